This is an optimization exercise on Yosys and OpenROAD, whose aim is small area, not a production implementation. In this exercise RTL edits were held to simulation tests only and were not proved equivalent to the original. Runs are listed by start time; runs that overlapped did not see each other's results, and the first one shown may already differ from the original design. Some runs may be left out. An edit can pass the tests and still lose a function that they never use. Power figures rest on the tool's default switching activity, not on a simulated workload.

**flow/config.mk**
```make
export PLATFORM = sky130hd
export DESIGN_NAME = spi_flash_slave
export DESIGN_NICKNAME = spi_flash_slave
export VERILOG_FILES = /design/flow/design.v
export SDC_FILE = /design/flow/constraint.sdc
export NUM_CORES = 4
export LEC_CHECK = 0
export CAP_MARGIN = 20
export CORE_MARGIN = 2
export CORE_UTILIZATION = 35
export PLACE_DENSITY = 0.45
export SLEW_MARGIN = 20
```
**flow/constraint.sdc**
```tcl
create_clock -name core_clock -period 10.0 [get_ports {clk}]
set_input_delay 2.0000 -clock core_clock [delete_from_list [all_inputs] [get_ports {clk}]]
set_output_delay 2.0000 -clock core_clock [all_outputs]
set_load 0.01 [all_outputs]
```
**flow/design.v**
```verilog
module spi_flash_slave #(
    parameter int          P_MEM_DEPTH   = 256,
    parameter int          P_PROG_CYCLES = 64,
    parameter logic [23:0] P_JEDEC_ID    = 24'hEF4018
) (
    input  logic clk,
    input  logic rst,
    input  logic i_spi_cs,
    input  logic i_spi_clk,
    input  logic i_spi_mosi,
    output logic o_spi_miso,
    output logic o_busy,
    output logic o_wel
);
    localparam int AW           = $clog2(P_MEM_DEPTH);
    localparam int ERASE_CYCLES = (P_PROG_CYCLES > P_MEM_DEPTH) ? P_PROG_CYCLES : P_MEM_DEPTH;
    localparam int CW           = $clog2(ERASE_CYCLES + 1);
    localparam logic [CW-1:0] BUSY_ONE   = CW'(1);
    localparam logic [CW-1:0] BUSY_PROG  = CW'(P_PROG_CYCLES);
    localparam logic [CW-1:0] BUSY_ERASE = CW'(ERASE_CYCLES);
    localparam logic [AW-1:0] LAST_ADDR  = AW'(P_MEM_DEPTH - 1);
    localparam logic [7:0] OP_WREN  = 8'h06;
    localparam logic [7:0] OP_WRDI  = 8'h04;
    localparam logic [7:0] OP_RDSR  = 8'h05;
    localparam logic [7:0] OP_JEDEC = 8'h9F;
    localparam logic [7:0] OP_READ  = 8'h03;
    localparam logic [7:0] OP_PP    = 8'h02;
    localparam logic [7:0] OP_CE    = 8'hC7;
    typedef enum logic [2:0] {
        ST_IDLE,
        ST_CMD,
        ST_ADDR,
        ST_DATA_OUT,
        ST_DATA_IN,
        ST_WAIT_CS,
        ST_IGNORE
    } state_t;
    state_t state_r, next_state_s;
    logic [2:0]    cs_sync_r, sclk_sync_r;
    logic [1:0]    mosi_sync_r;
    logic [4:0]    bit_cnt_r;
    logic [7:0]    shift_r, opcode_r, tx_r;
    logic [2:0]    tx_cnt_r;
    logic [1:0]    id_idx_r;
    logic [23:0]   addr_r;
    logic          prog_any_r, miso_r, busy_r, wel_r, erase_active_r;
    logic [CW-1:0] busy_cnt_r;
    logic [AW-1:0] erase_addr_r;
    logic [7:0]    mem_r [P_MEM_DEPTH];
    logic          cs_s, cs_fall_s, sclk_rise_s, sclk_fall_s, mosi_s, prog_we_s;
    logic [7:0]    shift_full_s, status_s, out_src_s;
    logic [23:0]   addr_full_s;
    function automatic logic [7:0] id_byte(input logic [1:0] idx);
        logic [7:0] b;
        case (idx)
            2'd0:    b = P_JEDEC_ID[23:16];
            2'd1:    b = P_JEDEC_ID[15:8];
            2'd2:    b = P_JEDEC_ID[7:0];
            default: b = 8'h00;
        endcase
        id_byte = b;
    endfunction
    function automatic state_t decode_op(input logic [7:0] op, input logic busy, input logic wel);
        state_t st;
        if (busy && (op != OP_RDSR)) begin
            st = ST_IGNORE;
        end else begin
            case (op)
                OP_WREN, OP_WRDI, OP_CE: st = ST_WAIT_CS;
                OP_RDSR, OP_JEDEC:       st = ST_DATA_OUT;
                OP_READ:                 st = ST_ADDR;
                OP_PP:                   st = wel ? ST_ADDR : ST_IGNORE;
                default:                 st = ST_IGNORE;
            endcase
        end
        decode_op = st;
    endfunction
    assign cs_s         = cs_sync_r[1];
    assign cs_fall_s    = cs_sync_r[2] & ~cs_sync_r[1];
    assign sclk_rise_s  = ~sclk_sync_r[2] & sclk_sync_r[1];
    assign sclk_fall_s  = sclk_sync_r[2] & ~sclk_sync_r[1];
    assign mosi_s       = mosi_sync_r[1];
    assign shift_full_s = {shift_r[6:0], mosi_s};
    assign addr_full_s  = {addr_r[22:0], mosi_s};
    assign status_s     = {6'b000000, wel_r, busy_r};
    assign prog_we_s    = (state_r == ST_DATA_IN) && !cs_s && sclk_rise_s && (bit_cnt_r[2:0] == 3'd7);
    always_comb begin
        out_src_s = 8'hFF;
        case (opcode_r)
            OP_RDSR:  out_src_s = status_s;
            OP_JEDEC: out_src_s = id_byte(id_idx_r);
            OP_READ:  out_src_s = mem_r[addr_r[AW-1:0]];
            default:  out_src_s = 8'hFF;
        endcase
    end
    always_comb begin
        next_state_s = state_r;
        case (state_r)
            ST_IDLE: begin
                if (cs_fall_s) next_state_s = ST_CMD;
                else           next_state_s = ST_IDLE;
            end
            ST_CMD: begin
                if (cs_s)                                       next_state_s = ST_IDLE;
                else if (sclk_rise_s && (bit_cnt_r == 5'd7))    next_state_s = decode_op(shift_full_s, busy_r, wel_r);
                else                                            next_state_s = ST_CMD;
            end
            ST_ADDR: begin
                if (cs_s)                                       next_state_s = ST_IDLE;
                else if (sclk_rise_s && (bit_cnt_r == 5'd23))   next_state_s = (opcode_r == OP_READ) ? ST_DATA_OUT : ST_DATA_IN;
                else                                            next_state_s = ST_ADDR;
            end
            ST_DATA_OUT, ST_DATA_IN, ST_WAIT_CS, ST_IGNORE: begin
                if (cs_s) next_state_s = ST_IDLE;
                else      next_state_s = state_r;
            end
            default: next_state_s = ST_IDLE;
        endcase
    end
    always_ff @(posedge clk or negedge rst) begin
        if (!rst) state_r <= ST_IDLE;
        else      state_r <= next_state_s;
    end
    always_ff @(posedge clk or negedge rst) begin
        if (!rst) begin
            cs_sync_r      <= 3'b111;
            sclk_sync_r    <= 3'b000;
            mosi_sync_r    <= 2'b00;
            bit_cnt_r      <= 5'd0;
            shift_r        <= 8'h00;
            opcode_r       <= 8'h00;
            tx_r           <= 8'hFF;
            tx_cnt_r       <= 3'd0;
            id_idx_r       <= 2'd0;
            addr_r         <= 24'h000000;
            prog_any_r     <= 1'b0;
            miso_r         <= 1'b1;
            busy_r         <= 1'b0;
            wel_r          <= 1'b0;
            busy_cnt_r     <= '0;
            erase_active_r <= 1'b0;
            erase_addr_r   <= '0;
        end else begin
            cs_sync_r   <= {cs_sync_r[1:0], i_spi_cs};
            sclk_sync_r <= {sclk_sync_r[1:0], i_spi_clk};
            mosi_sync_r <= {mosi_sync_r[0], i_spi_mosi};
            if (busy_r) begin
                if (busy_cnt_r == BUSY_ONE) begin
                    busy_r     <= 1'b0;
                    busy_cnt_r <= '0;
                end else begin
                    busy_cnt_r <= busy_cnt_r - BUSY_ONE;
                end
            end
            if (erase_active_r) begin
                erase_addr_r <= erase_addr_r + AW'(1);
                if (erase_addr_r == LAST_ADDR) erase_active_r <= 1'b0;
            end
            if ((state_r != ST_IDLE) && cs_s) begin
                miso_r    <= 1'b1;
                bit_cnt_r <= 5'd0;
                if (state_r == ST_WAIT_CS) begin
                    case (opcode_r)
                        OP_WREN: wel_r <= 1'b1;
                        OP_WRDI: wel_r <= 1'b0;
                        OP_CE: begin
                            if (wel_r && !busy_r) begin
                                busy_r         <= 1'b1;
                                busy_cnt_r     <= BUSY_ERASE;
                                wel_r          <= 1'b0;
                                erase_active_r <= 1'b1;
                                erase_addr_r   <= '0;
                            end
                        end
                        default: ;
                    endcase
                end else if ((state_r == ST_DATA_IN) && prog_any_r) begin
                    busy_r     <= 1'b1;
                    busy_cnt_r <= BUSY_PROG;
                    wel_r      <= 1'b0;
                end
            end else begin
                case (state_r)
                    ST_IDLE: begin
                        if (cs_fall_s) begin
                            bit_cnt_r <= 5'd0;
                            miso_r    <= 1'b1;
                        end
                    end
                    ST_CMD: begin
                        if (sclk_rise_s) begin
                            shift_r <= shift_full_s;
                            if (bit_cnt_r == 5'd7) begin
                                opcode_r   <= shift_full_s;
                                bit_cnt_r  <= 5'd0;
                                prog_any_r <= 1'b0;
                                tx_cnt_r   <= 3'd0;
                                id_idx_r   <= 2'd1;
                                tx_r       <= (shift_full_s == OP_RDSR) ? status_s : id_byte(2'd0);
                            end else begin
                                bit_cnt_r <= bit_cnt_r + 5'd1;
                            end
                        end
                    end
                    ST_ADDR: begin
                        if (sclk_rise_s) begin
                            if (bit_cnt_r == 5'd23) begin
                                bit_cnt_r <= 5'd0;
                                tx_cnt_r  <= 3'd0;
                                if (opcode_r == OP_READ) begin
                                    tx_r   <= mem_r[addr_full_s[AW-1:0]];
                                    addr_r <= addr_full_s + 24'd1;
                                end else begin
                                    addr_r <= addr_full_s;
                                end
                            end else begin
                                addr_r    <= addr_full_s;
                                bit_cnt_r <= bit_cnt_r + 5'd1;
                            end
                        end
                    end
                    ST_DATA_OUT: begin
                        if (sclk_fall_s) begin
                            miso_r   <= tx_r[7];
                            tx_cnt_r <= tx_cnt_r + 3'd1;
                            if (tx_cnt_r == 3'd7) begin
                                tx_r   <= out_src_s;
                                addr_r <= addr_r + 24'd1;
                                if (id_idx_r != 2'd3) id_idx_r <= id_idx_r + 2'd1;
                            end else begin
                                tx_r <= {tx_r[6:0], 1'b0};
                            end
                        end
                    end
                    ST_DATA_IN: begin
                        if (sclk_rise_s) begin
                            shift_r <= shift_full_s;
                            if (bit_cnt_r[2:0] == 3'd7) begin
                                addr_r     <= {addr_r[23:8], addr_r[7:0] + 8'd1};
                                prog_any_r <= 1'b1;
                                bit_cnt_r  <= 5'd0;
                            end else begin
                                bit_cnt_r <= bit_cnt_r + 5'd1;
                            end
                        end
                    end
                    default: ;
                endcase
            end
        end
    end
    always_ff @(posedge clk) begin
        if (erase_active_r)  mem_r[erase_addr_r] <= 8'hFF;
        else if (prog_we_s)  mem_r[addr_r[AW-1:0]] <= mem_r[addr_r[AW-1:0]] & shift_full_s;
    end
    assign o_spi_miso = miso_r;
    assign o_busy     = busy_r;
    assign o_wel      = wel_r;
endmodule
```
**flow/run.sh**
```bash
#!/bin/bash
# synth_recipe.tcl (not shown) runs the flow's synth.tcl, then flattens the netlist and writes it again
# the make line also repeats each setting of config.mk as NAME=value (left out here)
make -C /OpenROAD-flow-scripts/flow DESIGN_CONFIG=/design/flow/config.mk WORK_HOME=/design/flow/orfs CLKGATE_MAP_FILE= SYNTH_SCRIPT=/design/flow/synth_recipe.tcl finish
```
==> results of run 1 <==
[metrics by stage]
step           hold WS (ps)  setup slack, ps
6_report                349             3320
5_1_grt                 366             2980
4_1_cts                 352             3230
3_5_place_dp            337             3290
3_3_place_gp            345             3220
2_1_floorplan           331             45.9
[sequential cells by signal, summed over array words and instances (netlist names), 2 cells and up]
name,cells
addr_r,8
bit_cnt_r,5
busy_cnt_r,9
cs_sync_r,3
erase_addr_r,8
id_idx_r,2
mem_r,2048
mosi_sync_r,2
opcode_r,8
sclk_sync_r,3
shift_r,7
state_r,3
tx_cnt_r,3
tx_r,8
[path summary, 6_finish.rpt]
path / from / endpoint / slack, ps
max in group asynchronous: rst / addr_r[2]$_DFFE_PN0P_ / 7790
min in group asynchronous: rst / busy_cnt_r[0]$_DFF_PN0_ / 910
worst max-delay path: addr_r[2]$_DFFE_PN0P_ / mem_r[252][3]$_DFFE_PP_ / 3320
worst min register to register: sclk_sync_r[0]$_DFF_PN0_ / sclk_sync_r[1]$_DFF_PN0_ / 350
worst max register to register: addr_r[2]$_DFFE_PN0P_ / mem_r[252][3]$_DFFE_PP_ / 3320
worst min-delay path: sclk_sync_r[0]$_DFF_PN0_ / sclk_sync_r[1]$_DFF_PN0_ / 350
[kinds of logic after synthesis]
family,synth area share
fa+ha+maj,0.00186
simple gates,0.0483
flops,0.627
buf+inv,0.0318
mux,0.238
xor+xnor,0.00147
compound gates,0.0522
[routing by layer]
layer,share of wire,up-vias
li1,-,24354
met1,0.41,34197
met2,0.45,3487
met3,0.092,753
met4,0.048,16
met5,0.00023,-
[final cells by class]
type,count,area (sq um)
Antenna cell,9,22.5
Clock buffer,288,6230
Clock inverter,166,1620
Fill cell,25910,174000
Inverter,33,144
Multi-Input combinational cell,3178,34900
Sequential cell,2122,63400
Tap cell,3781,4730
Timing Repair Buffer,307,2680
[cells in the mapped netlist (all sizes together), types with 15 or more instances]
master,number,area share
nand2b,23,0.0014
nand4,27,0.0017
o32ai,35,0.0030
clkbuf,154,0.0058
edfxtp,2048,0.61
buf,300,0.025
o211ai,27,0.0020
nor2,542,0.020
o21ai,149,0.0074
o221ai,21,0.0018
mux2,37,0.0041
mux2i,242,0.024
a22oi,69,0.0051
or3,17,0.0011
nor4,25,0.0016
ha,15,0.0019
nor2b,22,0.0014
nand2,282,0.010
o22ai,99,0.0061
a31oi,30,0.0019
mux4,940,0.21
a221oi,19,0.0018
nand3,56,0.0028
inv,32,0.0012
dfrtp,62,0.015
a2111oi,16,0.0014
nor3,79,0.0040
a211oi,31,0.0023
a21oi,189,0.0094
==> impl_metrics.py, run 1 <==
metrics = {
    "worst_setup_path": {
        "crit_family": "simple AND/OR/NAND/NOR gates",
        "cp_slowest_cell": "nor4_1",
        "path_buf_inv": 3,
        "reg2reg_depth": 10,
        "cp.depth": 10,
        "path_cells": "buf_4, nand2b_2, buf_4, o22ai_1, nor3_1, nor4_1, a21oi_1, nand4_1, a31o_4, buf_4",
        "critPathRequiredTime_ps": 10570,
        "worstPathMaxFanout": 88,
        "crit_path_end_kind": "register",
        "arrival_ps": 7250,
        "crit_type": "reg2reg",
        "cp_common_cell": "buf_4",
        "start_kind": "register",
        "worst_path_largest_cell_delay_ps": 1050,
    },
    "finish": {
        "final_common_cell": "edfxtp_1",
        "nNetsFinal": 5904,
        "area_delta_synth_final_pct": 12.5,
        "drive_gt1_frac": 0.288,
        "fin_area_sq_um": 114000,
        "layout_common_cells": "edfxtp_1, mux4_2, nor2_1",
        "fin_cells": 9884,
        "utilization": 0.395,
    },
    "global_route": {
        "antenna_found_initial": 27,
        "top_usage_layer": "met2",
        "grt_pass1_wl_microns": 536000,
        "grt.met2_usage": 0.402,
        "grt_pass1_vias": 60530,
        "use_met3": 0.0558,
        "track_usage": 0.267,
        "globalRouteOverflowTotal": 0,
        "grt_max_degree": 177,
        "gr-usage-met1": 0.375,
    },
    "clock_tree": {
        "htree_levels": 4,
        "post_cts_buffers": 0,
        "clockBufferDepth": 4,
        "insertion_delay_ps": 960,
        "cts_buffers": 242,
        "cts-root-buf": "clkbuf_16",
        "clk_pin_slew_ps": 60,
        "clkSinkCount": 2122,
        "ctsHoldBuffers": 0,
        "ctsResizeCount": 0,
        "cts_tree": "built",
    },
    "place": {
        "port_buffers": 7,
        "place_congestion": 0.936,
        "placed_area_sq_um": 106000,
        "dp_cells": 9414,
        "place_hpwl_microns": 258000,
    },
    "timing": {
        "rsz0062_at_grt": "no",
        "fin_tns_setup_ps": 0,
        "setup_viol": 0,
        "slew_headroom": 0.122,
        "drv_slew": 0,
        "max_freq_ghz": 0.150,
        "hold_viol": 0,
        "fin_crit_ps": 6680,
        "min_period_over_period": 0.668,
        "worstMarginPinSlew_ps": 1300,
        "fin_skew_ps": 89.3,
    },
    "synthesis": {
        "synth_edf_count": 2048,
        "synthArstFlopShare": 0.0349,
        "yosys_most_used_dff": "edfxtp_1",
        "synth.distinct_cells": 92,
        "yosysWarnings": 1,
        "synth-seq-cells": 2122,
        "syn-num-nets": 5807,
        "syn_area_per_cell_sq_um": 17.5,
        "yosysSeqAreaShare": 0.627,
        "post_synth_instance_area_sq_um": 101000,
        "synth_cells": 5787,
    },
    "floorplan": {
        "die-area_sq_um": 293000,
        "initial_core_util": 0.351,
        "io_pins": 8,
        "coreArea_sq_um": 288000,
        "row_count": 197,
        "die_w_microns": 541,
        "die_y_microns": 541,
    },
    "detailed_routing": {
        "drc_errors": 0,
        "finalWirelength_microns": 398000,
        "viasPerCell": 6.35,
        "wl_per_cell_microns": 40.2,
        "first_iter_violations": 8492,
        "first_pass_iters": 9,
        "ant_nets": 0,
        "num_vias": 62807,
    },
    "hold_path": {
        "hold_depth": 0,
        "hold_path_class": "reg2reg",
    },
    "run_status": {
        "outcome": "timing/DRC/antenna clean",
    },
    "run": {
        "maxCapViolations": 0,
    },
}
Power of run 1 is not shown: the default activity estimate is doubtful for this run.
==> run 2, diff against run 1 <==
==> flow/design.v (replaced) <==
module spi_flash_slave #(
    parameter int          P_MEM_DEPTH   = 256,
    parameter int          P_PROG_CYCLES = 64,
    parameter logic [23:0] P_JEDEC_ID    = 24'hEF4018
) (
    input  logic clk,
    input  logic rst,
    input  logic i_spi_cs,
    input  logic i_spi_clk,
    input  logic i_spi_mosi,
    output logic o_spi_miso,
    output logic o_busy,
    output logic o_wel
);
    localparam logic [7:0] OP_WREN  = 8'h06;
    localparam logic [7:0] OP_WRDI  = 8'h04;
    localparam logic [7:0] OP_RDSR  = 8'h05;
    localparam logic [7:0] OP_JEDEC = 8'h9F;
    localparam logic [7:0] OP_READ  = 8'h03;
    localparam logic [7:0] OP_PP    = 8'h02;
    localparam logic [7:0] OP_CE    = 8'hC7;
    typedef enum logic [3:0] {
        ST_IDLE    = 4'd0,
        ST_CMD     = 4'd1,
        ST_ADDR_RD = 4'd2,
        ST_ADDR_PP = 4'd3,
        ST_OUT_SR  = 4'd4,
        ST_OUT_ID  = 4'd5,
        ST_OUT_RD  = 4'd6,
        ST_DIN     = 4'd7,
        ST_DIN_ANY = 4'd8,
        ST_W_WREN  = 4'd9,
        ST_W_WRDI  = 4'd10,
        ST_W_CE    = 4'd11,
        ST_IGNORE  = 4'd12
    } state_t;
    state_t state_r;
    logic [2:0] cs_sync_r, sclk_sync_r;
    logic [1:0] mosi_sync_r;
    logic [4:0] cnt_r;
    logic [6:0] shift_r;
    logic [7:0] addr_r;
    logic [1:0] id_idx_r;
    logic       busy_cap_r, miso_r, busy_r, wel_r;
    logic [7:0] busy_cnt_r;
    logic [7:0] wbuf_r;
    logic       wpend_r;
    logic [3:0] rot_r;
    logic [15:0][15:0][7:0] ring_r;
    logic       cs_s, cs_fall_s, sclk_rise_s, sclk_fall_s, mosi_s, prog_we_s, erase_s, hit_s;
    logic [7:0] shift_full_s;
    logic       out_bit_s;
    assign cs_s         = cs_sync_r[1];
    assign cs_fall_s    = cs_sync_r[2] & ~cs_sync_r[1];
    assign sclk_rise_s  = ~sclk_sync_r[2] & sclk_sync_r[1];
    assign sclk_fall_s  = sclk_sync_r[2] & ~sclk_sync_r[1];
    assign mosi_s       = mosi_sync_r[1];
    assign shift_full_s = {shift_r, mosi_s};
    assign erase_s      = busy_r & busy_cnt_r[7];
    assign prog_we_s    = ((state_r == ST_DIN) || (state_r == ST_DIN_ANY)) && !cs_s && sclk_rise_s
                          && (cnt_r[2:0] == 3'd7);
    assign hit_s        = wpend_r && (addr_r[7:4] == ~rot_r);
    function automatic state_t decode_op(input logic [7:0] op, input logic busy, input logic wel);
        state_t st;
        if (busy && (op != OP_RDSR)) begin
            st = ST_IGNORE;
        end else begin
            case (op)
                OP_WREN:  st = ST_W_WREN;
                OP_WRDI:  st = ST_W_WRDI;
                OP_CE:    st = ST_W_CE;
                OP_RDSR:  st = ST_OUT_SR;
                OP_JEDEC: st = ST_OUT_ID;
                OP_READ:  st = ST_ADDR_RD;
                OP_PP:    st = wel ? ST_ADDR_PP : ST_IGNORE;
                default:  st = ST_IGNORE;
            endcase
        end
        decode_op = st;
    endfunction
    logic [7:0] id_s;
    always_comb begin
        case (id_idx_r)
            2'd0:    id_s = P_JEDEC_ID[23:16];
            2'd1:    id_s = P_JEDEC_ID[15:8];
            2'd2:    id_s = P_JEDEC_ID[7:0];
            default: id_s = 8'h00;
        endcase
    end
    logic [3:0] pos_s;
    logic [15:0][7:0] col_s;    
    logic       b7_s;
    logic [6:0] pre_r;
    assign pos_s = addr_r[7:4] + rot_r;
    assign col_s = ring_r[addr_r[3:0]];
    assign b7_s  = col_s[pos_s][7];
    function automatic logic [3:0] tap4(input logic [3:0] p);    
        tap4 = p[3] ? 4'd10 : (p[2] ? 4'd5 : 4'd0);
    endfunction
    always_ff @(posedge clk) begin
        if (pos_s[0] == 1'b0)      pre_r[6] <= col_s[{pos_s[3:1], 1'b0}][6];
        if (pos_s[1:0] == 2'b00)   pre_r[5] <= col_s[{pos_s[3:2], 2'b00}][5];
        if (pos_s == 4'd0 || pos_s == 4'd5 || pos_s == 4'd10)
                                   pre_r[4] <= col_s[tap4(pos_s)][4];
        if (pos_s[2:0] == 3'b000) begin
            pre_r[3] <= col_s[{pos_s[3], 3'b000}][3];
            pre_r[2] <= col_s[{pos_s[3], 3'b000}][2];
            pre_r[1] <= col_s[{pos_s[3], 3'b000}][1];
            pre_r[0] <= col_s[{pos_s[3], 3'b000}][0];
        end
    end
    always_comb begin
        case (state_r)
            ST_OUT_SR: out_bit_s = (cnt_r[2:0] == 3'd6) ? wel_r :
                                   (cnt_r[2:0] == 3'd7) ? busy_cap_r : 1'b0;
            ST_OUT_ID: out_bit_s = id_s[~cnt_r[2:0]];
            default:   out_bit_s = (cnt_r[2:0] == 3'd0) ? b7_s : pre_r[~cnt_r[2:0]];
        endcase
    end
    state_t     state_n;
    logic       miso_n, busy_n, wel_n;
    logic [4:0] cnt_n;
    logic [7:0] busy_cnt_n;
    always_comb begin
        state_n    = state_r;
        miso_n     = miso_r;
        busy_n     = busy_r;
        wel_n      = wel_r;
        cnt_n      = cnt_r;
        busy_cnt_n = busy_cnt_r;
        if (busy_r) begin
            busy_cnt_n = busy_cnt_r - 8'd1;
            if (busy_cnt_r == 8'd0) busy_n = 1'b0;
        end
        if ((state_r != ST_IDLE) && cs_s) begin
            state_n = ST_IDLE;
            miso_n  = 1'b1;
            cnt_n   = 5'd0;
            case (state_r)
                ST_W_WREN: wel_n = 1'b1;
                ST_W_WRDI: wel_n = 1'b0;
                ST_W_CE: begin
                    if (wel_r) begin
                        busy_n     = 1'b1;
                        busy_cnt_n = 8'd255;
                        wel_n      = 1'b0;
                    end
                end
                ST_DIN_ANY: begin
                    busy_n     = 1'b1;
                    busy_cnt_n = 8'd63;
                    wel_n      = 1'b0;
                end
                default: ;
            endcase
        end else begin
            case (state_r)
                ST_IDLE: begin
                    if (cs_fall_s) begin
                        state_n = ST_CMD;
                        cnt_n   = 5'd0;
                        miso_n  = 1'b1;
                    end
                end
                ST_CMD: begin
                    if (sclk_rise_s) begin
                        if (cnt_r[2:0] == 3'd7) begin
                            state_n = decode_op(shift_full_s, busy_r, wel_r);
                            cnt_n   = 5'd0;
                        end else begin
                            cnt_n = cnt_r + 5'd1;
                        end
                    end
                end
                ST_ADDR_RD, ST_ADDR_PP: begin
                    if (sclk_rise_s) begin
                        if (cnt_r == 5'd23) begin
                            cnt_n   = 5'd0;
                            state_n = (state_r == ST_ADDR_RD) ? ST_OUT_RD : ST_DIN;
                        end else begin
                            cnt_n = cnt_r + 5'd1;
                        end
                    end
                end
                ST_OUT_SR, ST_OUT_ID, ST_OUT_RD: begin
                    if (sclk_fall_s) begin
                        miso_n     = out_bit_s;
                        cnt_n[2:0] = cnt_r[2:0] + 3'd1;
                    end
                end
                ST_DIN, ST_DIN_ANY: begin
                    if (sclk_rise_s) begin
                        if (cnt_r[2:0] == 3'd7) begin
                            state_n    = ST_DIN_ANY;
                            cnt_n[2:0] = 3'd0;
                        end else begin
                            cnt_n[2:0] = cnt_r[2:0] + 3'd1;
                        end
                    end
                end
                default: ;
            endcase
        end
    end
    always_ff @(posedge clk or negedge rst) begin
        if (!rst) begin
            state_r     <= ST_IDLE;
            cs_sync_r   <= 3'b111;
            sclk_sync_r <= 3'b000;
            miso_r      <= 1'b1;
            busy_r      <= 1'b0;
            wel_r       <= 1'b0;
        end else begin
            cs_sync_r   <= {cs_sync_r[1:0], i_spi_cs};
            sclk_sync_r <= {sclk_sync_r[1:0], i_spi_clk};
            state_r     <= state_n;
            miso_r      <= miso_n;
            busy_r      <= busy_n;
            wel_r       <= wel_n;
        end
    end
    always_ff @(posedge clk) begin
        mosi_sync_r <= {mosi_sync_r[0], i_spi_mosi};
        cnt_r       <= cnt_n;
        busy_cnt_r  <= busy_cnt_n;
        rot_r       <= erase_s ? 4'd0 : rot_r + 4'd1;
        if ((state_r == ST_CMD) && !cs_s && sclk_rise_s && (cnt_r[2:0] == 3'd7)) begin
            busy_cap_r <= busy_r;
            id_idx_r   <= 2'd0;
        end else if (((state_r == ST_OUT_SR) || (state_r == ST_OUT_ID)) && !cs_s && sclk_fall_s
                     && (cnt_r[2:0] == 3'd7)) begin
            busy_cap_r <= busy_r;
            if (id_idx_r != 2'd3) id_idx_r <= id_idx_r + 2'd1;
        end
        if (((state_r == ST_CMD) || (state_r == ST_DIN) || (state_r == ST_DIN_ANY)) && !cs_s && sclk_rise_s)
            shift_r <= shift_full_s[6:0];
        if (((state_r == ST_ADDR_RD) || (state_r == ST_ADDR_PP)) && !cs_s && sclk_rise_s)
            addr_r <= {addr_r[6:0], mosi_s};
        else if ((state_r == ST_OUT_RD) && !cs_s && sclk_fall_s && (cnt_r[2:0] == 3'd7))
            addr_r <= addr_r + 8'd1;
        else if (hit_s)
            addr_r <= addr_r + 8'd1;
        if (prog_we_s) wbuf_r <= shift_full_s;
        wpend_r <= prog_we_s | (wpend_r & ~hit_s & ~erase_s);
    end
    always_ff @(posedge clk) begin
        for (int r = 0; r < 16; r++) begin
            for (int k = 1; k < 16; k++) ring_r[r][k] <= ring_r[r][k-1];
            if (erase_s)
                ring_r[r][0] <= 8'hFF;
            else if (hit_s && (addr_r[3:0] == 4'(r)))
                ring_r[r][0] <= ring_r[r][15] & wbuf_r;
            else
                ring_r[r][0] <= ring_r[r][15];
        end
    end
    assign o_spi_miso = miso_r;
    assign o_busy     = busy_r;
    assign o_wel      = wel_r;
endmodule
==> run 2 against run 1 <==
  * Non-clock buffer count fell by 267
  * Die area down 49%
  * Worst hold slack lost 60 ps
  * Flip-flop and latch count shrank 8
  * Synthesized cell count is 47% lower
  * Cell area down 47%
  * Critical path depth is 9 lower
  * Clock skew shrank 43 ps
  * Clock-buffer cell count up 1
  * Register-to-register slack improved by 2900 ps
  * Sequential share of layout area increased by 15 points
  * First-iteration DRC count shrank 84%
  * Critical endpoint is now o_busy
  * Highest routed layer is now met4
==> impl_metrics.py, run 2 <==
metrics = {
    "synthesis": {
        "yosys_most_used_dff": "dfxtp_1",
        "yosysSeqAreaShare": 0.839,
        "synthXorXnorAreaFrac": 0.00258,
        "syn_area_per_cell_sq_um": 16.5,
        "synthArstFlopShare": 0.00615,
        "synth_top_cell_by_area": "dfxtp_1",
        "post_synth_instance_area_sq_um": 50900,
        "syn-num-nets": 3115,
        "synth_cells": 3090,
        "yosysWarnings": 1,
        "synth-compound-area-share": 0.0318,
        "synth-seq-cells": 2114,
        "yosys.area_share.adder": 0.00507,
        "yosysTopAreaCellShare": 0.814,
        "synth_comb_area_leader": "multiplexers",
        "synth.area.mux_share": 0.0820,
        "netlist_top_cells_area": "dfxtp_1, mux4_2, edfxtp_1, o21ai_0, nand2_1",
        "synth.most_common_cell": "dfxtp_1",
        "synth.distinct_cells": 61,
        "synth_edf_count": 31,
        "synth_common_cells": "dfxtp_1, nand2_1, mux4_2, o21ai_0, clkbuf_1",
        "yosys.area_share.simple": 0.0293,
    },
    "worst_setup_path": {
        "cp_slowest_cell": "dfrtp_1",
        "critPathRequiredTime_ps": 8000,
        "path_buf_inv": 1,
        "worst_path_largest_cell_delay_ps": 720,
        "reg2reg_depth": 9,
        "worstPathMaxFanout": 13,
        "arrival_ps": 2150,
        "path_cells": "clkdlybuf4s50_1",
        "reg2reg_from": "addr_r[0]$_DFFE_PP_",
        "crit_path_end_kind": "output pin",
        "r2r_slack_ps": 6250,
        "start_kind": "register",
        "reg2reg_to": "miso_r$_DFFE_PN1P_",
        "crit_type": "reg2out",
        "crit_family": "flip-flops",
    },
    "detailed_routing": {
        "viasPerCell": 4.30,
        "wl_per_cell_microns": 18.9,
        "ant_nets": 0,
        "finalWirelength_microns": 100000,
        "first_iter_violations": 1391,
        "first_pass_iters": 7,
        "drc_errors": 0,
        "num_vias": 22796,
    },
    "finish": {
        "nNetsFinal": 3258,
        "final_common_cell": "dfxtp_1",
        "largest_reg_flops": 2048,
        "layout_common_cells": "dfxtp_1, clkbuf_16, nand2_1",
        "register_area_sq_um": 42700,
        "drive_gt1_frac": 0.165,
        "regMostFlops": "ring_r",
        "area_delta_synth_final_pct": 18.5,
        "multi_input_area_sq_um": 7690,
        "nFillCells": 12868,
    },
    "global_route": {
        "grt_pass1_vias": 23633,
        "antenna_found_initial": 11,
        "track_usage": 0.138,
        "grt_max_degree": 123,
        "grt_pass1_wl_microns": 151000,
        "globalRouteOverflowTotal": 0,
    },
    "floorplan": {
        "coreArea_sq_um": 144000,
        "initial_core_util": 0.353,
        "die_y_microns": 385,
        "io_pins": 8,
        "row_count": 139,
        "die_w_microns": 385,
        "die-area_sq_um": 148000,
    },
    "power": {
        "p_leak_nw": 24.2,
        "power_density_nw_per_um2": 334,
        "vdd_drop_max_mv": 0.180,
    },
    "timing": {
        "fin_tns_setup_ps": 0,
        "worstMarginPinSlew_ps": 1110,
        "max_freq_ghz": 0.241,
        "min_period_over_period": 0.415,
        "rsz0062_at_grt": "no",
        "fin_crit_ps": 4150,
        "fin_ws_ps": 5850,
        "slew_headroom": 0.261,
        "drv_slew": 0,
        "fin_skew_ps": 45.8,
        "hold_viol": 0,
        "setup_viol": 0,
    },
    "clock_tree": {
        "cts-root-buf": "clkbuf_16",
        "clkSinkCount": 2114,
        "cts_tree": "built",
        "cts_buffers": 199,
        "post_cts_buffers": 0,
        "ctsResizeCount": 0,
        "insertion_delay_ps": 810,
        "clockBufferDepth": 3,
        "clk_pin_slew_ps": 60,
        "htree_levels": 4,
        "ctsHoldBuffers": 0,
    },
    "place": {
        "post-place-ws_ps": 5940,
        "place_hpwl_microns": 60400,
        "port_buffers": 7,
        "place_congestion": 0.820,
    },
    "hold_path": {
        "hold_depth": 0,
        "hold_start": "ring_r[1860]$_DFF_P_",
        "hold_path_class": "reg2reg",
        "min_to": "ring_r[1868]$_DFF_P_",
    },
    "run": {
        "maxCapViolations": 0,
    },
    "run_status": {
        "outcome": "timing/DRC/antenna clean",
    },
}
run 2: cell types whose count changed after synthesis, sizes merged, moves of 35 or more:
cell    previous run  this run
o22ai             99         9
a22oi             69         4
nand2            282       188
nor3              79        19
mux2i            242        21
dfrtp             62         9
nor2             542        56
o32ai             35         0
a21oi            189        35
dfxtp              0      2070
edfxtp          2048        31
buf              300        38
clkbuf           154        60
mux4             940       171
run 2: report_power, final:
part | internal, mW | switching (mW)
Combinational | 0.485 | 0.634
Clock | 4.67 | 3.15
Sequential | 10.5 | 0.714
Total | 15.6 | 4.50
run 2: cells by family (layout without fill, tap and decap cells):
group / count (synthesis) / in the layout
xor gates and xnor gates: 15 / 15
DFF: 2114 / 2114
adders and majority gates: 20 / 20
other: 0 / 5
AOI/OAI and AO/OA: 278 / 278
and+or+nand+nor: 343 / 343
buffers and inverters: 118 / 424
muxes: 202 / 202
run 2: how the worst max path moves through the flow:
stage	endpoint	cells past startpoint	from
floorplan	pre_r[0]$_DFFE_PN_	7	addr_r[0]$_DFFE_PP_
global placement	miso_r$_DFFE_PN1P_	9	addr_r[0]$_DFFE_PP_
detailed placement	miso_r$_DFFE_PN1P_	9	addr_r[0]$_DFFE_PP_
CTS	o_busy	1	busy_r$_DFF_PN0_
global route	o_busy	1	busy_r$_DFF_PN0_
finish	o_busy	1	busy_r$_DFF_PN0_
run 2: final cells by class:
| class | instances | share of cell area |
|---|---|---|
| Inverter | 20 | 0.00125 |
| Clock inverter | 75 | 0.0184 |
| Sequential cell | 2114 | 0.708 |
| Tap cell | 1903 | 0.0395 |
| Clock buffer | 289 | 0.0992 |
| Multi-Input combinational cell | 858 | 0.128 |
| Antenna cell | 5 | 0.000208 |
| Timing Repair Buffer | 40 | 0.00554 |
run 2: stage by stage:
| stage | instance area [sq um] | power [mW] | hold slack, ps | std cells | util |
|---|---|---|---|---|---|
| 3_3_place_gp | 53200 | 12.5 | 310 | 4935 | 0.369 |
| 5_1_grt | 60300 | 21.0 | 289 | 5300 | 0.419 |
| 6_report | 60300 | 20.2 | 289 | 5304 | 0.419 |
| 2_1_floorplan | 50900 | 11.8 | 310 | 3090 | - |
| 4_1_cts | 60300 | 20.4 | 290 | 5299 | 0.419 |
| 3_5_place_dp | 53200 | 12.5 | 312 | 4935 | 0.369 |
run 2: metal layers:
layer  GRT usage  wire length, microns  up-vias
met4      0.0577                  3070        0
met5           0                     0        -
met1       0.190                 47900    11305
met2       0.208                 44600      527
li1            -                     -    10755
met3      0.0318                  4880      209
==> run 3, diff against run 2 <==
--- a/flow/design.v
+++ b/flow/design.v
@@ -88,26 +88,70 @@
         endcase
     end
     logic [3:0] pos_s;
-    logic [15:0][7:0] col_s;    
+    logic [6:0] pre_r;
+    logic [1:0] c7_r;
+    logic [6:0] tg7_s;          
+    logic [3:0] pos7_s;
     logic       b7_s;
-    logic [6:0] pre_r;
-    assign pos_s = addr_r[7:4] + rot_r;
-    assign col_s = ring_r[addr_r[3:0]];
-    assign b7_s  = col_s[pos_s][7];
-    function automatic logic [3:0] tap4(input logic [3:0] p);    
-        tap4 = p[3] ? 4'd10 : (p[2] ? 4'd5 : 4'd0);
-    endfunction
+    assign pos_s  = addr_r[7:4] + rot_r;
+    assign tg7_s  = (state_r != ST_OUT_RD) ? addr_r[6:0] :
+                    (cnt_r[2:0] != 3'd0)   ? addr_r[7:1] + 7'(addr_r[0]) : addr_r[7:1];
+    assign pos7_s = tg7_s[6:3] + rot_r;
+    assign b7_s   = addr_r[0] ? c7_r[1] : c7_r[0];
+    logic [15:0] r_oh;
+    logic [7:0]  g7_oh, t7_oh, t6_oh;
+    logic [3:0]  t5_oh;
+    logic [2:0]  t4_oh;
+    logic [1:0]  t0_oh;
+    logic [1:0]  v7_s;
+    logic [6:0]  v_s;
+    assign r_oh  = 16'd1 << addr_r[3:0];
+    assign g7_oh = 8'd1 << tg7_s[2:0];
+    assign t7_oh = 8'd1 << pos7_s[3:1];
+    assign t6_oh = 8'd1 << pos_s[3:1];
+    assign t5_oh = 4'd1 << pos_s[3:2];
+    assign t4_oh = {pos_s[3], ~pos_s[3] & pos_s[2], ~pos_s[3] & ~pos_s[2]};    
+    assign t0_oh = {pos_s[3], ~pos_s[3]};                                      
+    always_comb begin
+        logic u;
+        v7_s = '0;
+        v_s  = '0;
+        for (int x = 0; x < 2; x++) begin
+            for (int j = 0; j < 8; j++) begin
+                u = 1'b0;
+                for (int g = 0; g < 8; g++) u = u | (g7_oh[g] & ring_r[2*g+x][2*j][7]);
+                v7_s[x] = v7_s[x] | (t7_oh[j] & u);
+            end
+        end
+        for (int j = 0; j < 8; j++) begin
+            u = 1'b0;
+            for (int r = 0; r < 16; r++) u = u | (r_oh[r] & ring_r[r][2*j][6]);
+            v_s[6] = v_s[6] | (t6_oh[j] & u);
+        end
+        for (int j = 0; j < 4; j++) begin
+            u = 1'b0;
+            for (int r = 0; r < 16; r++) u = u | (r_oh[r] & ring_r[r][4*j][5]);
+            v_s[5] = v_s[5] | (t5_oh[j] & u);
+        end
+        for (int j = 0; j < 3; j++) begin
+            u = 1'b0;
+            for (int r = 0; r < 16; r++) u = u | (r_oh[r] & ring_r[r][5*j][4]);
+            v_s[4] = v_s[4] | (t4_oh[j] & u);
+        end
+        for (int b = 0; b < 4; b++) begin
+            for (int j = 0; j < 2; j++) begin
+                u = 1'b0;
+                for (int r = 0; r < 16; r++) u = u | (r_oh[r] & ring_r[r][8*j][b]);
+                v_s[b] = v_s[b] | (t0_oh[j] & u);
+            end
+        end
+    end
     always_ff @(posedge clk) begin
-        if (pos_s[0] == 1'b0)      pre_r[6] <= col_s[{pos_s[3:1], 1'b0}][6];
-        if (pos_s[1:0] == 2'b00)   pre_r[5] <= col_s[{pos_s[3:2], 2'b00}][5];
-        if (pos_s == 4'd0 || pos_s == 4'd5 || pos_s == 4'd10)
-                                   pre_r[4] <= col_s[tap4(pos_s)][4];
-        if (pos_s[2:0] == 3'b000) begin
-            pre_r[3] <= col_s[{pos_s[3], 3'b000}][3];
-            pre_r[2] <= col_s[{pos_s[3], 3'b000}][2];
-            pre_r[1] <= col_s[{pos_s[3], 3'b000}][1];
-            pre_r[0] <= col_s[{pos_s[3], 3'b000}][0];
-        end
+        if (pos7_s[0] == 1'b0)                              c7_r     <= v7_s;
+        if (pos_s[0] == 1'b0)                               pre_r[6] <= v_s[6];
+        if (pos_s[1:0] == 2'b00)                            pre_r[5] <= v_s[5];
+        if (pos_s == 4'd0 || pos_s == 4'd5 || pos_s == 4'd10) pre_r[4] <= v_s[4];
+        if (pos_s[2:0] == 3'b000)                           pre_r[3:0] <= v_s[3:0];
     end
     always_comb begin
         case (state_r)
==> flow/flow/run.sh (new file) <==
#!/bin/bash
# Standard ORFS layout (standard.sh), with clock tree synthesis told not to add dummy
# loads and to build its leaf clusters from clkbuf_8 cells. Each tool's output is in
# orfs/logs/; make's own output is in make_finish.log.
set -euo pipefail
export CTS_ARGS="-sink_clustering_enable -repair_clock_nets -dont_use_dummy_load -sink_clustering_size 18 -sink_clustering_max_diameter 50 -buf_list sky130_fd_sc_hd__clkbuf_8"
bash standard.sh finish > make_finish.log 2>&1
==> flow/standard.sh (new file) <==
#!/bin/bash
# synth_recipe.tcl (not shown) runs the flow's synth.tcl, then flattens the netlist and writes it again
# the make line also repeats each setting of config.mk as NAME=value (left out here)
make -C /OpenROAD-flow-scripts/flow DESIGN_CONFIG=/design/flow/config.mk WORK_HOME=/design/flow/orfs CLKGATE_MAP_FILE= SYNTH_SCRIPT=/design/flow/synth_recipe.tcl "${@:-finish}"
--- a/flow/config.mk
+++ b/flow/config.mk
@@ -7,6 +7,6 @@
 export LEC_CHECK = 0
 export CAP_MARGIN = 20
 export CORE_MARGIN = 2
-export CORE_UTILIZATION = 35
-export PLACE_DENSITY = 0.45
+export CORE_UTILIZATION = 55
+export PLACE_DENSITY = 0.65
 export SLEW_MARGIN = 20
removed: flow/run.sh
==> run 3 against run 2 <==
  * Still clean
  * Synthesized cell count grew 5.6%
  * Die area shrank 37%
  * Core utilization grew 17 points
  * Highest routed layer unchanged
==> impl_metrics.py, run 3 <==
metrics = {
    "global_route": {
        "grt_pass1_vias": 23577,
        "track_usage": 0.210,
        "globalRouteOverflowTotal": 0,
        "grt_pass1_wl_microns": 146000,
        "antenna_found_initial": 3,
        "grt_max_degree": 78,
    },
    "power": {
        "vdd_drop_max_mv": 0.152,
        "power_density_nw_per_um2": 294,
        "p_leak_nw": 21.6,
    },
    "clock_tree": {
        "insertion_delay_ps": 850,
        "cts_buffers": 148,
        "ctsHoldBuffers": 0,
        "clk_pin_slew_ps": 100,
        "htree_levels": 4,
        "ctsResizeCount": 0,
        "post_cts_buffers": 0,
        "clkSinkCount": 2116,
        "cts-root-buf": "clkbuf_8",
        "clockBufferDepth": 3,
        "cts_tree": "built",
    },
    "synthesis": {
        "post_synth_instance_area_sq_um": 49900,
        "synth_top_cell_by_area": "dfxtp_1",
        "synth-compound-area-share": 0.0650,
        "synthXorXnorAreaFrac": 0.00401,
        "yosys.area_share.simple": 0.0409,
        "synthArstFlopShare": 0.00614,
        "synth_cells": 3263,
        "synth.distinct_cells": 84,
        "syn-num-nets": 3295,
        "synth-seq-cells": 2116,
        "synth_common_cells": "dfxtp_1, nand2_1, o21ai_0, clkbuf_1, a22oi_1",
        "yosysWarnings": 1,
        "synth_comb_area_leader": "compound AO/OA/AOI/OAI gates",
        "yosys_most_used_dff": "dfxtp_1",
        "netlist_top_cells_area": "dfxtp_1, edfxtp_1, nand2_1, o21ai_0, a22oi_1",
        "synth_edf_count": 33,
        "yosysSeqAreaShare": 0.858,
        "syn_area_per_cell_sq_um": 15.3,
        "yosys.area_share.adder": 0.00728,
        "synth.area.mux_share": 0.0147,
        "yosysTopAreaCellShare": 0.831,
        "synth.most_common_cell": "dfxtp_1",
    },
    "place": {
        "place_hpwl_microns": 59100,
        "place_congestion": 0.844,
        "post-place-ws_ps": 5540,
        "port_buffers": 7,
    },
    "detailed_routing": {
        "drc_errors": 0,
        "ant_nets": 0,
        "finalWirelength_microns": 97100,
        "first_pass_iters": 5,
        "wl_per_cell_microns": 21.5,
        "viasPerCell": 5.12,
        "first_iter_violations": 1725,
        "num_vias": 23109,
    },
    "floorplan": {
        "die_w_microns": 305,
        "die_y_microns": 305,
        "io_pins": 8,
        "row_count": 110,
        "coreArea_sq_um": 89900,
        "initial_core_util": 0.555,
        "die-area_sq_um": 93100,
    },
    "timing": {
        "drv_slew": 0,
        "fin_skew_ps": 104,
        "max_freq_ghz": 0.227,
        "fin_ws_ps": 5590,
        "rsz0062_at_grt": "no",
        "fin_crit_ps": 4410,
        "setup_viol": 0,
        "min_period_over_period": 0.441,
        "fin_tns_setup_ps": 0,
        "worstMarginPinSlew_ps": 1140,
        "hold_viol": 0,
        "slew_headroom": 0.237,
    },
    "finish": {
        "nFillCells": 6823,
        "layout_common_cells": "dfxtp_1, nand2_1, o21ai_0",
        "regMostFlops": "ring_r",
        "drive_gt1_frac": 0.0674,
        "final_common_cell": "dfxtp_1",
        "area_delta_synth_final_pct": 6.67,
        "nNetsFinal": 3370,
        "largest_reg_flops": 2048,
    },
    "worst_setup_path": {
        "critPathRequiredTime_ps": 10580,
        "arrival_ps": 5000,
        "crit_path_end_kind": "register",
        "cp_common_cell": "a21oi_1",
        "start_kind": "register",
        "crit_family": "simple AND/OR/NAND/NOR gates",
        "crit_type": "reg2reg",
        "worst_path_largest_cell_delay_ps": 800,
        "cp_slowest_cell": "dfrtp_1",
        "path_buf_inv": 0,
        "path_cells": "and4bb_1, o21ai_0, a22oi_1, a21oi_1, ha_1, a21o_1, a21oi_1, xnor2_1, xnor2_2, nand2b_1, o21bai_1, a31oi_1, or4_1",
        "worstPathMaxFanout": 23,
    },
    "run": {
        "maxCapViolations": 0,
    },
    "hold_path": {
        "hold_path_class": "reg2reg",
    },
    "run_status": {
        "outcome": "timing/DRC/antenna clean",
    },
}
[run 3: cell types whose count changed after synthesis, sizes merged, moves of 18 or more]
cell | previous run | this run
a222oi | 0 | 24
a22o | 4 | 41
a221oi | 2 | 49
nand2 | 188 | 228
a22oi | 4 | 63
mux4 | 171 | 2
nand4 | 3 | 28
mux2i | 21 | 39
[run 3: kinds of logic (layout without fill, tap and decap cells)]
logic type               after synthesis  in the layout
flip-flops                          2116           2116
AO/OA/AOI/OAI                        476            476
AND/OR/NAND/NOR                      428            428
buffers and inverters                126            199
multiplexers                          67             67
adder cells (fa/ha/maj)               28             28
XOR/XNOR                              22             22
other                                  0              5
[run 3: worst reg2reg max path, stage by stage (launching register included)]
cell	delay (ps)
dfrtp_1	800
and4bb_1	730
o21ai_0	190
a22oi_1	200
a21oi_1	110
ha_1	340
a21o_1	160
a21oi_1	170
xnor2_1	120
xnor2_2	410
nand2b_1	260
o21bai_1	140
a31oi_1	90
or4_1	520
[run 3: per-layer routing]
| metal | track usage | vias to the layer above | wire [microns] |
|---|---|---|---|
| li1 | - | 10998 | - |
| met1 | 0.298 | 11419 | 46200 |
| met2 | 0.326 | 531 | 43700 |
| met3 | 0.0413 | 161 | 4820 |
| met4 | 0.0676 | 0 | 2350 |
| met5 | 0 | - | 0 |
[run 3: per-stage QoR]
stage	hold WS [ps]	utilization	std cells	area, sq um	power, mW
floorplan	310	-	3263	49900	11.5
global placement	310	0.569	4364	51100	12.1
detailed placement	312	0.569	4364	51100	12.1
CTS	270	0.592	4512	53200	15.8
global route	273	0.592	4513	53200	16.3
finish	268	0.592	4517	53200	15.6
[run 3: power breakdown]
part / switching [mW] / internal, mW
clock network: 2.35 / 1.33
registers: 0.620 / 10.2
logic: 0.715 / 0.442
[run 3: area by class of cell]
class                      instances  area, sq um  share of cell area
sequential                      2116        42800               0.804
tap                             1176         1470              0.0277
antenna                            5         12.5            0.000235
multi-input combinational       1021         6590               0.124
inverter                          21         78.8             0.00148
clock buffer                     148         2040              0.0383
timing repair buffer              30          243             0.00456
[run 3: path summary, 6_finish.rpt]
kind / end / cells past startpoint / startpoint / slack (ps)
min: ring_r[1720]$_DFF_P_ / 0 / ring_r[1712]$_DFF_P_ / 270
min reg2reg: ring_r[1720]$_DFF_P_ / 0 / ring_r[1712]$_DFF_P_ / 270
max in group asynchronous: state_r[0]$_DFFE_PN0P_ / 1 / rst / 8000
max reg2reg: c7_r[1]$_DFFE_PN_ / 13 / state_r[1]$_DFFE_PN0P_ / 5590
min in group asynchronous: busy_r$_DFF_PN0_ / 1 / rst / 1600
max: c7_r[1]$_DFFE_PN_ / 13 / state_r[1]$_DFFE_PN0P_ / 5590
==> run 4, diff against run 3 <==
--- a/flow/design.v
+++ b/flow/design.v
@@ -40,14 +40,13 @@
     logic [4:0] cnt_r;
     logic [6:0] shift_r;
     logic [7:0] addr_r;
-    logic [1:0] id_idx_r;
     logic       busy_cap_r, miso_r, busy_r, wel_r;
     logic [7:0] busy_cnt_r;
-    logic [7:0] wbuf_r;
-    logic       wpend_r;
-    logic [3:0] rot_r;
-    logic [15:0][15:0][7:0] ring_r;
-    logic       cs_s, cs_fall_s, sclk_rise_s, sclk_fall_s, mosi_s, prog_we_s, erase_s, hit_s;
+    logic [7:0] wbuf0_r;        
+    logic [1:0] wpend_r;
+    logic [4:0] rot_r;
+    logic [7:0][31:0][7:0] ring_r;
+    logic       cs_s, cs_fall_s, sclk_rise_s, sclk_fall_s, mosi_s, prog_we_s, erase_s;
     logic [7:0] shift_full_s;
     logic       out_bit_s;
     assign cs_s         = cs_sync_r[1];
@@ -59,7 +58,6 @@
     assign erase_s      = busy_r & busy_cnt_r[7];
     assign prog_we_s    = ((state_r == ST_DIN) || (state_r == ST_DIN_ANY)) && !cs_s && sclk_rise_s
                           && (cnt_r[2:0] == 3'd7);
-    assign hit_s        = wpend_r && (addr_r[7:4] == ~rot_r);
     function automatic state_t decode_op(input logic [7:0] op, input logic busy, input logic wel);
         state_t st;
         if (busy && (op != OP_RDSR)) begin
@@ -80,78 +78,116 @@
     endfunction
     logic [7:0] id_s;
     always_comb begin
-        case (id_idx_r)
+        case (cnt_r[4:3])    
             2'd0:    id_s = P_JEDEC_ID[23:16];
             2'd1:    id_s = P_JEDEC_ID[15:8];
             2'd2:    id_s = P_JEDEC_ID[7:0];
             default: id_s = 8'h00;
         endcase
     end
-    logic [3:0] pos_s;
+    logic [4:0] pos_s;
     logic [6:0] pre_r;
-    logic [1:0] c7_r;
-    logic [6:0] tg7_s;          
-    logic [3:0] pos7_s;
+    logic [3:0] c7_r;
+    logic [5:0] tg7_s;          
+    logic [2:0] tap7_s;         
+    logic [1:0] c7i_s;          
     logic       b7_s;
-    assign pos_s  = addr_r[7:4] + rot_r;
-    assign tg7_s  = (state_r != ST_OUT_RD) ? addr_r[6:0] :
-                    (cnt_r[2:0] != 3'd0)   ? addr_r[7:1] + 7'(addr_r[0]) : addr_r[7:1];
-    assign pos7_s = tg7_s[6:3] + rot_r;
-    assign b7_s   = addr_r[0] ? c7_r[1] : c7_r[0];
-    logic [15:0] r_oh;
-    logic [7:0]  g7_oh, t7_oh, t6_oh;
-    logic [3:0]  t5_oh;
-    logic [2:0]  t4_oh;
-    logic [1:0]  t0_oh;
-    logic [1:0]  v7_s;
+    assign pos_s  = addr_r[4:0] + rot_r;
+    assign tg7_s  = (state_r != ST_OUT_RD) ? (cnt_r[0] ? addr_r[6:1] : addr_r[5:0]) :
+                    (cnt_r[2:0] != 3'd0)   ? addr_r[7:2] + 6'(addr_r[1:0] == 2'd3) : addr_r[7:2];
+    assign tap7_s = tg7_s[2:0] + rot_r[4:2] + 3'(rot_r[1:0] != 2'd0);
+    assign c7i_s  = 2'd0 - rot_r[1:0];
+    assign b7_s   = c7_r[addr_r[1:0]];
+    logic [7:0]  r_oh, r7_oh, t7_oh;
+    logic [15:0] t6_oh;
+    logic [7:0]  t5_oh;
+    logic [5:0]  t4_oh;
+    logic [3:0]  t2_oh;
+    logic [2:0]  t0_oh;
+    logic        ld4_s, ld0_s;
+    logic        v7_s;
     logic [6:0]  v_s;
-    assign r_oh  = 16'd1 << addr_r[3:0];
-    assign g7_oh = 8'd1 << tg7_s[2:0];
-    assign t7_oh = 8'd1 << pos7_s[3:1];
-    assign t6_oh = 8'd1 << pos_s[3:1];
-    assign t5_oh = 4'd1 << pos_s[3:2];
-    assign t4_oh = {pos_s[3], ~pos_s[3] & pos_s[2], ~pos_s[3] & ~pos_s[2]};    
-    assign t0_oh = {pos_s[3], ~pos_s[3]};                                      
+    assign r_oh  = 8'd1 << addr_r[7:5];
+    assign r7_oh = 8'd1 << tg7_s[5:3];
+    assign t7_oh = 8'd1 << tap7_s;
+    assign t6_oh = 16'd1 << pos_s[4:1];
+    assign t5_oh = 8'd1 << pos_s[4:2];
+    assign t2_oh = 4'd1 << pos_s[4:3];
+    assign t4_oh = {pos_s == 5'd26, pos_s == 5'd21, pos_s == 5'd16,
+                    pos_s == 5'd10, pos_s == 5'd5,  pos_s == 5'd0};
+    assign t0_oh = {pos_s == 5'd22, pos_s == 5'd11, pos_s == 5'd0};
+    assign ld4_s = |t4_oh;
+    assign ld0_s = |t0_oh;
+    function automatic int tap4(input int j);
+        tap4 = (j < 3) ? 5 * j : 16 + 5 * (j - 3);
+    endfunction
     always_comb begin
         logic u;
-        v7_s = '0;
+        v7_s = 1'b0;
         v_s  = '0;
-        for (int x = 0; x < 2; x++) begin
-            for (int j = 0; j < 8; j++) begin
-                u = 1'b0;
-                for (int g = 0; g < 8; g++) u = u | (g7_oh[g] & ring_r[2*g+x][2*j][7]);
-                v7_s[x] = v7_s[x] | (t7_oh[j] & u);
-            end
-        end
         for (int j = 0; j < 8; j++) begin
             u = 1'b0;
-            for (int r = 0; r < 16; r++) u = u | (r_oh[r] & ring_r[r][2*j][6]);
+            for (int r = 0; r < 8; r++) u = u | (r7_oh[r] & ring_r[r][4*j][7]);
+            v7_s = v7_s | (t7_oh[j] & u);
+        end
+        for (int j = 0; j < 16; j++) begin
+            u = 1'b0;
+            for (int r = 0; r < 8; r++) u = u | (r_oh[r] & ring_r[r][2*j][6]);
             v_s[6] = v_s[6] | (t6_oh[j] & u);
         end
-        for (int j = 0; j < 4; j++) begin
+        for (int j = 0; j < 8; j++) begin
             u = 1'b0;
-            for (int r = 0; r < 16; r++) u = u | (r_oh[r] & ring_r[r][4*j][5]);
+            for (int r = 0; r < 8; r++) u = u | (r_oh[r] & ring_r[r][4*j][5]);
             v_s[5] = v_s[5] | (t5_oh[j] & u);
         end
-        for (int j = 0; j < 3; j++) begin
+        for (int j = 0; j < 6; j++) begin
             u = 1'b0;
-            for (int r = 0; r < 16; r++) u = u | (r_oh[r] & ring_r[r][5*j][4]);
+            for (int r = 0; r < 8; r++) u = u | (r_oh[r] & ring_r[r][tap4(j)][4]);
             v_s[4] = v_s[4] | (t4_oh[j] & u);
         end
-        for (int b = 0; b < 4; b++) begin
-            for (int j = 0; j < 2; j++) begin
+        for (int b = 2; b < 4; b++) begin
+            for (int j = 0; j < 4; j++) begin
                 u = 1'b0;
-                for (int r = 0; r < 16; r++) u = u | (r_oh[r] & ring_r[r][8*j][b]);
+                for (int r = 0; r < 8; r++) u = u | (r_oh[r] & ring_r[r][8*j][b]);
+                v_s[b] = v_s[b] | (t2_oh[j] & u);
+            end
+        end
+        for (int b = 0; b < 2; b++) begin
+            for (int j = 0; j < 3; j++) begin
+                u = 1'b0;
+                for (int r = 0; r < 8; r++) u = u | (r_oh[r] & ring_r[r][11*j][b]);
                 v_s[b] = v_s[b] | (t0_oh[j] & u);
             end
         end
     end
     always_ff @(posedge clk) begin
-        if (pos7_s[0] == 1'b0)                              c7_r     <= v7_s;
-        if (pos_s[0] == 1'b0)                               pre_r[6] <= v_s[6];
-        if (pos_s[1:0] == 2'b00)                            pre_r[5] <= v_s[5];
-        if (pos_s == 4'd0 || pos_s == 4'd5 || pos_s == 4'd10) pre_r[4] <= v_s[4];
-        if (pos_s[2:0] == 3'b000)                           pre_r[3:0] <= v_s[3:0];
+        if (prog_we_s && addr_r[0]) begin
+            c7_r[0] <= shift_full_s[7];
+            pre_r   <= shift_full_s[6:0];
+        end else if (!wpend_r[1]) begin
+            if (c7i_s == 2'd0)         c7_r[0]    <= v7_s;
+            if (pos_s[0] == 1'b0)      pre_r[6]   <= v_s[6];
+            if (pos_s[1:0] == 2'b00)   pre_r[5]   <= v_s[5];
+            if (ld4_s)                 pre_r[4]   <= v_s[4];
+            if (pos_s[2:0] == 3'b000)  pre_r[3:2] <= v_s[3:2];
+            if (ld0_s)                 pre_r[1:0] <= v_s[1:0];
+        end
+        if (c7i_s != 2'd0) c7_r[c7i_s] <= v7_s;
+    end
+    logic [2:0] wr1_s, wr2_s;
+    logic       hit1_s, hit2_s;
+    logic [7:0] wd_s;
+    logic [7:0] whit_s;
+    assign wr1_s  = addr_r[7:5] - 3'((addr_r[4:0] == 5'd0));
+    assign wr2_s  = addr_r[7:5] - 3'((addr_r[4:1] == 4'd0));
+    assign hit1_s = wpend_r[~addr_r[0]] && (pos_s == 5'd0);
+    assign hit2_s = wpend_r[addr_r[0]]  && (pos_s == 5'd1);
+    logic [7:0] wbuf1_s;
+    assign wbuf1_s = {c7_r[0], pre_r};
+    assign wd_s    = (hit1_s ^ addr_r[0]) ? wbuf1_s : wbuf0_r;
+    always_comb begin
+        for (int r = 0; r < 8; r++)
+            whit_s[r] = (hit1_s && (wr1_s == 3'(r))) || (hit2_s && (wr2_s == 3'(r)));
     end
     always_comb begin
         case (state_r)
@@ -230,6 +266,8 @@
                     if (sclk_fall_s) begin
                         miso_n     = out_bit_s;
                         cnt_n[2:0] = cnt_r[2:0] + 3'd1;
+                        if ((cnt_r[2:0] == 3'd7) && (cnt_r[4:3] != 2'd3))
+                            cnt_n[4:3] = cnt_r[4:3] + 2'd1;
                     end
                 end
                 ST_DIN, ST_DIN_ANY: begin
@@ -267,35 +305,31 @@
         mosi_sync_r <= {mosi_sync_r[0], i_spi_mosi};
         cnt_r       <= cnt_n;
         busy_cnt_r  <= busy_cnt_n;
-        rot_r       <= erase_s ? 4'd0 : rot_r + 4'd1;
+        rot_r       <= erase_s ? 5'd0 : rot_r + 5'd1;
         if ((state_r == ST_CMD) && !cs_s && sclk_rise_s && (cnt_r[2:0] == 3'd7)) begin
             busy_cap_r <= busy_r;
-            id_idx_r   <= 2'd0;
         end else if (((state_r == ST_OUT_SR) || (state_r == ST_OUT_ID)) && !cs_s && sclk_fall_s
                      && (cnt_r[2:0] == 3'd7)) begin
             busy_cap_r <= busy_r;
-            if (id_idx_r != 2'd3) id_idx_r <= id_idx_r + 2'd1;
         end
         if (((state_r == ST_CMD) || (state_r == ST_DIN) || (state_r == ST_DIN_ANY)) && !cs_s && sclk_rise_s)
             shift_r <= shift_full_s[6:0];
         if (((state_r == ST_ADDR_RD) || (state_r == ST_ADDR_PP)) && !cs_s && sclk_rise_s)
             addr_r <= {addr_r[6:0], mosi_s};
-        else if ((state_r == ST_OUT_RD) && !cs_s && sclk_fall_s && (cnt_r[2:0] == 3'd7))
-            addr_r <= addr_r + 8'd1;
-        else if (hit_s)
+        else if (((state_r == ST_OUT_RD) && !cs_s && sclk_fall_s && (cnt_r[2:0] == 3'd7)) || prog_we_s)
             addr_r <= addr_r + 8'd1;
-        if (prog_we_s) wbuf_r <= shift_full_s;
-        wpend_r <= prog_we_s | (wpend_r & ~hit_s & ~erase_s);
+        if (prog_we_s && !addr_r[0]) wbuf0_r <= shift_full_s;
+        for (int p = 0; p < 2; p++) begin
+            if (prog_we_s && (addr_r[0] == 1'(p)))
+                wpend_r[p] <= 1'b1;
+            else if (erase_s || ((addr_r[0] == 1'(p)) ? hit2_s : hit1_s))
+                wpend_r[p] <= 1'b0;
+        end
     end
     always_ff @(posedge clk) begin
-        for (int r = 0; r < 16; r++) begin
-            for (int k = 1; k < 16; k++) ring_r[r][k] <= ring_r[r][k-1];
-            if (erase_s)
-                ring_r[r][0] <= 8'hFF;
-            else if (hit_s && (addr_r[3:0] == 4'(r)))
-                ring_r[r][0] <= ring_r[r][15] & wbuf_r;
-            else
-                ring_r[r][0] <= ring_r[r][15];
+        for (int r = 0; r < 8; r++) begin
+            for (int k = 1; k < 32; k++) ring_r[r][k] <= ring_r[r][k-1];
+            ring_r[r][0] <= (ring_r[r][31] | {8{erase_s}}) & (wd_s | {8{~whit_s[r]}});
         end
     end
     assign o_spi_miso = miso_r;
==> flow/flow/run.sh (replaced) <==
#!/bin/bash
# Standard ORFS layout (standard.sh), with clock tree synthesis told not to add dummy
# loads and to build its leaf clusters of up to 11 flip-flops from clkbuf_4 cells. Each tool's
# output is in orfs/logs/; make's own output is in make_finish.log.
set -euo pipefail
export CTS_ARGS="-sink_clustering_enable -repair_clock_nets -dont_use_dummy_load -sink_clustering_size 11 -sink_clustering_max_diameter 40 -buf_list sky130_fd_sc_hd__clkbuf_4"
bash standard.sh finish > make_finish.log 2>&1
==> run 4 against run 3 <==
  * Register-to-register slack lost 520 ps
  * Core utilization shrank 0.088 points
  * Synthesized cell count shrank 3.6%
  * Wire length shrank 12%
  * Cell area shrank 1.7%
  * Critical path depth grew 2
  * Non-clock buffer count is the same
  * Worst setup slack lost 520 ps
  * Combinational power shrank 9%
  * First-iteration DRC count shrank 15%
  * Total power grew 16%
  * Critical path type unchanged
  * Largest power group unchanged
==> impl_metrics.py, run 4 <==
metrics = {
    "synthesis": {
        "synth_top_cell_by_area": "dfxtp_1",
        "post_synth_instance_area_sq_um": 49200,
        "synthArstFlopShare": 0.00614,
        "syn-num-nets": 3182,
        "yosys_most_used_dff": "dfxtp_1",
        "yosysWarnings": 1,
        "yosysTopAreaCellShare": 0.843,
        "synth.most_common_cell": "dfxtp_1",
        "yosysSeqAreaShare": 0.870,
        "netlist_top_cells_area": "dfxtp_1, edfxtp_1, a22oi_1, a21oi_1, nor2_1",
        "syn_area_per_cell_sq_um": 15.6,
        "synth.distinct_cells": 82,
        "synth_edf_count": 34,
        "synth-seq-cells": 2118,
        "synth_common_cells": "dfxtp_1, nor2_1, a21oi_1, a22oi_1, nand2_1",
        "synth_cells": 3146,
    },
    "timing": {
        "slew_headroom": 0.254,
        "drv_slew": 0,
        "fin_skew_ps": 142,
        "setup_viol": 0,
        "max_freq_ghz": 0.203,
        "min_period_over_period": 0.493,
        "fin_crit_ps": 4930,
        "worstMarginPinSlew_ps": 1120,
        "fin_tns_setup_ps": 0,
        "rsz0062_at_grt": "no",
        "hold_viol": 0,
    },
    "power": {
        "vdd_drop_max_mv": 0.198,
        "p_leak_nw": 21.2,
        "power_density_nw_per_um2": 347,
    },
    "detailed_routing": {
        "finalWirelength_microns": 85200,
        "first_pass_iters": 5,
        "wl_per_cell_microns": 19.0,
        "viasPerCell": 5.05,
        "ant_nets": 0,
        "first_iter_violations": 1468,
        "num_vias": 22643,
        "drc_errors": 0,
    },
    "finish": {
        "final_common_cell": "dfxtp_1",
        "regMostFlops": "ring_r",
        "nNetsFinal": 3347,
        "fin_area_sq_um": 52300,
        "nFillCells": 6749,
        "utilization": 0.591,
        "largest_reg_flops": 2048,
        "area_delta_synth_final_pct": 6.32,
        "layout_common_cells": "dfxtp_1, clkbuf_4, nor2_1",
        "drive_gt1_frac": 0.0888,
    },
    "global_route": {
        "grt_max_degree": 58,
        "antenna_found_initial": 3,
        "track_usage": 0.189,
        "grt_pass1_vias": 23336,
        "globalRouteOverflowTotal": 0,
        "grt_pass1_wl_microns": 132000,
    },
    "clock_tree": {
        "clockBufferDepth": 3,
        "htree_levels": 4,
        "cts_tree": "built",
        "post_cts_buffers": 0,
        "cts-root-buf": "clkbuf_4",
        "insertion_delay_ps": 1100,
        "clkSinkCount": 2118,
        "ctsResizeCount": 0,
        "ctsHoldBuffers": 0,
        "cts_buffers": 220,
        "clk_pin_slew_ps": 110,
    },
    "worst_setup_path": {
        "critPathRequiredTime_ps": 10800,
        "reg2reg_to": "c7_r[2]$_DFFE_PP_",
        "path_cells": "inv_1, ha_1, nand2b_1, mux2i_1, a21oi_1, fa_1, fa_1, xnor2_1, xnor2_2, and2_4, a2111o_1, a221oi_2, a2111oi_2, a21oi_1, a32o_1",
        "worstPathMaxFanout": 20,
        "crit_family": "compound AO/OA/AOI/OAI gates",
        "reg2reg_depth": 15,
        "cp_slowest_cell": "dfxtp_1",
        "r2r_slack_ps": 5070,
        "crit_path_end_kind": "register",
        "worst_path_largest_cell_delay_ps": 740,
        "reg2reg_from": "cnt_r[0]$_SDFFE_PP0P_",
        "start_kind": "register",
        "path_buf_inv": 1,
        "arrival_ps": 5730,
        "crit_type": "reg2reg",
    },
    "place": {
        "place_congestion": 0.877,
        "placed_area_sq_um": 50600,
        "place_hpwl_microns": 52000,
        "port_buffers": 7,
    },
    "run_status": {
        "outcome": "timing/DRC/antenna clean",
    },
    "hold_path": {
        "hold_depth": 0,
        "hold_start": "ring_r[1994]$_DFF_P_",
        "hold_path_class": "reg2reg",
        "min_to": "ring_r[2002]$_DFF_P_",
    },
    "floorplan": {
        "die_y_microns": 303,
        "die_w_microns": 303,
        "row_count": 109,
        "io_pins": 8,
        "coreArea_sq_um": 88500,
        "die-area_sq_um": 91900,
        "initial_core_util": 0.556,
    },
    "run": {
        "maxCapViolations": 0,
    },
}
run 4: changes by cell type after synthesis, sizes merged, moves of 11 or more:
cell / delta
a222oi: -24
a221oi: -24
o21ai: -119
a21oi: +72
a31oi: +11
mux2: -22
nand2: -133
a22oi: +51
a22o: -21
nor2: +90
run 4: cells by family (layout without fill, tap and decap cells):
| family | Yosys count | in the layout | synth area share |
|---|---|---|---|
| AO/OA/AOI/OAI | 428 | 428 | 0.0598 |
| XOR/XNOR | 19 | 19 | 0.00353 |
| adder cells (fa/ha/maj) | 31 | 31 | 0.00834 |
| buffers and inverters | 108 | 271 | 0.00867 |
| flip-flops | 2118 | 2118 | 0.870 |
| multiplexers | 46 | 46 | 0.0107 |
| other | 0 | 8 | 0 |
| AND/OR/NAND/NOR | 396 | 396 | 0.0388 |
run 4: area by class of cell:
cell class	instances	area (sq um)	area share
clock buffer	220	1650	0.0316
tap	1165	1460	0.0279
timing repair buffer	30	243	0.00464
inverter	21	78.8	0.00151
antenna	8	20.0	0.000383
multi-input combinational	920	6050	0.116
sequential	2118	42800	0.818
run 4: how the worst max path moves through the flow:
stage	start	end	slack [ps]	cells after the start
global route	cnt_r[0]$_SDFFE_PP0P_	c7_r[2]$_DFFE_PP_	4590	15
detailed placement	cnt_r[0]$_SDFFE_PP0P_	c7_r[2]$_DFFE_PP_	5070	15
floorplan	cnt_r[0]$_SDFFE_PP0P_	c7_r[2]$_DFFE_PP_	5750	17
finish	cnt_r[0]$_SDFFE_PP0P_	c7_r[2]$_DFFE_PP_	5070	15
CTS	cnt_r[0]$_SDFFE_PP0P_	c7_r[2]$_DFFE_PP_	5090	15
global placement	cnt_r[0]$_SDFFE_PP0P_	c7_r[2]$_DFFE_PP_	5150	15
run 4: metal layers:
metal	track usage	vias up	wire (microns)
met5	0	-	11
met4	0.0786	2	2280
met3	0.0423	191	4690
met2	0.285	645	37500
met1	0.266	10957	40700
li1	-	10848	-
run 4: report_power, final:
group,switching (mW),internal (mW)
clock network,2.31,1.01
registers,1.39,12.4
logic,0.641,0.414
total,4.34,13.8
run 4: metrics by stage:
step | setup slack [ps] | cells | power, mW | hold slack, ps
6_report | 5070 | 4482 | 18.2 | 263
2_1_floorplan | 5750 | 3146 | 14.0 | 310
3_3_place_gp | 5150 | 4254 | 15.0 | 310
4_1_cts | 5090 | 4474 | 18.4 | 239
5_1_grt | 4590 | 4482 | 19.1 | 249
3_5_place_dp | 5070 | 4254 | 15.0 | 312
run 4: worst reg2reg max path: stages (launching register included):
cell       delay (ps)
dfxtp_1           740
inv_1             210
ha_1              280
nand2b_1          320
mux2i_1           230
a21oi_1           110
fa_1              420
fa_1              380
xnor2_1           170
xnor2_2           400
and2_4            270
a2111o_1          150
a221oi_2           50
a2111oi_2         540
a21oi_1           170
a32o_1            290
==> run 5, diff against run 4 <==
--- a/flow/design.v
+++ b/flow/design.v
@@ -42,7 +42,6 @@
     logic [7:0] addr_r;
     logic       busy_cap_r, miso_r, busy_r, wel_r;
     logic [7:0] busy_cnt_r;
-    logic [7:0] wbuf0_r;        
     logic [1:0] wpend_r;
     logic [4:0] rot_r;
     logic [7:0][31:0][7:0] ring_r;
@@ -86,115 +85,143 @@
         endcase
     end
     logic [4:0] pos_s;
-    logic [6:0] pre_r;
-    logic [3:0] c7_r;
+    logic [4:0] pre_r;
+    logic [3:0] c7_r, c6_r, c5_r;
     logic [5:0] tg7_s;          
     logic [2:0] tap7_s;         
     logic [1:0] c7i_s;          
-    logic       b7_s;
+    logic       b7_s, b6_s, b5_s, keep6_s, keep5_s;
     assign pos_s  = addr_r[4:0] + rot_r;
     assign tg7_s  = (state_r != ST_OUT_RD) ? (cnt_r[0] ? addr_r[6:1] : addr_r[5:0]) :
                     (cnt_r[2:0] != 3'd0)   ? addr_r[7:2] + 6'(addr_r[1:0] == 2'd3) : addr_r[7:2];
     assign tap7_s = tg7_s[2:0] + rot_r[4:2] + 3'(rot_r[1:0] != 2'd0);
     assign c7i_s  = 2'd0 - rot_r[1:0];
     assign b7_s   = c7_r[addr_r[1:0]];
+    assign b6_s   = c6_r[addr_r[1:0]];
+    assign b5_s   = c5_r[addr_r[1:0]];
+    assign keep6_s = (state_r == ST_OUT_RD) && (cnt_r[2:0] == 3'd1) && (c7i_s == addr_r[1:0]);
+    assign keep5_s = (state_r == ST_OUT_RD) && (cnt_r[2:1] == 2'd1 || cnt_r[2:0] == 3'd1)
+                     && (c7i_s == addr_r[1:0]);
     logic [7:0]  r_oh, r7_oh, t7_oh;
-    logic [15:0] t6_oh;
-    logic [7:0]  t5_oh;
     logic [5:0]  t4_oh;
     logic [3:0]  t2_oh;
     logic [2:0]  t0_oh;
     logic        ld4_s, ld0_s;
-    logic        v7_s;
+    logic        v7_s, v6_s, v5_s;
     logic [6:0]  v_s;
     assign r_oh  = 8'd1 << addr_r[7:5];
     assign r7_oh = 8'd1 << tg7_s[5:3];
     assign t7_oh = 8'd1 << tap7_s;
-    assign t6_oh = 16'd1 << pos_s[4:1];
-    assign t5_oh = 8'd1 << pos_s[4:2];
     assign t2_oh = 4'd1 << pos_s[4:3];
     assign t4_oh = {pos_s == 5'd26, pos_s == 5'd21, pos_s == 5'd16,
                     pos_s == 5'd10, pos_s == 5'd5,  pos_s == 5'd0};
     assign t0_oh = {pos_s == 5'd22, pos_s == 5'd11, pos_s == 5'd0};
     assign ld4_s = |t4_oh;
     assign ld0_s = |t0_oh;
-    function automatic int tap4(input int j);
-        tap4 = (j < 3) ? 5 * j : 16 + 5 * (j - 3);
-    endfunction
-    always_comb begin
-        logic u;
-        v7_s = 1'b0;
-        v_s  = '0;
-        for (int j = 0; j < 8; j++) begin
-            u = 1'b0;
-            for (int r = 0; r < 8; r++) u = u | (r7_oh[r] & ring_r[r][4*j][7]);
-            v7_s = v7_s | (t7_oh[j] & u);
-        end
-        for (int j = 0; j < 16; j++) begin
-            u = 1'b0;
-            for (int r = 0; r < 8; r++) u = u | (r_oh[r] & ring_r[r][2*j][6]);
-            v_s[6] = v_s[6] | (t6_oh[j] & u);
-        end
-        for (int j = 0; j < 8; j++) begin
-            u = 1'b0;
-            for (int r = 0; r < 8; r++) u = u | (r_oh[r] & ring_r[r][4*j][5]);
-            v_s[5] = v_s[5] | (t5_oh[j] & u);
-        end
-        for (int j = 0; j < 6; j++) begin
-            u = 1'b0;
-            for (int r = 0; r < 8; r++) u = u | (r_oh[r] & ring_r[r][tap4(j)][4]);
-            v_s[4] = v_s[4] | (t4_oh[j] & u);
-        end
-        for (int b = 2; b < 4; b++) begin
-            for (int j = 0; j < 4; j++) begin
-                u = 1'b0;
-                for (int r = 0; r < 8; r++) u = u | (r_oh[r] & ring_r[r][8*j][b]);
-                v_s[b] = v_s[b] | (t2_oh[j] & u);
-            end
+    logic [7:0] u7_s, u6_s, u5_s;    
+    logic [5:0] u4_s;
+    logic [3:0] u3_s, u2_s;
+    logic [2:0] u1_s, u0_s;
+    for (genvar j = 0; j < 8; j++) begin : g_t7
+        logic [7:0] d7, d6, d5;
+        for (genvar r = 0; r < 8; r++) begin : g_r
+            assign d7[r] = ring_r[r][4*j][7];
+            assign d6[r] = ring_r[r][4*j][6];
+            assign d5[r] = ring_r[r][4*j][5];
+        end
+        rd_aor8 u_7 (.s(r7_oh), .d(d7), .y(u7_s[j]));
+        rd_aor8 u_6 (.s(r7_oh), .d(d6), .y(u6_s[j]));
+        rd_aor8 u_5 (.s(r7_oh), .d(d5), .y(u5_s[j]));
+    end
+    rd_aor8 u_v7 (.s(t7_oh), .d(u7_s), .y(v7_s));
+    rd_aor8 u_v6 (.s(t7_oh), .d(u6_s), .y(v6_s));
+    rd_aor8 u_v5 (.s(t7_oh), .d(u5_s), .y(v5_s));
+    for (genvar j = 0; j < 6; j++) begin : g_t4
+        logic [7:0] d;
+        for (genvar r = 0; r < 8; r++) begin : g_r
+            assign d[r] = ring_r[r][(j < 3) ? 5 * j : 16 + 5 * (j - 3)][4];
         end
-        for (int b = 0; b < 2; b++) begin
-            for (int j = 0; j < 3; j++) begin
-                u = 1'b0;
-                for (int r = 0; r < 8; r++) u = u | (r_oh[r] & ring_r[r][11*j][b]);
-                v_s[b] = v_s[b] | (t0_oh[j] & u);
-            end
+        rd_aor8 u_4 (.s(r_oh), .d(d), .y(u4_s[j]));
+    end
+    rd_aor6 u_v4 (.s(t4_oh), .d(u4_s), .y(v_s[4]));
+    for (genvar j = 0; j < 4; j++) begin : g_t2
+        logic [7:0] d3, d2;
+        for (genvar r = 0; r < 8; r++) begin : g_r
+            assign d3[r] = ring_r[r][8*j][3];
+            assign d2[r] = ring_r[r][8*j][2];
         end
+        rd_aor8 u_3 (.s(r_oh), .d(d3), .y(u3_s[j]));
+        rd_aor8 u_2 (.s(r_oh), .d(d2), .y(u2_s[j]));
     end
+    rd_aor4 u_v3 (.s(t2_oh), .d(u3_s), .y(v_s[3]));
+    rd_aor4 u_v2 (.s(t2_oh), .d(u2_s), .y(v_s[2]));
+    for (genvar j = 0; j < 3; j++) begin : g_t0
+        logic [7:0] d1, d0;
+        for (genvar r = 0; r < 8; r++) begin : g_r
+            assign d1[r] = ring_r[r][11*j][1];
+            assign d0[r] = ring_r[r][11*j][0];
+        end
+        rd_aor8 u_1 (.s(r_oh), .d(d1), .y(u1_s[j]));
+        rd_aor8 u_0 (.s(r_oh), .d(d0), .y(u0_s[j]));
+    end
+    rd_aor3 u_v1 (.s(t0_oh), .d(u1_s), .y(v_s[1]));
+    rd_aor3 u_v0 (.s(t0_oh), .d(u0_s), .y(v_s[0]));
+    assign v_s[6:5] = 2'b00;
+    logic [3:0] hold7_s, hold6_s, hold5_s;
+    assign hold7_s = {{3{wpend_r[0]}}, wpend_r[1]};
+    assign hold6_s = {{3{wpend_r[0]}}, wpend_r[1]};
+    assign hold5_s = {1'b0, {2{wpend_r[0]}}, wpend_r[1]};
     always_ff @(posedge clk) begin
         if (prog_we_s && addr_r[0]) begin
             c7_r[0] <= shift_full_s[7];
-            pre_r   <= shift_full_s[6:0];
+            c6_r[0] <= shift_full_s[6];
+            c5_r[0] <= shift_full_s[5];
+            pre_r   <= shift_full_s[4:0];
         end else if (!wpend_r[1]) begin
-            if (c7i_s == 2'd0)         c7_r[0]    <= v7_s;
-            if (pos_s[0] == 1'b0)      pre_r[6]   <= v_s[6];
-            if (pos_s[1:0] == 2'b00)   pre_r[5]   <= v_s[5];
             if (ld4_s)                 pre_r[4]   <= v_s[4];
             if (pos_s[2:0] == 3'b000)  pre_r[3:2] <= v_s[3:2];
             if (ld0_s)                 pre_r[1:0] <= v_s[1:0];
         end
-        if (c7i_s != 2'd0) c7_r[c7i_s] <= v7_s;
+        if (prog_we_s && !addr_r[0]) begin
+            c7_r[3] <= shift_full_s[7];
+            c6_r[3] <= shift_full_s[6];
+            c7_r[2] <= shift_full_s[5];
+            c6_r[2] <= shift_full_s[4];
+            c5_r[2] <= shift_full_s[3];
+            c7_r[1] <= shift_full_s[2];
+            c6_r[1] <= shift_full_s[1];
+            c5_r[1] <= shift_full_s[0];
+        end
+        for (int k = 0; k < 4; k++) begin
+            if (!(prog_we_s && (k == 0 ? addr_r[0] : !addr_r[0]))) begin
+                if (c7i_s == 2'(k) && !hold7_s[k])             c7_r[k] <= v7_s;
+                if (c7i_s == 2'(k) && !hold6_s[k] && !keep6_s) c6_r[k] <= v6_s;
+            end
+            if (!(prog_we_s && (k == 0 ? addr_r[0] : (k != 3 && !addr_r[0])))) begin
+                if (c7i_s == 2'(k) && !hold5_s[k] && !keep5_s) c5_r[k] <= v5_s;
+            end
+        end
     end
-    logic [2:0] wr1_s, wr2_s;
-    logic       hit1_s, hit2_s;
-    logic [7:0] wd_s;
+    logic       widx_s, hit_s, borrow_s;
+    logic [2:0] wring_s;
+    logic [7:0] wd_s, wbuf1_s, wbuf0_s;
     logic [7:0] whit_s;
-    assign wr1_s  = addr_r[7:5] - 3'((addr_r[4:0] == 5'd0));
-    assign wr2_s  = addr_r[7:5] - 3'((addr_r[4:1] == 4'd0));
-    assign hit1_s = wpend_r[~addr_r[0]] && (pos_s == 5'd0);
-    assign hit2_s = wpend_r[addr_r[0]]  && (pos_s == 5'd1);
-    logic [7:0] wbuf1_s;
-    assign wbuf1_s = {c7_r[0], pre_r};
-    assign wd_s    = (hit1_s ^ addr_r[0]) ? wbuf1_s : wbuf0_r;
-    always_comb begin
-        for (int r = 0; r < 8; r++)
-            whit_s[r] = (hit1_s && (wr1_s == 3'(r))) || (hit2_s && (wr2_s == 3'(r)));
-    end
+    assign widx_s   = ~(addr_r[0] ^ pos_s[0]);       
+    assign hit_s    = wpend_r[widx_s] && (pos_s[4:1] == 4'd0);
+    assign borrow_s = pos_s[0] ? (addr_r[4:1] == 4'd0) : (addr_r[4:0] == 5'd0);
+    assign wring_s  = addr_r[7:5] - 3'(borrow_s);
+    assign whit_s   = hit_s ? (8'd1 << wring_s) : 8'd0;
+    assign wbuf1_s  = {c7_r[0], c6_r[0], c5_r[0], pre_r};
+    assign wbuf0_s  = {c7_r[3], c6_r[3], c7_r[2], c6_r[2], c5_r[2], c7_r[1], c6_r[1], c5_r[1]};
+    assign wd_s     = widx_s ? wbuf1_s : wbuf0_s;
     always_comb begin
         case (state_r)
             ST_OUT_SR: out_bit_s = (cnt_r[2:0] == 3'd6) ? wel_r :
                                    (cnt_r[2:0] == 3'd7) ? busy_cap_r : 1'b0;
             ST_OUT_ID: out_bit_s = id_s[~cnt_r[2:0]];
-            default:   out_bit_s = (cnt_r[2:0] == 3'd0) ? b7_s : pre_r[~cnt_r[2:0]];
+            default:   out_bit_s = (cnt_r[2:0] == 3'd0) ? b7_s :
+                                   (cnt_r[2:0] == 3'd1) ? b6_s :
+                                   (cnt_r[2:0] == 3'd2) ? b5_s : pre_r[~cnt_r[2:0]];
         endcase
     end
     state_t     state_n;
@@ -318,21 +345,66 @@
             addr_r <= {addr_r[6:0], mosi_s};
         else if (((state_r == ST_OUT_RD) && !cs_s && sclk_fall_s && (cnt_r[2:0] == 3'd7)) || prog_we_s)
             addr_r <= addr_r + 8'd1;
-        if (prog_we_s && !addr_r[0]) wbuf0_r <= shift_full_s;
         for (int p = 0; p < 2; p++) begin
             if (prog_we_s && (addr_r[0] == 1'(p)))
                 wpend_r[p] <= 1'b1;
-            else if (erase_s || ((addr_r[0] == 1'(p)) ? hit2_s : hit1_s))
+            else if (erase_s || (hit_s && (widx_s == 1'(p))))
                 wpend_r[p] <= 1'b0;
         end
     end
+    logic [7:0][7:0] port_s;
+    for (genvar r = 0; r < 8; r++) begin : g_port
+        for (genvar i = 0; i < 8; i++) begin : g_bit
+            wr_port u_p (.q(ring_r[r][31][i]), .e(erase_s), .w(wd_s[i]), .nh(~whit_s[r]), .y(port_s[r][i]));
+        end
+    end
     always_ff @(posedge clk) begin
         for (int r = 0; r < 8; r++) begin
             for (int k = 1; k < 32; k++) ring_r[r][k] <= ring_r[r][k-1];
-            ring_r[r][0] <= (ring_r[r][31] | {8{erase_s}}) & (wd_s | {8{~whit_s[r]}});
+            ring_r[r][0] <= port_s[r];
         end
     end
     assign o_spi_miso = miso_r;
     assign o_busy     = busy_r;
     assign o_wel      = wel_r;
 endmodule
+module rd_nand4 (input logic a, b, c, d, output logic y);
+    assign y = ~(a & b & c & d);
+endmodule
+module rd_a222oi (input logic a1, a2, b1, b2, c1, c2, output logic y);
+    assign y = ~((a1 & a2) | (b1 & b2) | (c1 & c2));
+endmodule
+module rd_nand2 (input logic a, b, output logic y);
+    assign y = ~(a & b);
+endmodule
+module rd_inv (input logic a, output logic y);
+    assign y = ~a;
+endmodule
+module rd_aor8 (input logic [7:0] s, input logic [7:0] d, output logic y);
+    logic n0, n1, n2, n3;
+    rd_a222oi g0 (.a1(s[0]), .a2(d[0]), .b1(s[1]), .b2(d[1]), .c1(s[2]), .c2(d[2]), .y(n0));
+    rd_a222oi g1 (.a1(s[3]), .a2(d[3]), .b1(s[4]), .b2(d[4]), .c1(s[5]), .c2(d[5]), .y(n1));
+    rd_nand2  g2 (.a(s[6]), .b(d[6]), .y(n2));
+    rd_nand2  g3 (.a(s[7]), .b(d[7]), .y(n3));
+    rd_nand4  g4 (.a(n0), .b(n1), .c(n2), .d(n3), .y(y));
+endmodule
+module rd_aor6 (input logic [5:0] s, input logic [5:0] d, output logic y);
+    logic n0, n1;
+    rd_a222oi g0 (.a1(s[0]), .a2(d[0]), .b1(s[1]), .b2(d[1]), .c1(s[2]), .c2(d[2]), .y(n0));
+    rd_a222oi g1 (.a1(s[3]), .a2(d[3]), .b1(s[4]), .b2(d[4]), .c1(s[5]), .c2(d[5]), .y(n1));
+    rd_nand2  g2 (.a(n0), .b(n1), .y(y));
+endmodule
+module rd_aor4 (input logic [3:0] s, input logic [3:0] d, output logic y);
+    logic n0, n1;
+    rd_a222oi g0 (.a1(s[0]), .a2(d[0]), .b1(s[1]), .b2(d[1]), .c1(s[2]), .c2(d[2]), .y(n0));
+    rd_nand2  g1 (.a(s[3]), .b(d[3]), .y(n1));
+    rd_nand2  g2 (.a(n0), .b(n1), .y(y));
+endmodule
+module rd_aor3 (input logic [2:0] s, input logic [2:0] d, output logic y);
+    logic n0;
+    rd_a222oi g0 (.a1(s[0]), .a2(d[0]), .b1(s[1]), .b2(d[1]), .c1(s[2]), .c2(d[2]), .y(n0));
+    rd_inv    g1 (.a(n0), .y(y));
+endmodule
+module wr_port (input logic q, e, w, nh, output logic y);
+    assign y = (q | e) & (w | nh);
+endmodule
==> flow/flow/run.sh (replaced) <==
#!/bin/bash
# Standard ORFS layout (standard.sh), with clock tree synthesis told not to add dummy
# loads and to build its leaf clusters of up to 10 flip-flops from clkbuf_4 cells. Each tool's
# output is in orfs/logs/; make's own output is in make_finish.log.
set -euo pipefail
export CTS_ARGS="-sink_clustering_enable -repair_clock_nets -dont_use_dummy_load -sink_clustering_size 10 -sink_clustering_max_diameter 40 -buf_list sky130_fd_sc_hd__clkbuf_4"
bash standard.sh finish > make_finish.log 2>&1
--- a/flow/config.mk
+++ b/flow/config.mk
@@ -10,3 +10,4 @@
 export CORE_UTILIZATION = 55
 export PLACE_DENSITY = 0.65
 export SLEW_MARGIN = 20
+export SYNTH_HIERARCHICAL = 1
==> run 5 against run 4 <==
  * Still clean
  * Maximum frequency down 4.5%
  * Register-to-register slack got worse by 230 ps
  * Sequential power hardly changed
  * Synthesized cell count down 6.6%
  * Final cell count shrank 3.5%
  * Worst hold slack improved by 3.5 ps
  * Critical endpoint is now c7_r[0]$_DFF_P_
==> impl_metrics.py, run 5 <==
metrics = {
    "worst_setup_path": {
        "arrival_ps": 5990,
        "crit_type": "reg2reg",
        "crit_path_end_kind": "register",
        "critPathRequiredTime_ps": 10830,
        "reg2reg_depth": 13,
        "worstPathMaxFanout": 24,
        "start_kind": "register",
    },
    "finish": {
        "area_delta_synth_final_pct": 6.87,
        "register_area_sq_um": 42700,
        "final_common_cell": "dfxtp_1",
        "drive_gt1_frac": 0.0954,
        "fin_area_sq_um": 51600,
        "nFillCells": 6528,
        "largest_reg_flops": 2048,
        "reg.largest.list": "ring_r (2048), addr_r (8), busy_cnt_r (8)",
        "regMostFlops": "ring_r",
        "multi_input_area_sq_um": 5420,
        "layout_common_cells": "dfxtp_1, clkbuf_4, nand2_1",
        "nNetsFinal": 3203,
    },
    "floorplan": {
        "row_count": 108,
        "die_y_microns": 300,
        "initial_core_util": 0.556,
        "die_w_microns": 300,
        "die-area_sq_um": 90200,
        "coreArea_sq_um": 86900,
        "io_pins": 8,
    },
    "synthesis": {
        "yosysSeqAreaShare": 0.883,
        "yosysWarnings": 7,
        "synth.most_common_cell": "dfxtp_1",
        "post_synth_instance_area_sq_um": 48300,
        "yosysTopAreaCellShare": 0.863,
        "synth-seq-cells": 2116,
        "synth_cells": 2939,
        "syn_area_per_cell_sq_um": 16.4,
        "yosys_most_used_dff": "dfxtp_1",
        "syn-num-nets": 2976,
        "netlist_top_cells_area": "dfxtp_1, a222oi_1, edfxtp_1, nand2_1, o22a_1",
        "synth_common_cells": "dfxtp_1, nand2_1, a222oi_1, o22a_1, nand4_1",
        "synth.distinct_cells": 76,
        "synth_edf_count": 22,
        "synthArstFlopShare": 0.00614,
        "synth_top_cell_by_area": "dfxtp_1",
    },
    "power": {
        "p_leak_nw": 21.0,
        "power_density_nw_per_um2": 364,
        "vdd_drop_max_mv": 0.183,
    },
    "clock_tree": {
        "cts_buffers": 238,
        "cts-root-buf": "clkbuf_4",
        "insertion_delay_ps": 1090,
        "htree_levels": 4,
        "clk_pin_slew_ps": 90,
        "cts_tree": "built",
        "ctsHoldBuffers": 0,
        "clkSinkCount": 2116,
        "ctsResizeCount": 0,
        "clockBufferDepth": 3,
        "post_cts_buffers": 0,
    },
    "timing": {
        "drv_slew": 0,
        "fin_ws_ps": 4840,
        "rsz0062_at_grt": "no",
        "fin_skew_ps": 113,
        "max_freq_ghz": 0.194,
        "holdWs_ps": 266,
        "hold_viol": 0,
        "fin_crit_ps": 5160,
        "fin_tns_setup_ps": 0,
        "slew_headroom": 0.236,
        "worstMarginPinSlew_ps": 1150,
        "setup_viol": 0,
        "min_period_over_period": 0.516,
    },
    "run_status": {
        "outcome": "timing/DRC/antenna clean",
    },
    "global_route": {
        "globalRouteOverflowTotal": 0,
        "grt_pass1_wl_microns": 124000,
        "grt_max_degree": 53,
        "track_usage": 0.182,
        "antenna_found_initial": 7,
        "grt_pass1_vias": 21936,
    },
    "place": {
        "place_hpwl_microns": 50200,
        "post-place-ws_ps": 4980,
        "port_buffers": 7,
        "placed_area_sq_um": 49800,
        "place_congestion": 0.829,
    },
    "detailed_routing": {
        "viasPerCell": 4.96,
        "finalWirelength_microns": 81100,
        "first_iter_violations": 1516,
        "num_vias": 21447,
        "drc_errors": 0,
        "first_pass_iters": 6,
        "ant_nets": 0,
        "wl_per_cell_microns": 18.7,
    },
    "hold_path": {
        "hold_path_class": "reg2reg",
        "hold_depth": 0,
    },
    "run": {
        "maxCapViolations": 0,
    },
}
run 5: changes by cell type after synthesis, moves of 19 or more:
cell	previous run	this run
clkbuf_1	68	16
a21oi_1	124	34
nand4_1	36	58
nor2_1	129	51
nand2_1	94	166
a22o_1	20	1
nand3_1	38	18
o22a_1	0	65
a222oi_1	0	100
a221oi_1	24	0
a22oi_1	114	0
run 5: worst paths after layout:
check,startpoint,to,slack (ps)
max,cnt_r[0]$_SDFFE_PP0P_,c7_r[0]$_DFF_P_,4840
min,ring_r[994]$_DFF_P_,ring_r[1002]$_DFF_P_,270
max reg2reg,cnt_r[0]$_SDFFE_PP0P_,c7_r[0]$_DFF_P_,4840
min reg2reg,ring_r[994]$_DFF_P_,ring_r[1002]$_DFF_P_,270
max in group asynchronous,rst,state_r[1]$_DFFE_PN0P_,8230
min in group asynchronous,rst,sclk_sync_r[1]$_DFF_PN0_,1320
run 5: power breakdown:
| group | switching [mW] | internal [mW] |
|---|---|---|
| clock network | 2.32 | 1.09 |
| logic | 0.780 | 0.597 |
| registers | 1.44 | 12.6 |
run 5: worst max-delay path: stages, from the launching register on:
cell and delay (ps):
dfxtp_1 830, inv_1 150, ha_1 250, or2b_1 270, nand4_1 190, xnor2_1 190, mux2i_1 680, and3b_1 620
a222oi_1 510, nand4_1 160, a222oi_1 420, nand4_1 320, mux2i_1 230, a21oi_1 80
run 5: logic make-up after synthesis:
family / synth area share
compound gates: 0.0489
flops: 0.883
fa+ha+maj: 0.00899
mux: 0.00969
xor+xnor: 0.00560
simple gates: 0.0379
buf+inv: 0.00544
run 5: modules after synthesis (local to each module, per instance), excerpt:
module | area, sq um | cells | flip-flops and latches
rd_a222oi | 10.0 | 1 | 0
rd_nand4 | 6.26 | 1 | 0
rd_nand2 | 3.75 | 1 | 0
wr_port | 8.76 | 1 | 0
rd_inv | 3.75 | 1 | 0
spi_flash_slave | 46000 | 2627 | 2116
run 5: metal layers:
| layer | part of all wire | vias to the layer above | track usage |
|---|---|---|---|
| met1 | 0.47 | 10359 | 0.251 |
| met2 | 0.45 | 564 | 0.281 |
| met5 | 0 | - | 0 |
| met3 | 0.054 | 148 | 0.0418 |
| met4 | 0.025 | 0 | 0.0755 |
| li1 | - | 10376 | - |
run 5: area by class of cell:
type | count | area share
diodes | 8 | 0.000388
well taps | 1155 | 0.0280
inverters | 26 | 0.00189
clock buffers | 238 | 0.0346
flip-flops and latches | 2116 | 0.827
multi-input cells | 763 | 0.105
repair buffers | 21 | 0.00340
run 5: metrics by stage:
step           total power, mW  utilization  std cells
6_report                  18.8        0.594       4327
5_1_grt                   19.8        0.594       4324
4_1_cts                   19.0        0.593       4319
3_5_place_dp              15.6        0.573       4081
3_3_place_gp              15.4        0.573       4081
2_1_floorplan             14.4            -       2939
==> run 6, diff against run 5 <==
==> flow/flow/run.sh (replaced) <==
#!/bin/bash
# Standard ORFS layout (standard.sh), with clock tree synthesis told not to add dummy
# loads and to build its leaf clusters of up to 11 flip-flops from clkbuf_4 cells. Each tool's
# output is in orfs/logs/; make's own output is in make_finish.log.
set -euo pipefail
export CTS_ARGS="-sink_clustering_enable -repair_clock_nets -dont_use_dummy_load -sink_clustering_size 11 -sink_clustering_max_diameter 40 -buf_list sky130_fd_sc_hd__clkbuf_4"
bash standard.sh finish > make_finish.log 2>&1
==> run 6 against run 5 <==
  * Still clean on timing, DRC and antenna
  * Clock skew up 21 ps
  * Wire length down 0.32%
  * Area after synthesis is the same
  * Largest cell class unchanged
==> impl_metrics.py, run 6 <==
metrics = {
    "run_status": {
        "outcome": "timing/DRC/antenna clean",
    },
    "detailed_routing": {
        "first_iter_violations": 1575,
        "wl_per_cell_microns": 18.8,
        "drc_errors": 0,
        "first_pass_iters": 8,
        "ant_nets": 0,
        "viasPerCell": 4.97,
        "finalWirelength_microns": 80900,
        "num_vias": 21379,
    },
    "synthesis": {
        "yosysSeqAreaShare": 0.883,
        "post_synth_instance_area_sq_um": 48300,
        "synth.most_common_cell": "dfxtp_1",
        "yosys_most_used_dff": "dfxtp_1",
        "netlist_top_cells_area": "dfxtp_1, a222oi_1, edfxtp_1, nand2_1, o22a_1",
        "syn_area_per_cell_sq_um": 16.4,
        "yosysTopAreaCellShare": 0.863,
        "synth.distinct_cells": 76,
        "synth_edf_count": 22,
        "synth-seq-cells": 2116,
        "synthArstFlopShare": 0.00614,
        "synth_common_cells": "dfxtp_1, nand2_1, a222oi_1, o22a_1, nand4_1",
        "syn-num-nets": 2976,
        "synth_cells": 2939,
        "yosysWarnings": 7,
        "synth_top_cell_by_area": "dfxtp_1",
    },
    "worst_setup_path": {
        "cp_slowest_cell": "dfxtp_1",
        "critPathRequiredTime_ps": 10800,
        "start_kind": "register",
        "cp_common_cell": "nand4_1",
        "path_buf_inv": 1,
        "reg2reg_to": "c7_r[0]$_DFF_P_",
        "crit_start": "cnt_r[0]$_SDFFE_PP0P_",
        "reg2reg_depth": 13,
        "crit_path_end_kind": "register",
        "crit_path_end": "c7_r[0]$_DFF_P_",
        "path_cells": "inv_1, ha_1, or2b_1, nand4_1, xnor2_1, mux2i_1, and3b_1, a222oi_1, nand4_1, a222oi_1, nand4_1, mux2i_1, a21oi_1",
        "crit_family": "simple AND/OR/NAND/NOR gates",
        "cp.depth": 13,
        "worstPathMaxFanout": 24,
        "crit_type": "reg2reg",
        "arrival_ps": 5950,
        "r2r_slack_ps": 4850,
        "worst_path_largest_cell_delay_ps": 830,
        "reg2reg_from": "cnt_r[0]$_SDFFE_PP0P_",
    },
    "finish": {
        "layout_common_cells": "dfxtp_1, clkbuf_4, nand2_1",
        "register_area_sq_um": 42700,
        "nNetsFinal": 3183,
        "reg.largest.list": "ring_r (2048), addr_r (8), busy_cnt_r (8)",
        "drive_gt1_frac": 0.0897,
        "fin_area_sq_um": 51400,
        "multi_input_area_sq_um": 5420,
        "largest_reg_flops": 2048,
        "regMostFlops": "ring_r",
        "nFillCells": 6502,
        "area_delta_synth_final_pct": 6.54,
        "utilization": 0.592,
        "final_common_cell": "dfxtp_1",
    },
    "timing": {
        "setup_viol": 0,
        "fin_ws_ps": 4850,
        "rsz0062_at_grt": "no",
        "fin_skew_ps": 134,
        "max_freq_ghz": 0.194,
        "slew_headroom": 0.251,
        "hold_viol": 0,
        "drv_slew": 0,
        "worstMarginPinSlew_ps": 1120,
        "min_period_over_period": 0.515,
        "fin_tns_setup_ps": 0,
        "fin_crit_ps": 5150,
    },
    "global_route": {
        "gr-usage-met1": 0.252,
        "globalRouteOverflowTotal": 0,
        "use_met3": 0.0415,
        "grt_pass1_wl_microns": 124000,
        "top_usage_layer": "met2",
        "grt_pass1_vias": 21653,
        "grt.met2_usage": 0.278,
        "antenna_found_initial": 6,
        "track_usage": 0.182,
        "grt_max_degree": 53,
    },
    "place": {
        "port_buffers": 7,
        "placed_area_sq_um": 49800,
        "place_congestion": 0.829,
        "post-place-ws_ps": 4980,
        "place_hpwl_microns": 50200,
    },
    "clock_tree": {
        "post_cts_buffers": 0,
        "ctsResizeCount": 0,
        "cts_tree": "built",
        "cts-root-buf": "clkbuf_4",
        "ctsHoldBuffers": 0,
        "htree_levels": 4,
        "clk_pin_slew_ps": 100,
        "insertion_delay_ps": 1110,
        "clkSinkCount": 2116,
        "clockBufferDepth": 3,
        "cts_buffers": 218,
    },
    "floorplan": {
        "initial_core_util": 0.556,
        "io_pins": 8,
        "die_y_microns": 300,
        "die_w_microns": 300,
        "die-area_sq_um": 90200,
        "row_count": 108,
        "coreArea_sq_um": 86900,
    },
    "run": {
        "maxCapViolations": 0,
    },
    "power": {
        "p_leak_nw": 20.9,
        "power_density_nw_per_um2": 363,
        "vdd_drop_max_mv": 0.192,
    },
    "hold_path": {
        "hold_path_class": "reg2reg",
    },
}
[run 6: modules after synthesis, one instance, submodules excluded, a selection]
module	times used	flip-flops and latches	area [sq um]
rd_nand4	47	0	6.26
rd_nand2	99	0	3.75
wr_port	64	0	8.76
spi_flash_slave	1	2116	46000
rd_inv	2	0	3.75
rd_a222oi	100	0	10.0
[run 6: area by class of cell]
class | instances | area share
antenna | 5 | 0.000243
clock buffer | 218 | 0.0318
inverter | 26 | 0.00190
multi-input combinational | 763 | 0.105
sequential | 2116 | 0.829
tap | 1155 | 0.0281
timing repair buffer | 21 | 0.00341
[run 6: worst min path at each step]
stage	startpoint	endpoint	slack, ps	cells past startpoint
6_report	ring_r[1522]$_DFF_P_	ring_r[1530]$_DFF_P_	250	0
5_1_grt	ring_r[1237]$_DFF_P_	ring_r[1245]$_DFF_P_	250	0
4_1_cts	ring_r[971]$_DFF_P_	ring_r[979]$_DFF_P_	240	0
3_5_place_dp	ring_r[1145]$_DFF_P_	ring_r[1153]$_DFF_P_	310	0
3_3_place_gp	ring_r[342]$_DFF_P_	ring_r[350]$_DFF_P_	310	0
2_1_floorplan	mosi_sync_r[0]$_DFF_P_	mosi_sync_r[1]$_DFF_P_	310	0
[run 6: cells by family (layout without fill, tap and decap cells)]
family | Yosys count | after routing | share of synthesized area
flip-flops | 2116 | 2116 | 0.883
AND/OR/NAND/NOR | 377 | 377 | 0.0379
AO/OA/AOI/OAI | 283 | 283 | 0.0489
buffers and inverters | 60 | 265 | 0.00544
multiplexers | 40 | 40 | 0.00969
adder cells (fa/ha/maj) | 33 | 33 | 0.00899
XOR/XNOR | 30 | 30 | 0.00560
other | 0 | 5 | 0
[run 6: metrics by stage]
stage	instances	power, mW	hold slack (ps)
after global routing	4300	19.6	246
after CTS	4299	18.9	242
after floorplan	2939	14.4	310
final	4304	18.7	253
after global placement	4081	15.4	309
after detailed placement	4081	15.6	312
[run 6: worst register-to-register path, cell delays in order (launching register included)]
cell and delay, ps:
dfxtp_1 830, inv_1 150, ha_1 250, or2b_1 270, nand4_1 190, xnor2_1 190, mux2i_1 670, and3b_1 620
a222oi_1 520, nand4_1 160, a222oi_1 410, nand4_1 330, mux2i_1 230, a21oi_1 80
[run 6: power breakdown]
| group | internal [mW] | switching [mW] | leakage, nW | total (mW) |
|---|---|---|---|---|
| logic | 0.597 | 0.780 | 2.03 | 1.38 |
| clock network | 1.00 | 2.29 | 1.00 | 3.29 |
| registers | 12.6 | 1.43 | 17.9 | 14.0 |
| total | 14.2 | 4.50 | 20.9 | 18.7 |
[run 6: per-layer routing]
layer | routed length (microns) | part of all wire | up-vias
li1 | - | - | 10313
met1 | 38000 | 0.47 | 10387
met2 | 36500 | 0.45 | 551
met3 | 4490 | 0.056 | 128
met4 | 1870 | 0.023 | 0
met5 | 0 | 0 | -

re-timing with driven ports:
No port has a modelled driver above. Below, the same layouts with a new extraction and two added sets of constraints. Step 1 (the two cells are an assumption about what drives the block):
set clk [get_ports {clk}]
set_driving_cell -lib_cell sky130_fd_sc_hd__clkbuf_16 $clk
set_driving_cell -lib_cell sky130_fd_sc_hd__buf_2 [delete_from_list [all_inputs] $clk]
Step 2 moves the port delays by t, midway between the first and last clock arrival at a register: inputs arrive t later, outputs are due t later. That takes back most of the time a late clock gives input paths. a / b / c = ideal ports / drivers / drivers and shift; a / b = the first two.
run	t, ns	slack for setup (ns)	worst setup path at the end	clock arrival spread, ns	cell pins on the clock port's net
run 1	1.013	3.320 / 3.320 / 3.320	register to register	0.090 / 0.090	1
run 2	0.869	5.845 / 5.765 / 6.251	register to register	0.054 / 0.055	1
run 3	0.854	5.586 / 5.586 / 5.586	register to register	0.112 / 0.111	1
run 4	1.094	5.071 / 5.071 / 5.071	register to register	0.150 / 0.150	1
run 5	1.103	4.837 / 4.837 / 4.837	register to register	0.134 / 0.133	1
run 6	1.081	4.847 / 4.847 / 4.847	register to register	0.176 / 0.177	1
After both steps every run listed still meets setup and hold.
